Source: an optimization exercise on an open RTL-to-GDS flow (aim: a short achievable clock period and few clock cycles). Production flows keep margins and buffers that such runs may drop.
Only simulation tests tie the RTL to the original design; equivalence was not proved.
Runs are listed by start time; runs that overlapped did not see each other's results, and the first one shown may already differ from the original design.
The series may have gaps, and a smaller design here may also do less where the tests do not look.
Power and IR drop assume default switching activity.

$ cat flow/config.mk
export PLATFORM = sky130hd
export DESIGN_NAME = rv_pipe_top
export DESIGN_NICKNAME = rv_pipe_top
export VERILOG_FILES = /design/flow/design.v
export SDC_FILE = /design/flow/constraint.sdc
export NUM_CORES = 4
export LEC_CHECK = 0
export CAP_MARGIN = 20
export CORE_MARGIN = 2
export CORE_UTILIZATION = 30
export SLEW_MARGIN = 20
$ cat flow/constraint.sdc
create_clock -name core_clock -period 11.0 [get_ports {clk_i}]
set_input_delay 2.2000 -clock core_clock [delete_from_list [all_inputs] [get_ports {clk_i}]]
set_output_delay 2.2000 -clock core_clock [all_outputs]
set_load 0.01 [all_outputs]
$ cat flow/run.sh
#!/bin/bash
# synth_recipe.tcl (not shown) runs the flow's synth.tcl, then flattens the netlist and writes it again
# the make line also repeats each setting of config.mk as NAME=value (left out here)
make -C /OpenROAD-flow-scripts/flow DESIGN_CONFIG=/design/flow/config.mk WORK_HOME=/design/flow/orfs CLKGATE_MAP_FILE= SYNTH_SCRIPT=/design/flow/synth_recipe.tcl finish
$ cat flow/design.v
`default_nettype none
package rv_cfg_pkg;
  localparam int XLEN   = 64;
  localparam int ILEN   = 32;
  localparam int REG_AW = 5;
  localparam logic [XLEN-1:0] RESET_PC = 64'h0000_0000_8000_0000;
  localparam logic [XLEN-1:0] PC_STEP  = 64'd4;
  localparam logic [ILEN-1:0] NOP_INST = 32'h0000_0013;
endpackage
`default_nettype wire
`default_nettype none
package rv_isa_pkg;
  typedef enum logic [6:0] {
    OPC_OP     = 7'b0110011,
    OPC_OP_IMM = 7'b0010011,
    OPC_LUI    = 7'b0110111,
    OPC_LOAD   = 7'b0000011,
    OPC_STORE  = 7'b0100011,
    OPC_BRANCH = 7'b1100011,
    OPC_JAL    = 7'b1101111
  } opcode_e;
  typedef enum logic [1:0] {
    WB_ALU  = 2'd0,
    WB_MEM  = 2'd1,
    WB_LINK = 2'd2
  } wb_src_e;
  typedef enum logic [1:0] {
    ALU_ADD    = 2'd0,
    ALU_SUB    = 2'd1,
    ALU_PASS_B = 2'd2,
    ALU_EQ     = 2'd3
  } alu_op_e;
  localparam int RD_LSB     = 7;
  localparam int RS1_LSB    = 15;
  localparam int RS2_LSB    = 20;
  localparam int FUNCT7_LSB = 25;
  localparam logic [6:0] FUNCT7_SUB = 7'b0100000;
endpackage
`default_nettype wire
`timescale 1ns/1ps
`default_nettype none
module fetch_unit (
  input  wire                         clk_i,
  input  wire                         reset_i,
  input  wire                         flow_i,
  input  wire                         stall_i,
  input  wire                         redirect_i,
  input  wire  [rv_cfg_pkg::XLEN-1:0] redirect_pc_i,
  output logic                        if_valid_o,
  input  wire                         if_ready_i,
  output logic [rv_cfg_pkg::XLEN-1:0] if_addr_o,
  input  wire  [rv_cfg_pkg::ILEN-1:0] if_data_i,
  output logic [rv_cfg_pkg::ILEN-1:0] id_inst_o,
  output logic [rv_cfg_pkg::XLEN-1:0] id_pc_o
);
  logic [rv_cfg_pkg::XLEN-1:0] pc_q;
  assign if_addr_o = pc_q;
  always_ff @(posedge clk_i) begin
    if (reset_i) begin
      if_valid_o <= 1'b0;
      pc_q       <= rv_cfg_pkg::RESET_PC;
      id_inst_o  <= rv_cfg_pkg::NOP_INST;
    end else begin
      if_valid_o <= 1'b1;
      if (flow_i) begin
        if (redirect_i) begin
          pc_q      <= redirect_pc_i;
          id_inst_o <= rv_cfg_pkg::NOP_INST;
        end else if (!stall_i) begin
          if (if_valid_o) begin
            pc_q <= pc_q + rv_cfg_pkg::PC_STEP;
          end
          id_inst_o <= if_valid_o ? if_data_i : rv_cfg_pkg::NOP_INST;
        end
      end
    end
  end
  always_ff @(posedge clk_i) begin
    if (flow_i && !stall_i) begin
      id_pc_o <= pc_q;
    end
  end
endmodule
`default_nettype wire
`timescale 1ns/1ps
`default_nettype none
module decode_unit (
  input  wire                           clk_i,
  input  wire                           reset_i,
  input  wire                           flow_i,
  input  wire                           flush_i,
  input  wire  [rv_cfg_pkg::ILEN-1:0]   id_inst_i,
  input  wire  [rv_cfg_pkg::XLEN-1:0]   id_pc_i,
  input  wire                           wb_we_i,
  input  wire  [rv_cfg_pkg::REG_AW-1:0] wb_rd_i,
  input  wire  [rv_cfg_pkg::XLEN-1:0]   wb_data_i,
  output logic                          stall_o,
  output rv_isa_pkg::alu_op_e           ex_op_o,
  output rv_isa_pkg::wb_src_e           ex_wb_src_o,
  output logic                          ex_we_o,
  output logic                          ex_mem_rd_o,
  output logic                          ex_mem_wr_o,
  output logic                          ex_branch_o,
  output logic                          ex_jump_o,
  output logic [rv_cfg_pkg::REG_AW-1:0] ex_rs1_o,
  output logic [rv_cfg_pkg::REG_AW-1:0] ex_rs2_o,
  output logic [rv_cfg_pkg::REG_AW-1:0] ex_rd_o,
  output logic [rv_cfg_pkg::XLEN-1:0]   ex_a_o,
  output logic [rv_cfg_pkg::XLEN-1:0]   ex_b_o,
  output logic [rv_cfg_pkg::XLEN-1:0]   ex_imm_o,
  output logic                          ex_use_imm_o,
  output logic [rv_cfg_pkg::XLEN-1:0]   ex_pc_o,
  output logic [rv_cfg_pkg::ILEN-1:0]   ex_inst_o
);
  logic [rv_cfg_pkg::XLEN-1:0]   rf_q [2**rv_cfg_pkg::REG_AW];
  logic [rv_cfg_pkg::ILEN-1:0]   inst;
  logic [rv_cfg_pkg::REG_AW-1:0] id_rs1, id_rs2, rs1, rs2, rd;
  logic [rv_cfg_pkg::XLEN-1:0]   rd_a, rd_b;
  logic [rv_cfg_pkg::XLEN-1:0]   imm_i, imm_s, imm_b, imm_u, imm_j;
  rv_isa_pkg::alu_op_e           d_op;
  rv_isa_pkg::wb_src_e           d_wb_src;
  logic                          d_we, d_mem_rd, d_mem_wr, d_branch, d_jump, d_use_imm;
  logic [rv_cfg_pkg::XLEN-1:0]   d_imm;
  assign id_rs1  = id_inst_i[rv_isa_pkg::RS1_LSB +: rv_cfg_pkg::REG_AW];
  assign id_rs2  = id_inst_i[rv_isa_pkg::RS2_LSB +: rv_cfg_pkg::REG_AW];
  assign stall_o = ex_mem_rd_o && ex_rd_o != '0 && (ex_rd_o == id_rs1 || ex_rd_o == id_rs2);
  assign inst = (flush_i || stall_o) ? rv_cfg_pkg::NOP_INST : id_inst_i;
  assign rs1  = inst[rv_isa_pkg::RS1_LSB +: rv_cfg_pkg::REG_AW];
  assign rs2  = inst[rv_isa_pkg::RS2_LSB +: rv_cfg_pkg::REG_AW];
  assign rd   = inst[rv_isa_pkg::RD_LSB +: rv_cfg_pkg::REG_AW];
  assign imm_i = {{(rv_cfg_pkg::XLEN-12){inst[31]}}, inst[31:20]};
  assign imm_s = {{(rv_cfg_pkg::XLEN-12){inst[31]}}, inst[31:25], inst[11:7]};
  assign imm_b = {{(rv_cfg_pkg::XLEN-13){inst[31]}}, inst[31], inst[7], inst[30:25],
                  inst[11:8], 1'b0};
  assign imm_u = {{(rv_cfg_pkg::XLEN-32){inst[31]}}, inst[31:12], 12'b0};
  assign imm_j = {{(rv_cfg_pkg::XLEN-21){inst[31]}}, inst[31], inst[19:12], inst[20],
                  inst[30:21], 1'b0};
  always_comb begin
    d_op      = rv_isa_pkg::ALU_ADD;
    d_wb_src  = rv_isa_pkg::WB_ALU;
    d_we      = 1'b0;
    d_mem_rd  = 1'b0;
    d_mem_wr  = 1'b0;
    d_branch  = 1'b0;
    d_jump    = 1'b0;
    d_use_imm = 1'b1;
    d_imm     = imm_i;
    case (inst[6:0])
      rv_isa_pkg::OPC_OP: begin
        d_we      = 1'b1;
        d_use_imm = 1'b0;
        if (inst[rv_isa_pkg::FUNCT7_LSB +: 7] == rv_isa_pkg::FUNCT7_SUB) begin
          d_op = rv_isa_pkg::ALU_SUB;
        end
      end
      rv_isa_pkg::OPC_OP_IMM: d_we = 1'b1;
      rv_isa_pkg::OPC_LUI: begin
        d_we  = 1'b1;
        d_op  = rv_isa_pkg::ALU_PASS_B;
        d_imm = imm_u;
      end
      rv_isa_pkg::OPC_LOAD: begin
        d_we     = 1'b1;
        d_mem_rd = 1'b1;
        d_wb_src = rv_isa_pkg::WB_MEM;
      end
      rv_isa_pkg::OPC_STORE: begin
        d_mem_wr = 1'b1;
        d_imm    = imm_s;
      end
      rv_isa_pkg::OPC_BRANCH: begin
        d_op      = rv_isa_pkg::ALU_EQ;
        d_branch  = 1'b1;
        d_use_imm = 1'b0;
        d_imm     = imm_b;
      end
      rv_isa_pkg::OPC_JAL: begin
        d_we     = 1'b1;
        d_jump   = 1'b1;
        d_wb_src = rv_isa_pkg::WB_LINK;
        d_imm    = imm_j;
      end
      default: d_use_imm = 1'b0;
    endcase
  end
  always_ff @(posedge clk_i) begin
    if (reset_i) begin
      rf_q[0] <= '0;
    end else if (wb_we_i && wb_rd_i != '0) begin
      rf_q[wb_rd_i] <= wb_data_i;
    end
  end
  assign rd_a = (wb_we_i && wb_rd_i != '0 && wb_rd_i == rs1) ? wb_data_i : rf_q[rs1];
  assign rd_b = (wb_we_i && wb_rd_i != '0 && wb_rd_i == rs2) ? wb_data_i : rf_q[rs2];
  always_ff @(posedge clk_i) begin
    if (reset_i) begin
      ex_op_o     <= rv_isa_pkg::ALU_ADD;
      ex_wb_src_o <= rv_isa_pkg::WB_ALU;
      ex_we_o     <= 1'b0;
      ex_mem_rd_o <= 1'b0;
      ex_mem_wr_o <= 1'b0;
      ex_branch_o <= 1'b0;
      ex_jump_o   <= 1'b0;
      ex_inst_o   <= rv_cfg_pkg::NOP_INST;
    end else if (flow_i) begin
      ex_op_o     <= d_op;
      ex_wb_src_o <= d_wb_src;
      ex_we_o     <= d_we;
      ex_mem_rd_o <= d_mem_rd;
      ex_mem_wr_o <= d_mem_wr;
      ex_branch_o <= d_branch;
      ex_jump_o   <= d_jump;
      ex_inst_o   <= inst;
    end
  end
  always_ff @(posedge clk_i) begin
    if (flow_i) begin
      ex_rs1_o     <= rs1;
      ex_rs2_o     <= rs2;
      ex_rd_o      <= rd;
      ex_a_o       <= rd_a;
      ex_b_o       <= rd_b;
      ex_imm_o     <= d_imm;
      ex_use_imm_o <= d_use_imm;
      ex_pc_o      <= id_pc_i;
    end
  end
endmodule
`default_nettype wire
`timescale 1ns/1ps
`default_nettype none
module execute_unit (
  input  wire                           clk_i,
  input  wire                           reset_i,
  input  wire                           flow_i,
  input  rv_isa_pkg::alu_op_e     ex_op_i,
  input  rv_isa_pkg::wb_src_e     ex_wb_src_i,
  input  wire                           ex_we_i,
  input  wire                           ex_mem_rd_i,
  input  wire                           ex_mem_wr_i,
  input  wire                           ex_branch_i,
  input  wire                           ex_jump_i,
  input  wire  [rv_cfg_pkg::REG_AW-1:0] ex_rs1_i,
  input  wire  [rv_cfg_pkg::REG_AW-1:0] ex_rs2_i,
  input  wire  [rv_cfg_pkg::REG_AW-1:0] ex_rd_i,
  input  wire  [rv_cfg_pkg::XLEN-1:0]   ex_a_i,
  input  wire  [rv_cfg_pkg::XLEN-1:0]   ex_b_i,
  input  wire  [rv_cfg_pkg::XLEN-1:0]   ex_imm_i,
  input  wire                           ex_use_imm_i,
  input  wire  [rv_cfg_pkg::XLEN-1:0]   ex_pc_i,
  input  wire  [rv_cfg_pkg::ILEN-1:0]   ex_inst_i,
  input  wire                           mem_fwd_we_i,
  input  wire  [rv_cfg_pkg::REG_AW-1:0] mem_fwd_rd_i,
  input  wire  [rv_cfg_pkg::XLEN-1:0]   mem_fwd_data_i,
  input  wire                           wb_we_i,
  input  wire  [rv_cfg_pkg::REG_AW-1:0] wb_rd_i,
  input  wire  [rv_cfg_pkg::XLEN-1:0]   wb_data_i,
  output logic                          redirect_o,
  output logic [rv_cfg_pkg::XLEN-1:0]   redirect_pc_o,
  output logic                          mm_we_o,
  output logic [rv_cfg_pkg::REG_AW-1:0] mm_rd_o,
  output rv_isa_pkg::wb_src_e           mm_wb_src_o,
  output logic                          mm_mem_rd_o,
  output logic                          mm_mem_wr_o,
  output logic [rv_cfg_pkg::XLEN-1:0]   mm_result_o,
  output logic [rv_cfg_pkg::XLEN-1:0]   mm_addr_o,
  output logic [rv_cfg_pkg::XLEN-1:0]   mm_wdata_o,
  output logic [rv_cfg_pkg::XLEN-1:0]   mm_pc_o,
  output logic [rv_cfg_pkg::ILEN-1:0]   mm_inst_o
);
  logic [rv_cfg_pkg::XLEN-1:0] op_a, fwd_b, op_b, alu_res;
  function automatic logic [rv_cfg_pkg::XLEN-1:0] fwd_sel(
    input logic [rv_cfg_pkg::REG_AW-1:0] rs,
    input logic [rv_cfg_pkg::XLEN-1:0]   rf_val
  );
    logic [rv_cfg_pkg::XLEN-1:0] val;
    val = rf_val;
    if (rs != '0 && wb_we_i && wb_rd_i == rs) begin
      val = wb_data_i;
    end
    if (rs != '0 && mem_fwd_we_i && mem_fwd_rd_i == rs) begin
      val = mem_fwd_data_i;
    end
    fwd_sel = val;
  endfunction
  always_comb begin
    op_a  = fwd_sel(ex_rs1_i, ex_a_i);
    fwd_b = fwd_sel(ex_rs2_i, ex_b_i);
    op_b  = ex_use_imm_i ? ex_imm_i : fwd_b;
    case (ex_op_i)
      rv_isa_pkg::ALU_SUB:    alu_res = op_a - op_b;
      rv_isa_pkg::ALU_PASS_B: alu_res = op_b;
      rv_isa_pkg::ALU_EQ:     alu_res = {{(rv_cfg_pkg::XLEN-1){1'b0}}, op_a == op_b};
      default:                alu_res = op_a + op_b;
    endcase
  end
  assign redirect_o    = ex_jump_i || (ex_branch_i && alu_res[0]);
  assign redirect_pc_o = ex_pc_i + ex_imm_i;
  always_ff @(posedge clk_i) begin
    if (reset_i) begin
      mm_we_o     <= 1'b0;
      mm_wb_src_o <= rv_isa_pkg::WB_ALU;
      mm_mem_rd_o <= 1'b0;
      mm_mem_wr_o <= 1'b0;
      mm_inst_o   <= rv_cfg_pkg::NOP_INST;
    end else if (flow_i) begin
      mm_we_o     <= ex_we_i;
      mm_wb_src_o <= ex_wb_src_i;
      mm_mem_rd_o <= ex_mem_rd_i;
      mm_mem_wr_o <= ex_mem_wr_i;
      mm_inst_o   <= ex_inst_i;
    end
  end
  always_ff @(posedge clk_i) begin
    if (flow_i) begin
      mm_rd_o     <= ex_rd_i;
      mm_result_o <= alu_res;
      mm_addr_o   <= op_a + ex_imm_i;
      mm_wdata_o  <= fwd_b;
      mm_pc_o     <= ex_pc_i;
    end
  end
endmodule
`default_nettype wire
`timescale 1ns/1ps
`default_nettype none
module mem_wb_unit (
  input  wire                           clk_i,
  input  wire                           reset_i,
  input  wire                           flow_i,
  input  wire                           mm_we_i,
  input  wire  [rv_cfg_pkg::REG_AW-1:0] mm_rd_i,
  input  rv_isa_pkg::wb_src_e     mm_wb_src_i,
  input  wire                           mm_mem_rd_i,
  input  wire                           mm_mem_wr_i,
  input  wire  [rv_cfg_pkg::XLEN-1:0]   mm_result_i,
  input  wire  [rv_cfg_pkg::XLEN-1:0]   mm_addr_i,
  input  wire  [rv_cfg_pkg::XLEN-1:0]   mm_wdata_i,
  input  wire  [rv_cfg_pkg::XLEN-1:0]   mm_pc_i,
  input  wire  [rv_cfg_pkg::ILEN-1:0]   mm_inst_i,
  output logic                          mem_valid_o,
  input  wire                           mem_ready_i,
  output logic [rv_cfg_pkg::XLEN-1:0]   mem_addr_o,
  output logic [rv_cfg_pkg::XLEN-1:0]   mem_wdata_o,
  input  wire  [rv_cfg_pkg::XLEN-1:0]   mem_rdata_i,
  output logic                          mem_wen_o,
  output logic                          mem_busy_o,
  output logic                          fwd_we_o,
  output logic [rv_cfg_pkg::REG_AW-1:0] fwd_rd_o,
  output logic [rv_cfg_pkg::XLEN-1:0]   fwd_data_o,
  output logic                          wb_we_o,
  output logic [rv_cfg_pkg::REG_AW-1:0] wb_rd_o,
  output logic [rv_cfg_pkg::XLEN-1:0]   wb_data_o,
  output logic [rv_cfg_pkg::XLEN-1:0]   pc_vis_o,
  output logic [rv_cfg_pkg::ILEN-1:0]   instruction_vis_o,
  output logic                          exec_once_o
);
  logic                        done_q;
  logic [rv_cfg_pkg::XLEN-1:0] rdata_q, load_data, sel_data;
  logic [rv_cfg_pkg::XLEN-1:0] wb_pc_q;
  logic [rv_cfg_pkg::ILEN-1:0] wb_inst_q;
  assign mem_valid_o = (mm_mem_rd_i || mm_mem_wr_i) && !done_q;
  assign mem_wen_o   = mm_mem_wr_i && mem_valid_o;
  assign mem_addr_o  = mm_addr_i;
  assign mem_wdata_o = mm_wdata_i;
  assign mem_busy_o  = mem_valid_o && !mem_ready_i;
  always_ff @(posedge clk_i) begin
    if (reset_i) begin
      done_q <= 1'b0;
    end else if (flow_i) begin
      done_q <= 1'b0;
    end else if (mem_valid_o && mem_ready_i) begin
      done_q <= 1'b1;
    end
  end
  always_ff @(posedge clk_i) begin
    if (mem_valid_o && mem_ready_i) begin
      rdata_q <= mem_rdata_i;
    end
  end
  assign load_data = done_q ? rdata_q : mem_rdata_i;
  always_comb begin
    case (mm_wb_src_i)
      rv_isa_pkg::WB_MEM:  sel_data = load_data;
      rv_isa_pkg::WB_LINK: sel_data = mm_pc_i + rv_cfg_pkg::PC_STEP;
      default:             sel_data = mm_result_i;
    endcase
  end
  assign fwd_we_o   = mm_we_i && !mm_mem_rd_i;
  assign fwd_rd_o   = mm_rd_i;
  assign fwd_data_o = sel_data;
  always_ff @(posedge clk_i) begin
    if (reset_i) begin
      wb_we_o     <= 1'b0;
      wb_inst_q   <= rv_cfg_pkg::NOP_INST;
      exec_once_o <= 1'b0;
    end else begin
      exec_once_o <= flow_i && wb_inst_q != rv_cfg_pkg::NOP_INST;
      if (flow_i) begin
        wb_we_o   <= mm_we_i;
        wb_inst_q <= mm_inst_i;
      end
    end
  end
  always_ff @(posedge clk_i) begin
    if (flow_i) begin
      wb_rd_o           <= mm_rd_i;
      wb_data_o         <= sel_data;
      wb_pc_q           <= mm_pc_i;
      pc_vis_o          <= wb_pc_q;
      instruction_vis_o <= wb_inst_q;
    end
  end
endmodule
`default_nettype wire
`timescale 1ns/1ps
`default_nettype none
module rv_pipe_top (
  input  wire                         clk_i,
  input  wire                         reset_i,
  output logic                        if_valid_o,
  input  wire                         if_ready_i,
  output logic [rv_cfg_pkg::XLEN-1:0] if_addr_o,
  input  wire  [rv_cfg_pkg::ILEN-1:0] if_data_i,
  output logic                        mem_valid_o,
  input  wire                         mem_ready_i,
  output logic [rv_cfg_pkg::XLEN-1:0] mem_addr_o,
  output logic [rv_cfg_pkg::XLEN-1:0] mem_wdata_o,
  input  wire  [rv_cfg_pkg::XLEN-1:0] mem_rdata_i,
  output logic                        mem_wen_o,
  output logic [rv_cfg_pkg::XLEN-1:0] pc_vis_o,
  output logic [rv_cfg_pkg::ILEN-1:0] instruction_vis_o,
  output logic                        exec_once_o
);
  logic                          flow, stall, redirect, mem_busy;
  logic [rv_cfg_pkg::XLEN-1:0]   redirect_pc, id_pc;
  logic [rv_cfg_pkg::ILEN-1:0]   id_inst;
  rv_isa_pkg::alu_op_e           ex_op;
  rv_isa_pkg::wb_src_e           ex_wb_src;
  logic                          ex_we, ex_mem_rd, ex_mem_wr, ex_branch, ex_jump, ex_use_imm;
  logic [rv_cfg_pkg::REG_AW-1:0] ex_rs1, ex_rs2, ex_rd;
  logic [rv_cfg_pkg::XLEN-1:0]   ex_a, ex_b, ex_imm, ex_pc;
  logic [rv_cfg_pkg::ILEN-1:0]   ex_inst;
  rv_isa_pkg::wb_src_e           mm_wb_src;
  logic                          mm_we, mm_mem_rd, mm_mem_wr;
  logic [rv_cfg_pkg::REG_AW-1:0] mm_rd;
  logic [rv_cfg_pkg::XLEN-1:0]   mm_result, mm_addr, mm_wdata, mm_pc;
  logic [rv_cfg_pkg::ILEN-1:0]   mm_inst;
  logic                          fwd_we, wb_we;
  logic [rv_cfg_pkg::REG_AW-1:0] fwd_rd, wb_rd;
  logic [rv_cfg_pkg::XLEN-1:0]   fwd_data, wb_data;
  assign flow = (!if_valid_o || if_ready_i) && !mem_busy;
  fetch_unit u_fetch (
    .clk_i(clk_i), .reset_i(reset_i), .flow_i(flow), .stall_i(stall),
    .redirect_i(redirect), .redirect_pc_i(redirect_pc),
    .if_valid_o(if_valid_o), .if_ready_i(if_ready_i),
    .if_addr_o(if_addr_o), .if_data_i(if_data_i),
    .id_inst_o(id_inst), .id_pc_o(id_pc)
  );
  decode_unit u_decode (
    .clk_i(clk_i), .reset_i(reset_i), .flow_i(flow), .flush_i(redirect),
    .id_inst_i(id_inst), .id_pc_i(id_pc),
    .wb_we_i(wb_we), .wb_rd_i(wb_rd), .wb_data_i(wb_data), .stall_o(stall),
    .ex_op_o(ex_op), .ex_wb_src_o(ex_wb_src), .ex_we_o(ex_we),
    .ex_mem_rd_o(ex_mem_rd), .ex_mem_wr_o(ex_mem_wr),
    .ex_branch_o(ex_branch), .ex_jump_o(ex_jump),
    .ex_rs1_o(ex_rs1), .ex_rs2_o(ex_rs2), .ex_rd_o(ex_rd),
    .ex_a_o(ex_a), .ex_b_o(ex_b), .ex_imm_o(ex_imm), .ex_use_imm_o(ex_use_imm),
    .ex_pc_o(ex_pc), .ex_inst_o(ex_inst)
  );
  execute_unit u_execute (
    .clk_i(clk_i), .reset_i(reset_i), .flow_i(flow),
    .ex_op_i(ex_op), .ex_wb_src_i(ex_wb_src), .ex_we_i(ex_we),
    .ex_mem_rd_i(ex_mem_rd), .ex_mem_wr_i(ex_mem_wr),
    .ex_branch_i(ex_branch), .ex_jump_i(ex_jump),
    .ex_rs1_i(ex_rs1), .ex_rs2_i(ex_rs2), .ex_rd_i(ex_rd),
    .ex_a_i(ex_a), .ex_b_i(ex_b), .ex_imm_i(ex_imm), .ex_use_imm_i(ex_use_imm),
    .ex_pc_i(ex_pc), .ex_inst_i(ex_inst),
    .mem_fwd_we_i(fwd_we), .mem_fwd_rd_i(fwd_rd), .mem_fwd_data_i(fwd_data),
    .wb_we_i(wb_we), .wb_rd_i(wb_rd), .wb_data_i(wb_data),
    .redirect_o(redirect), .redirect_pc_o(redirect_pc),
    .mm_we_o(mm_we), .mm_rd_o(mm_rd), .mm_wb_src_o(mm_wb_src),
    .mm_mem_rd_o(mm_mem_rd), .mm_mem_wr_o(mm_mem_wr),
    .mm_result_o(mm_result), .mm_addr_o(mm_addr), .mm_wdata_o(mm_wdata),
    .mm_pc_o(mm_pc), .mm_inst_o(mm_inst)
  );
  mem_wb_unit u_mem_wb (
    .clk_i(clk_i), .reset_i(reset_i), .flow_i(flow),
    .mm_we_i(mm_we), .mm_rd_i(mm_rd), .mm_wb_src_i(mm_wb_src),
    .mm_mem_rd_i(mm_mem_rd), .mm_mem_wr_i(mm_mem_wr),
    .mm_result_i(mm_result), .mm_addr_i(mm_addr), .mm_wdata_i(mm_wdata),
    .mm_pc_i(mm_pc), .mm_inst_i(mm_inst),
    .mem_valid_o(mem_valid_o), .mem_ready_i(mem_ready_i),
    .mem_addr_o(mem_addr_o), .mem_wdata_o(mem_wdata_o),
    .mem_rdata_i(mem_rdata_i), .mem_wen_o(mem_wen_o), .mem_busy_o(mem_busy),
    .fwd_we_o(fwd_we), .fwd_rd_o(fwd_rd), .fwd_data_o(fwd_data),
    .wb_we_o(wb_we), .wb_rd_o(wb_rd), .wb_data_o(wb_data),
    .pc_vis_o(pc_vis_o), .instruction_vis_o(instruction_vis_o),
    .exec_once_o(exec_once_o)
  );
endmodule
`default_nettype wire
==> results of run 1 <==
==> how the worst min path moves through the flow <==
stage / to / slack, ns / from
5_1_grt: u_decode.ex_pc_o[59] / 0.42 / u_fetch.id_pc_o[59]
4_1_cts: u_decode.ex_pc_o[16] / 0.41 / u_fetch.id_pc_o[16]
3_5_place_dp: u_decode.ex_pc_o[10] / 0.40 / u_fetch.id_pc_o[10]
6_report: u_decode.ex_pc_o[16] / 0.41 / u_fetch.id_pc_o[16]
2_1_floorplan: u_decode.ex_pc_o[0] / 0.40 / u_fetch.id_pc_o[0]
3_3_place_gp: u_decode.ex_pc_o[33] / 0.40 / u_fetch.id_pc_o[33]
==> cells in the final DEF (no fill, tap or decap), types with 80 or more instances in the layout <==
cell,count
nand3_1,366
mux2_2,526
nand2_1,1440
mux2i_1,911
nand4_1,134
a221oi_1,113
o21ai_0,459
nor3_1,105
o221ai_1,132
xnor2_1,200
inv_1,263
dfxtp_1,197
a21o_1,123
edfxtp_1,2906
a311o_1,122
ha_1,254
nor4_1,96
xor2_1,82
buf_12,80
a31oi_1,404
o31ai_1,152
a211oi_1,285
nor2b_1,222
nor2_1,558
clkbuf_16,345
clkdlybuf4s50_1,390
a21oi_1,1224
nor3b_1,120
o22ai_1,181
buf_4,420
==> cell usage after synthesis, types with 58 or more instances <==
library cell / instances / area (µm²)
xor2_1: 82 / 718
a21o_1: 124 / 931
a2111oi_0: 66 / 578
dfxtp_1: 208 / 4160
a221o_1: 68 / 681
o31ai_1: 153 / 1150
nand3_1: 372 / 1860
o22ai_1: 182 / 1140
and2_1: 97 / 607
o221ai_1: 133 / 1160
a311o_1: 122 / 1220
buf_2: 79 / 395
nor4_1: 98 / 613
nand4_1: 134 / 838
o21a_1: 68 / 510
mux2i_1: 926 / 9270
inv_1: 267 / 1000
edfxtp_1: 2906 / 87300
a211o_1: 66 / 578
o21ai_0: 466 / 2330
o21bai_1: 58 / 435
clkbuf_1: 876 / 3290
nor3b_1: 120 / 901
mux2_2: 526 / 5920
xnor2_1: 200 / 1750
ha_1: 256 / 3200
o2111ai_1: 62 / 543
buf_1: 108 / 405
a211oi_1: 285 / 2140
nor2_1: 597 / 2240
a21oi_1: 1227 / 6140
nor3_1: 113 / 566
a31oi_1: 404 / 2530
nor2b_1: 222 / 1390
o311ai_0: 66 / 578
nand2_1: 1445 / 5420
a221oi_1: 113 / 990
==> registers in the layout, indices dropped and copies added (netlist names), 64 cells and up <==
| name | count |
|---|---|
| u_decode.ex_a_o | 64 |
| u_decode.ex_b_o | 64 |
| u_decode.ex_pc_o | 64 |
| u_decode.rf_q | 2048 |
| u_execute.mm_addr_o | 64 |
| u_execute.mm_pc_o | 64 |
| u_execute.mm_result_o | 64 |
| u_execute.mm_wdata_o | 64 |
| u_fetch.id_pc_o | 64 |
| u_fetch.pc_q | 64 |
| u_mem_wb.pc_vis_o | 64 |
| u_mem_wb.rdata_q | 64 |
| u_mem_wb.wb_data_o | 64 |
| u_mem_wb.wb_pc_q | 64 |
==> power by group through the flow <==
stage               clock [W]  sequential [W]  combinational (W)
floorplan                   0          0.0142            0.00308
global placement            0          0.0146            0.00542
detailed placement          0          0.0146            0.00540
CTS                    0.0115          0.0143            0.00543
global route           0.0119          0.0144            0.00588
finish                 0.0114          0.0144            0.00561
==> critical path, delay by kind of cell, from the launching register on <==
family / cells / cell delay [ns]
and+or+nand+nor: 11 / 3.84
AOI/OAI and AO/OA: 7 / 2.20
buffers and inverters: 4 / 1.01
muxes: 3 / 0.99
adders and majority gates: 2 / 0.72
DFF: 1 / 0.64
xor gates and xnor gates: 1 / 0.50
==> routing by layer <==
layer	global-route usage, %	wire, µm
met5	0	224
met2	35.7	287000
met1	30.5	254000
met4	12.6	42700
met3	7.45	87600
==> through the flow <==
stage               cell area [µm²]  util, %
floorplan                    159000        -
global placement             173000     32.7
detailed placement           173000     32.7
CTS                          184000     34.8
global route                 184000     34.8
finish                       184000     34.8
==> logic make-up (layout without fill, tap and decap cells) <==
family	Yosys count	after routing	share of synthesized area, %
buf+inv	1360	1787	3.33
xor+xnor	282	282	1.55
fa+ha+maj	260	260	2.07
flops	3114	3114	57.6
simple gates	3397	3397	9.99
mux	1466	1466	9.75
other cells	0	22	0
compound gates	3825	3825	15.8
==> layout make-up <==
type | count | area [µm²] | area share [%]
Clock inverter | 202 | 1880 | 1.02
Antenna cell | 22 | 55.1 | 0.0300
Timing Repair Buffer | 896 | 8750 | 4.76
Sequential cell | 3114 | 91500 | 49.8
Tap cell | 6994 | 8750 | 4.76
Multi-Input combinational cell | 9230 | 62900 | 34.2
Inverter | 278 | 1080 | 0.588
Clock buffer | 411 | 8930 | 4.86
==> out/results.tsv, run 1 <==
stage	metric	value	unit
synth	synth_seq_cells	3114	
hold_path	min_path_cells	0	
timing	fin_setup_tns	0	ns
global_routing	grt_max_degree	171	
synth	yosysWarnings	4	
critical_path	crit_required	11.71	ns
critical_path	r2r_cells	28	
layout	final_cells	21100	
critical_path	r2r-end	u_decode.ex_a_o[37]	
power	power_switching	0.00943	W
run	drv_cap	0	
floorplanning	initial_core_util	30.1	%
route	drc_errors	0	
floorplanning	fp.dieArea	0.535	mm²
place	hpwl	430	mm
timing	clock_skew	0.0585	ns
critical_path	crit_end	u_decode.ex_a_o[37]	
place	portBuffers	391	
cts	postCtsSetupRepairBufs	0	
power	fin_total_pwr	0.0314	W
cts	clock_sinks	3114	
critical_path	cpMaxStageDelayCell	o21ai_0	
timing	finalSetupViolations	0	
synth	ys_types	88	
route	detail_route.iter0.violations	19400	
critical_path	crit_top_cell	buf_12	
critical_path	r2r_start	u_execute.mm_pc_o[3]	
power	swShare	30.0	%
synth	async_flop_share	0	%
place	gp_congestion	0.960	
timing	fmax	0.0962	GHz
critical_path	cp_data_arrival_time	11.11	ns
timing	worst_pin_slew	1.34	ns
cts	cts_root_buf	clkbuf_16	
global_routing	grt_pass1_wl	927	mm
critical_path	worstSetupPathType	reg2reg	
route	dr.pass1.iters	8	
route	wl_per_cell	31.8	µm
global_routing	antenna_found_initial	50	
critical_path	crit_fanout	117	
global_routing	grt_pass1_vias	120000	
status	outcome	finished clean	
cts	h-tree-depth	5	
cts	ctsResizeCount	0	
layout	fin_nets	14200	
route	vias	128000	
floorplanning	dieWidth	732	µm
cts	cts_buffers	337	
critical_path	r2r_slack	0.60	ns
power	power_frac_seq	45.8	%
route	wirelength	672	mm
critical_path	max_stage_delay	0.84	ns
synth	syn-cell-area	0.159	mm²
place	pre_cts_slack	0.691	ns
critical_path	worst_setup_path_end_kind	flop	
place	placedCellCount	20500	
power	peakVddDrop	126	µV
floorplanning	num_io_pins	392	
synth	avgSynthCellArea	11.6	µm²
floorplanning	rows	267	
timing	setup_ws	0.602	ns
route	ant_nets	0	
timing	rsz0062_at_grt	false	
layout	syn_to_final_growth	15.7	%
synth	ys_seq_area_share	57.6	%
global_routing	grt_usage	23.8	%
timing	holdWs	0.408	ns
power	p_per_area	171	mW/mm²
cts	clockBufferDepth	4	
power	leakage	61.0	nW
layout	drive_gt1_share	12.2	%
layout	nFillCells	51500	
power	clkPwrFrac	36.3	%
route	vias_per_cell	6.04	
cts	cts_tree	done	
synth	ys.flop_type	edfxtp_1	
timing	relSlewSlack	7.92	%
synth	synth_edf_count	2906	
hold_path	holdCritPathClass	reg2reg	
power	p_int	0.0220	W
synth	synthCells	13700	
timing	hold_viol	0	
floorplanning	fp.dieH	732	µm
cts	ctsHoldBuffers	0	
critical_path	critPathLaunchType	flop	
critical_path	startpoint	u_execute.mm_pc_o[3]	
power	combPwrFrac	17.9	%
timing	period_minus_slack	10.40	ns
floorplanning	core	0.528	mm²
global_routing	gr-total-overflow	0	
cts	clock_latency	0.98	ns
cts	path_clk_slew	0.06	ns
timing	final_max_slew_viol_count	0	
timing	fin_crit_sh	94.5	%
Testbench counts, summed over its fixed seeds: cycles 174,622.
==> inputs of run 2 (changes only) <==
==> flow/design.v (replaced) <==
`default_nettype none
package rv_cfg_pkg;
  localparam int XLEN   = 64;
  localparam int ILEN   = 32;
  localparam int REG_AW = 5;
  localparam logic [XLEN-1:0] RESET_PC = 64'h0000_0000_8000_0000;
  localparam logic [XLEN-1:0] PC_STEP  = 64'd4;
  localparam logic [ILEN-1:0] NOP_INST = 32'h0000_0013;
endpackage
`default_nettype wire
`default_nettype none
package rv_isa_pkg;
  typedef enum logic [6:0] {
    OPC_OP     = 7'b0110011,
    OPC_OP_IMM = 7'b0010011,
    OPC_LUI    = 7'b0110111,
    OPC_LOAD   = 7'b0000011,
    OPC_STORE  = 7'b0100011,
    OPC_BRANCH = 7'b1100011,
    OPC_JAL    = 7'b1101111
  } opcode_e;
  typedef enum logic [1:0] {
    WB_ALU  = 2'd0,
    WB_MEM  = 2'd1,
    WB_LINK = 2'd2
  } wb_src_e;
  typedef enum logic [1:0] {
    ALU_ADD    = 2'd0,
    ALU_SUB    = 2'd1,
    ALU_PASS_B = 2'd2,
    ALU_EQ     = 2'd3
  } alu_op_e;
  localparam int RD_LSB     = 7;
  localparam int RS1_LSB    = 15;
  localparam int RS2_LSB    = 20;
  localparam int FUNCT7_LSB = 25;
  localparam logic [6:0] FUNCT7_SUB = 7'b0100000;
endpackage
`default_nettype wire
`timescale 1ns/1ps
`default_nettype none
module rv_pipe_top (
  input  wire         clk_i,
  input  wire         reset_i,
  output logic        if_valid_o,
  input  wire         if_ready_i,
  output logic [63:0] if_addr_o,
  input  wire  [31:0] if_data_i,
  output logic        mem_valid_o,
  input  wire         mem_ready_i,
  output logic [63:0] mem_addr_o,
  output logic [63:0] mem_wdata_o,
  input  wire  [63:0] mem_rdata_i,
  output logic        mem_wen_o,
  output logic [63:0] pc_vis_o,
  output logic [31:0] instruction_vis_o,
  output logic        exec_once_o
);
  localparam logic [63:0] RESET_PC = 64'h0000_0000_8000_0000;
  localparam logic [31:0] NOP_INST = 32'h0000_0013;
  localparam logic [6:0] OPC_OP     = 7'b0110011;
  localparam logic [6:0] OPC_OP_IMM = 7'b0010011;
  localparam logic [6:0] OPC_LUI    = 7'b0110111;
  localparam logic [6:0] OPC_LOAD   = 7'b0000011;
  localparam logic [6:0] OPC_STORE  = 7'b0100011;
  localparam logic [6:0] OPC_BRANCH = 7'b1100011;
  localparam logic [6:0] OPC_JAL    = 7'b1101111;
  logic        flow, m_busy;
  logic [63:0] pc_q;
  logic        d_valid;
  logic [31:0] d_inst;
  logic [63:0] d_pc, d_pc4;
  logic [63:21] d_pchi_inc, d_pchi_dec;
  logic [20:0] d_off;
  logic        d_ptaken;
  logic [63:0] d_ptgt;
  logic        x_valid, x_nop;
  logic [31:0] x_inst;
  logic [63:0] x_pc, x_pc4, x_target, x_ptgt;
  logic        x_ptaken, x_beq, x_jal, x_load, x_store, x_writes, x_sub;
  logic [4:0]  x_rd;
  logic [63:0] x_a, x_b, x_s;
  logic        x_afm, x_bfm, x_sfm, x_sfl;
  logic        m_valid, m_load, m_store, m_writes, done_q;
  logic [4:0]  m_rd;
  logic [63:0] m_res, m_sd, rdata_q;
  logic [63:0] m_wdata;
  logic [63:0] rf_q [1:31];
  logic        x_redir, d_redir, d_stall;
  logic [63:0] x_rpc, d_target;
  assign mem_valid_o = m_valid && (m_load || m_store) && !done_q;
  assign mem_wen_o   = m_store;
  assign mem_addr_o  = m_res;
  assign mem_wdata_o = m_sd;
  assign m_busy      = mem_valid_o && !mem_ready_i;
  assign flow        = (!if_valid_o || if_ready_i) && !m_busy;
  logic        f_ptaken;
  logic [63:0] f_ptgt, f_pc4;
  logic        f_jal, f_jshort, f_bshort, f_short;
  logic [11:0] j_off, b_off;
  logic [12:0] j_lo, b_lo;
  logic [63:0] s_tgt;
  assign f_jal    = if_data_i[6:0] == OPC_JAL;
  assign f_jshort = f_jal && {if_data_i[30:28], if_data_i[20], if_data_i[19:12]} == {12{if_data_i[31]}};
  assign f_bshort = if_data_i[6:0] == OPC_BRANCH && if_data_i[19:15] == if_data_i[24:20] &&
                    if_data_i[31] == 1'b0 && if_data_i[30:28] == 3'd0 && if_data_i[7] == 1'b0;
  assign j_off    = {{4{if_data_i[31]}}, if_data_i[27:21], 1'b0};
  assign b_off    = {4'd0, if_data_i[27:25], if_data_i[11:8], 1'b0};
  add64 #(.W(12), .L(4)) u_jadd (.a_i(pc_q[11:0]), .b_i(j_off), .c_i(1'b0), .s_o(j_lo[11:0]), .c_o(j_lo[12]));
  add64 #(.W(12), .L(4)) u_badd (.a_i(pc_q[11:0]), .b_i(b_off), .c_i(1'b0), .s_o(b_lo[11:0]), .c_o(b_lo[12]));
  assign f_short  = (f_jshort && j_lo[12] == if_data_i[31]) || (f_bshort && !b_lo[12]);
  assign s_tgt    = {pc_q[63:12], f_jal ? j_lo[11:0] : b_lo[11:0]};
  assign f_ptaken = f_short;
  assign f_ptgt   = s_tgt;
  assign f_pc4     = pc_q + 64'd4;
  assign if_addr_o = pc_q;
  always_ff @(posedge clk_i) begin
    if (reset_i) begin
      if_valid_o <= 1'b1;
      pc_q       <= RESET_PC;
      d_valid    <= 1'b0;
    end else begin
      if_valid_o <= 1'b1;
      if (flow) begin
        if (x_redir) begin
          pc_q    <= x_rpc;
          d_valid <= 1'b0;
        end else if (!d_stall) begin
          if (d_redir) begin
            pc_q    <= d_target;
            d_valid <= 1'b0;
          end else begin
            if (if_valid_o) pc_q <= f_ptaken ? f_ptgt : f_pc4;
            d_valid <= if_valid_o;
          end
        end
      end
    end
  end
  always_ff @(posedge clk_i) begin
    if (flow && !d_stall) begin
      d_inst   <= if_data_i;
      d_off    <= if_data_i[3] ? {if_data_i[31], if_data_i[19:12], if_data_i[20], if_data_i[30:21], 1'b0}
                               : {{8{if_data_i[31]}}, if_data_i[7], if_data_i[30:25], if_data_i[11:8], 1'b0};
      d_pc     <= pc_q;
      d_pc4    <= f_pc4;
      d_pchi_inc <= pc_q[63:21] + 43'd1;
      d_pchi_dec <= pc_q[63:21] - 43'd1;
      d_ptaken <= f_ptaken;
      d_ptgt   <= f_ptgt;
    end
  end
  logic [6:0]  opc;
  logic [4:0]  rs1, rs2, rd;
  logic        is_op, is_opimm, is_lui, is_load, is_store, is_beq, is_jal;
  logic        use1, use2, use2x, writes;
  logic [63:0] imm_i, imm_s, imm_b, imm_u, imm_j, d_imm;
  logic [63:0] rf_a, rf_b, d_a, d_b;
  logic        static_taken;
  assign opc = d_inst[6:0];
  assign rs1 = d_inst[19:15];
  assign rs2 = d_inst[24:20];
  assign rd  = d_inst[11:7];
  assign is_op    = opc == OPC_OP;
  assign is_opimm = opc == OPC_OP_IMM;
  assign is_lui   = opc == OPC_LUI;
  assign is_load  = opc == OPC_LOAD;
  assign is_store = opc == OPC_STORE;
  assign is_beq   = opc == OPC_BRANCH;
  assign is_jal   = opc == OPC_JAL;
  assign use1   = (is_op || is_opimm || is_load || is_store || is_beq) && rs1 != 5'd0;
  assign use2x  = (is_op || is_beq) && rs2 != 5'd0;
  assign use2   = use2x || (is_store && rs2 != 5'd0);
  assign writes = (is_op || is_opimm || is_lui || is_load || is_jal) && rd != 5'd0;
  assign imm_i = {{52{d_inst[31]}}, d_inst[31:20]};
  assign imm_s = {{52{d_inst[31]}}, d_inst[31:25], d_inst[11:7]};
  assign imm_b = {{51{d_inst[31]}}, d_inst[31], d_inst[7], d_inst[30:25], d_inst[11:8], 1'b0};
  assign imm_u = {{32{d_inst[31]}}, d_inst[31:12], 12'b0};
  assign imm_j = {{43{d_inst[31]}}, d_inst[31], d_inst[19:12], d_inst[20], d_inst[30:21], 1'b0};
  always_comb begin
    if (is_store)    d_imm = imm_s;
    else if (is_lui) d_imm = imm_u;
    else if (is_jal) d_imm = '0;
    else             d_imm = imm_i;
  end
  logic [21:0] tlo;
  add64 #(.W(21), .L(5)) u_tadd (.a_i(d_pc[20:0]), .b_i(d_off), .c_i(1'b0), .s_o(tlo[20:0]), .c_o(tlo[21]));
  always_comb begin
    case ({d_off[20], tlo[21]})
      2'b01:   d_target[63:21] = d_pchi_inc;
      2'b10:   d_target[63:21] = d_pchi_dec;
      default: d_target[63:21] = d_pc[63:21];
    endcase
    d_target[20:0] = tlo[20:0];
  end
  assign rf_a = (rs1 == 5'd0) ? 64'd0 :
                (m_valid && m_writes && m_rd == rs1) ? m_wdata : rf_q[rs1];
  assign rf_b = (rs2 == 5'd0) ? 64'd0 :
                (m_valid && m_writes && m_rd == rs2) ? m_wdata : rf_q[rs2];
  always_comb begin
    if (is_jal)      d_a = d_pc4;
    else if (is_lui) d_a = 64'd0;
    else             d_a = rf_a;
  end
  assign d_b = (is_op || is_beq) ? rf_b : d_imm;
  assign d_stall = d_valid && x_valid && x_load && x_writes &&
                   ((use1 && x_rd == rs1) || (use2x && x_rd == rs2));
  assign static_taken = is_beq && (rs1 == rs2 || d_inst[31]);
  assign d_redir      = d_valid && !d_ptaken && (is_jal || static_taken) && !d_stall;
  always_ff @(posedge clk_i) begin
    if (reset_i) begin
      x_valid <= 1'b0;
    end else if (flow) begin
      x_valid <= d_valid && !x_redir && !d_stall;
    end
  end
  always_ff @(posedge clk_i) begin
    if (flow) begin
      x_inst   <= d_inst;
      x_nop    <= d_inst == NOP_INST;
      x_pc     <= d_pc;
      x_pc4    <= d_pc4;
      x_target <= d_target;
      x_ptaken <= d_ptaken || d_redir;
      x_ptgt   <= d_ptaken ? d_ptgt : d_target;
      x_beq    <= is_beq;
      x_jal    <= is_jal;
      x_load   <= is_load;
      x_store  <= is_store;
      x_writes <= writes;
      x_sub    <= is_op && d_inst[31:25] == 7'b0100000;
      x_rd     <= rd;
      x_a      <= d_a;
      x_b      <= d_b;
      x_s      <= rf_b;
      x_afm    <= use1 && x_valid && x_writes && !x_load && x_rd == rs1;
      x_bfm    <= use2x && x_valid && x_writes && !x_load && x_rd == rs2;
      x_sfm    <= use2 && x_valid && x_writes && !x_load && x_rd == rs2;
      x_sfl    <= use2 && x_valid && x_writes && x_load && x_rd == rs2;
    end
  end
  logic [63:0] load_data, xa, xb, xs, alu, sd;
  logic        eq, taken, tgt_ok;
  assign load_data = done_q ? rdata_q : mem_rdata_i;
  assign xa  = x_afm ? m_res : x_a;
  assign xb  = x_bfm ? m_res : x_b;
  assign xs  = x_sfm ? m_res : x_s;
  add64 #(.W(64)) u_alu (.a_i(xa), .b_i(xb ^ {64{x_sub}}), .c_i(x_sub), .s_o(alu), .c_o());
  assign sd  = x_sfl ? load_data : xs;
  assign eq     = xa == xb;
  assign taken  = x_jal || (x_beq && eq);
  assign tgt_ok = x_ptgt == x_target;
  assign x_redir = x_valid && (taken ? !(x_ptaken && tgt_ok) : x_ptaken);
  assign x_rpc   = taken ? x_target : x_pc4;
  always_ff @(posedge clk_i) begin
    if (reset_i) begin
      exec_once_o <= 1'b0;
    end else begin
      exec_once_o <= flow && x_valid && !x_nop;
    end
  end
  always_ff @(posedge clk_i) begin
    if (flow) begin
      pc_vis_o          <= x_pc;
      instruction_vis_o <= x_inst;
    end
  end
  always_ff @(posedge clk_i) begin
    if (reset_i) begin
      m_valid <= 1'b0;
    end else if (flow) begin
      m_valid <= x_valid;
    end
  end
  always_ff @(posedge clk_i) begin
    if (flow) begin
      m_load   <= x_load;
      m_store  <= x_store;
      m_writes <= x_writes;
      m_rd     <= x_rd;
      m_res    <= alu;
      m_sd     <= sd;
    end
  end
  always_ff @(posedge clk_i) begin
    if (reset_i) begin
      done_q <= 1'b0;
    end else if (flow) begin
      done_q <= 1'b0;
    end else if (mem_valid_o && mem_ready_i) begin
      done_q <= 1'b1;
    end
  end
  always_ff @(posedge clk_i) begin
    if (mem_valid_o && mem_ready_i) rdata_q <= mem_rdata_i;
  end
  assign m_wdata = m_load ? load_data : m_res;
  always_ff @(posedge clk_i) begin
    if (m_valid && m_writes) rf_q[m_rd] <= m_wdata;
  end
endmodule
`default_nettype wire
`default_nettype none
module add64 #(
  parameter int W = 64,
  parameter int L = 6
) (
  input  wire  [W-1:0] a_i,
  input  wire  [W-1:0] b_i,
  input  wire          c_i,
  output logic [W-1:0] s_o,
  output logic         c_o
);
  logic [W-1:0] p0;
  logic [W-1:0] g [0:L];
  logic [W-1:0] p [0:L];
  assign p0   = a_i ^ b_i;
  assign g[0] = (a_i & b_i) | {{(W-1){1'b0}}, p0[0] & c_i};
  assign p[0] = p0;
  for (genvar l = 0; l < L; l++) begin : g_lvl
    for (genvar i = 0; i < W; i++) begin : g_bit
      if (i >= (1 << l)) begin : g_comb
        assign g[l+1][i] = g[l][i] | (p[l][i] & g[l][i - (1 << l)]);
        assign p[l+1][i] = p[l][i] & p[l][i - (1 << l)];
      end else begin : g_pass
        assign g[l+1][i] = g[l][i];
        assign p[l+1][i] = p[l][i];
      end
    end
  end
  assign s_o = p0 ^ {g[L][W-2:0], c_i};
  assign c_o = g[L][W-1];
endmodule
`default_nettype wire
--- a/flow/config.mk
+++ b/flow/config.mk
@@ -8,4 +8,6 @@
 export CAP_MARGIN = 20
 export CORE_MARGIN = 2
-export CORE_UTILIZATION = 30
+export CORE_UTILIZATION = 33
+export SETUP_SLACK_MARGIN = 5
 export SLEW_MARGIN = 20
+export TNS_END_PERCENT = 20
==> out/results.tsv, run 2 <==
stage	metric	value	unit	change
synth	synthCells	9014		-34%
cts	cts_tree	done		
timing	setup_ws	5.21	ns	+4.61 ns
route	drc_errors	0		unchanged
timing	clock_skew	0.0703	ns	+0.0119 ns
route	wirelength	532	mm	-21%
cts	path_clk_slew	0.06	ns	about the same
route	dr.pass1.iters	6		-2
hold_path	holdCritPathClass	reg2reg		
layout	regArea	0.0927	mm²	+1.4%
route	wl_per_cell	34.2	µm	+7.7%
timing	worst_pin_slew	1.37	ns	+0.0270 ns
layout	final_cell_mix	edfxtp_1 (3033), mux4_2 (1140), nor2_1 (430), mux2i_1 (422), nand2_1 (411)		
global_routing	grt_usage	22.8	%	-0.99 points
synth	synth_xor_area_share	2.79	%	+1.2 points
cts	clock_sinks	3112		-0.064%
synth	synthAdderAreaFrac	0.914	%	-1.2 points
layout	largest_register_ff_count	1984		-3.1%
timing	rsz0062_at_grt	false		
route	ant_nets	0		unchanged
synth	ys.flop_type	edfxtp_1		
layout	syn_to_final_growth	15.2	%	
global_routing	grt_pass1_wl	736	mm	-21%
layout	multi_input_area	0.0531	mm²	-15%
synth	ys_seq_area_share	62.4	%	+4.9 points
status	outcome	finished clean		
layout	drive_gt1_share	23.1	%	+11 points
critical_path	worst_setup_path_end_kind	flop		
synth	yosys.area.top_type	edfxtp_1		
layout	largest-register	rf_q		
critical_path	crit_required	11.85	ns	+0.14 ns
timing	final_max_slew_viol_count	0		unchanged
run	drv_cap	0		unchanged
synth	avgSynthCellArea	16.5	µm²	+42%
floorplanning	fp.dieH	675	µm	-7.8%
cts	cts_root_buf	clkbuf_16		
timing	relSlewSlack	7.72	%	-0.20 points
timing	hold_viol	0		unchanged
floorplanning	rows	246		-7.9%
layout	fin_nets	9514		-33%
critical_path	critPathLaunchType	primary input		
synth	synth_edf_count	3033		+4.4%
floorplanning	fp.dieArea	0.455	mm²	-15%
synth	synth_top_area_share	61.4	%	+6.4 points
timing	fin_setup_tns	0	ns	unchanged
timing	period_minus_slack	5.79	ns	-4.61 ns
cts	clockBufferDepth	4		unchanged
global_routing	grt_max_degree	171		unchanged
place	gp_congestion	0.965		+0.53%
floorplanning	num_io_pins	392		unchanged
place	portBuffers	390		-0.26%
synth	yosysMostFrequentCell	edfxtp_1		
layout	nFillCells	40700		-21%
critical_path	r2r_cells	15		-46%
power	leakage	55.4	nW	-9.1%
floorplanning	initial_core_util	33.1	%	+3.0 points
critical_path	cp_data_arrival_time	6.64	ns	-4.47 ns
route	vias_per_cell	5.93		-1.8%
place	hpwl	341	mm	-21%
timing	fmax	0.173	GHz	+80%
synth	async_flop_share	0	%	unchanged
synth	synth_simple_gate_area_share	4.55	%	-5.4 points
cts	h-tree-depth	5		unchanged
cts	postCtsSetupRepairBufs	0		unchanged
synth	synth_comb_area_leader	multiplexers		
critical_path	crit_fanout	21		-82%
synth	synthTopCellsByCount	edfxtp_1 (3033), mux4_2 (1140), nor2_1 (465)		
cts	cts_buffers	324		-3.9%
synth	synth_compound_area_share	5.83	%	-9.9 points
cts	clock_latency	0.95	ns	-0.03 ns
power	peakVddDrop	126	µV	+0.37%
global_routing	gr-total-overflow	0		unchanged
cts	ctsHoldBuffers	0		unchanged
global_routing	antenna_found_initial	26		-48%
floorplanning	core	0.448	mm²	-15%
synth	yosysWarnings	10		+6
global_routing	grt_pass1_vias	92000		-23%
route	vias	92200		-28%
synth	syn-cell-area	0.148	mm²	-6.6%
timing	finalSetupViolations	0		unchanged
timing	fin_crit_sh	52.6	%	-42 points
power	p_per_area	191	mW/mm²	+12%
critical_path	worstSetupPathType	in2reg		
layout	final_common_cell	edfxtp_1		
synth	synth.area.top_cells	edfxtp_1 (61%), mux4_2 (17%), mux2i_1 (2.9%)		
floorplanning	dieWidth	675	µm	-7.8%
synth	synth_seq_cells	3112		-0.064%
synth	ys_types	93		+5.7%
synth	synthMuxAreaShare	21.2	%	+11 points
place	pre_cts_slack	4.39	ns	+3.70 ns
route	detail_route.iter0.violations	13000		-33%
hold_path	min_path_cells	0		unchanged
==> run 2: cell types whose count changed after synthesis, sizes merged, moves of 143 or more <==
| cell | previous run | this run |
|---|---|---|
| o22ai | 182 | 39 |
| mux2i | 926 | 427 |
| nand2 | 1445 | 413 |
| clkbuf | 880 | 454 |
| mux2 | 527 | 135 |
| a31oi | 404 | 15 |
| nand3 | 374 | 74 |
| ha | 256 | 102 |
| o21ai | 468 | 291 |
| mux4 | 13 | 1140 |
| inv | 275 | 112 |
| a21oi | 1228 | 428 |
==> run 2: path summary, 6_finish.rpt <==
check | start | to | slack [ns]
setup / recovery | if_data_i[22] | pc_q[57] | 5.21
hold / removal | x_inst[30] | instruction_vis_o[30] | 0.41
setup reg to reg | x_afm | pc_q[10] | 5.35
hold reg to reg | x_inst[30] | instruction_vis_o[30] | 0.41
==> run 2: layout make-up <==
cell class              instances  area share (%)
repair buffers                678            3.73
well taps                    5952            4.36
inverters                     113           0.252
clock buffers                 397            5.06
flip-flops and latches       3112            54.2
diodes                         14          0.0205
multi-input cells            5079            31.1
clock inverters               194            1.30
==> run 2: what timing repair did <==
action	4_1_cts	5_1_grt
endpoints found under the setup margin	0	10
hold endpoints to repair	0	0
gates resized for setup	0	1
==> run 2: cells by family after synthesis <==
logic type | count (synthesis)
xor+xnor | 473
other cells | 1
mux | 1702
flops | 3112
buf+inv | 823
simple gates | 1446
fa+ha+maj | 106
compound gates | 1351
==> run 2: worst max-delay path, cell delays in order <==
cell and delay (ns):
clkdlybuf4s50_1 0.75, ha_1 0.33, a211oi_1 0.38, o21bai_1 0.21, a31oi_1 0.38, a21oi_1 0.15, xor2_1 0.23, o22ai_2 0.13
buf_4 0.25, a21o_1 0.26, o211a_4 0.18, nor3_4 0.84, a32o_1 0.31
==> run 2: power breakdown <==
group / switching, W / leakage (nW) / internal, W
registers: 0.000981 / 28.8 / 0.0142
clock network: 0.00484 / 5.31 / 0.00665
logic: 0.00378 / 21.3 / 0.00226
==> run 2: per-layer routing <==
metal  routed length (µm)  global-route usage [%]  share of wire (%)  vias up
met3                48900                    4.43                9.2     1126
met4                35100                    13.0                6.6        8
met2               251000                    36.7                 47     5466
li1                     -                       -                  -    37100
met1               197000                    28.8                 37    48500
met5                   53                       0              0.010        -
==> run 2: through the flow <==
| step | cells | util (%) | total power (W) | instance area (µm²) | hold WS, ns |
|---|---|---|---|---|---|
| 2_1_floorplan | 9014 | - | 0.0183 | 148000 | 0.393 |
| 3_3_place_gp | 14900 | 35.6 | 0.0212 | 160000 | 0.403 |
| 3_5_place_dp | 14900 | 35.7 | 0.0213 | 160000 | 0.405 |
| 4_1_cts | 15500 | 38.1 | 0.0327 | 171000 | 0.409 |
| 5_1_grt | 15500 | 38.1 | 0.0336 | 171000 | 0.416 |
| 6_report | 15500 | 38.1 | 0.0327 | 171000 | 0.414 |
Testbench counts for the RTL of run 2, summed over its fixed seeds: cycles 137,232.
==> inputs of run 3 (changes only) <==
--- a/flow/design.v
+++ b/flow/design.v
@@ -40,4 +40,27 @@
 `timescale 1ns/1ps
 `default_nettype none
+module fetch_unit (
+  input  wire  [31:0] inst_i,
+  input  wire  [11:0] pc_lo_i,
+  output logic        short_o,
+  output logic [11:0] tgt_lo_o
+);
+  logic        jal, jshort, bshort;
+  logic [11:0] j_off, b_off;
+  logic [12:0] j_lo, b_lo;
+  assign jal    = inst_i[6:0] == 7'b1101111;
+  assign jshort = jal && {inst_i[30:28], inst_i[20], inst_i[19:12]} == {12{inst_i[31]}};
+  assign bshort = inst_i[6:0] == 7'b1100011 && inst_i[19:15] == inst_i[24:20] &&
+                  inst_i[31] == 1'b0 && inst_i[30:28] == 3'd0 && inst_i[7] == 1'b0;
+  assign j_off  = {{4{inst_i[31]}}, inst_i[27:21], 1'b0};
+  assign b_off  = {4'd0, inst_i[27:25], inst_i[11:8], 1'b0};
+  assign j_lo   = {1'b0, pc_lo_i} + {1'b0, j_off};
+  assign b_lo   = {1'b0, pc_lo_i} + {1'b0, b_off};
+  assign short_o  = (jshort && j_lo[12] == inst_i[31]) || (bshort && !b_lo[12]);
+  assign tgt_lo_o = jal ? j_lo[11:0] : b_lo[11:0];
+endmodule
+`default_nettype wire
+`timescale 1ns/1ps
+`default_nettype none
 module rv_pipe_top (
   input  wire         clk_i,
@@ -87,5 +110,5 @@
   logic [63:0] m_wdata;
   logic [63:0] rf_q [1:31];
-  logic        x_redir, d_redir, d_stall;
+  logic        x_redir, d_stall;
   logic [63:0] x_rpc, d_target;
   assign mem_valid_o = m_valid && (m_load || m_store) && !done_q;
@@ -97,20 +120,9 @@
   logic        f_ptaken;
   logic [63:0] f_ptgt, f_pc4;
-  logic        f_jal, f_jshort, f_bshort, f_short;
-  logic [11:0] j_off, b_off;
-  logic [12:0] j_lo, b_lo;
-  logic [63:0] s_tgt;
-  assign f_jal    = if_data_i[6:0] == OPC_JAL;
-  assign f_jshort = f_jal && {if_data_i[30:28], if_data_i[20], if_data_i[19:12]} == {12{if_data_i[31]}};
-  assign f_bshort = if_data_i[6:0] == OPC_BRANCH && if_data_i[19:15] == if_data_i[24:20] &&
-                    if_data_i[31] == 1'b0 && if_data_i[30:28] == 3'd0 && if_data_i[7] == 1'b0;
-  assign j_off    = {{4{if_data_i[31]}}, if_data_i[27:21], 1'b0};
-  assign b_off    = {4'd0, if_data_i[27:25], if_data_i[11:8], 1'b0};
-  add64 #(.W(12), .L(4)) u_jadd (.a_i(pc_q[11:0]), .b_i(j_off), .c_i(1'b0), .s_o(j_lo[11:0]), .c_o(j_lo[12]));
-  add64 #(.W(12), .L(4)) u_badd (.a_i(pc_q[11:0]), .b_i(b_off), .c_i(1'b0), .s_o(b_lo[11:0]), .c_o(b_lo[12]));
-  assign f_short  = (f_jshort && j_lo[12] == if_data_i[31]) || (f_bshort && !b_lo[12]);
-  assign s_tgt    = {pc_q[63:12], f_jal ? j_lo[11:0] : b_lo[11:0]};
-  assign f_ptaken = f_short;
-  assign f_ptgt   = s_tgt;
+  logic        f_short;
+  logic [11:0] f_tgt_lo;
+  fetch_unit u_fetch (.inst_i(if_data_i), .pc_lo_i(pc_q[11:0]), .short_o(f_short), .tgt_lo_o(f_tgt_lo));
+  assign f_ptaken = f_short && pc_q[11:2] != 10'h3ff;
+  assign f_ptgt   = {pc_q[63:12], f_tgt_lo};
   assign f_pc4     = pc_q + 64'd4;
   assign if_addr_o = pc_q;
@@ -127,11 +139,6 @@
           d_valid <= 1'b0;
         end else if (!d_stall) begin
-          if (d_redir) begin
-            pc_q    <= d_target;
-            d_valid <= 1'b0;
-          end else begin
-            if (if_valid_o) pc_q <= f_ptaken ? f_ptgt : f_pc4;
-            d_valid <= if_valid_o;
-          end
+          if (if_valid_o) pc_q <= {f_pc4[63:12], f_ptaken ? f_ptgt[11:0] : f_pc4[11:0]};
+          d_valid <= if_valid_o;
         end
       end
@@ -157,5 +164,4 @@
   logic [63:0] imm_i, imm_s, imm_b, imm_u, imm_j, d_imm;
   logic [63:0] rf_a, rf_b, d_a, d_b;
-  logic        static_taken;
   assign opc = d_inst[6:0];
   assign rs1 = d_inst[19:15];
@@ -206,6 +212,4 @@
   assign d_stall = d_valid && x_valid && x_load && x_writes &&
                    ((use1 && x_rd == rs1) || (use2x && x_rd == rs2));
-  assign static_taken = is_beq && (rs1 == rs2 || d_inst[31]);
-  assign d_redir      = d_valid && !d_ptaken && (is_jal || static_taken) && !d_stall;
   always_ff @(posedge clk_i) begin
     if (reset_i) begin
@@ -222,6 +226,6 @@
       x_pc4    <= d_pc4;
       x_target <= d_target;
-      x_ptaken <= d_ptaken || d_redir;
-      x_ptgt   <= d_ptaken ? d_ptgt : d_target;
+      x_ptaken <= d_ptaken;
+      x_ptgt   <= d_ptgt;
       x_beq    <= is_beq;
       x_jal    <= is_jal;
==> flow/flow/run.sh (new file) <==
#!/bin/bash
set -euo pipefail
bash standard.sh SETUP_SLACK_MARGIN=7 finish > standard_flow.log 2>&1
==> flow/standard.sh (new file) <==
#!/bin/bash
# synth_recipe.tcl (not shown) runs the flow's synth.tcl, then flattens the netlist and writes it again
# the make line also repeats each setting of config.mk as NAME=value (left out here)
make -C /OpenROAD-flow-scripts/flow DESIGN_CONFIG=/design/flow/config.mk WORK_HOME=/design/flow/orfs CLKGATE_MAP_FILE= SYNTH_SCRIPT=/design/flow/synth_recipe.tcl "${@:-finish}"
--- a/flow/config.mk
+++ b/flow/config.mk
@@ -8,6 +8,8 @@
 export CAP_MARGIN = 20
 export CORE_MARGIN = 2
-export CORE_UTILIZATION = 33
+export CORE_UTILIZATION = 30
 export SETUP_SLACK_MARGIN = 5
 export SLEW_MARGIN = 20
+export SYNTH_HIERARCHICAL = 1
+export SYNTH_MINIMUM_KEEP_SIZE = 0
 export TNS_END_PERCENT = 20
removed: flow/run.sh
==> out/results.tsv, run 3 <==
stage	metric	value	unit	change
critical_path	worst_setup_path_end_kind	flop		
timing	holdWs	0.416	ns	+0.00197 ns
timing	hold_viol	0		unchanged
layout	nFillCells	44800		+10%
cts	cts_buffers	316		-2.5%
floorplanning	num_io_pins	392		unchanged
floorplanning	dieWidth	701	µm	+3.8%
route	detail_route.iter0.violations	12500		-3.9%
cts	clock_latency	0.95	ns	about the same
layout	fin_nets	9654		+1.5%
synth	avgSynthCellArea	16.6	µm²	+0.70%
global_routing	antenna_found_initial	29		+12%
global_routing	grt_max_degree	156		-8.8%
critical_path	worstSetupPathType	reg2reg		
route	ant_nets	0		unchanged
route	wl_met3	47.6	mm	-2.6%
hold_path	holdCritPathClass	reg2reg		
timing	setup_ws	6.65	ns	+1.44 ns
route	top_layer	met5		
place	hpwl	328	mm	-3.8%
layout	drive_gt1_share	27.2	%	+4.1 points
floorplanning	rows	255		+3.7%
route	wirelength	539	mm	+1.3%
status	outcome	finished clean		
global_routing	grt_pass1_wl	732	mm	-0.51%
layout	final_common_cell	edfxtp_1		
cts	path_clk_slew	0.06	ns	about the same
route	wl_per_cell	33.4	µm	-2.4%
synth	synthCells	8778		-2.6%
synth	yosysWarnings	13		+3
place	portBuffers	390		unchanged
route	vias	92400		+0.25%
floorplanning	initial_core_util	30.1	%	-2.9 points
critical_path	crit_required	11.50	ns	-0.35 ns
place	gp_congestion	0.947		-1.9%
route	drc_errors	0		unchanged
layout	largest_register_ff_count	1984		unchanged
place	pre_cts_slack	4.26	ns	-0.135 ns
timing	clock_skew	0.0800	ns	+0.00966 ns
power	peakVddDrop	135	µV	+7.4%
layout	final_cell_mix	edfxtp_1 (2983), mux4_2 (1136), nor2_1 (512), buf_4 (439), mux2i_1 (420)		
cts	clockBufferDepth	4		unchanged
timing	period_minus_slack	4.35	ns	-1.44 ns
layout	syn_to_final_growth	19.3	%	
critical_path	crit_fanout	29		+38%
floorplanning	fp.dieH	701	µm	+3.8%
route	route.met2.wl	260	mm	+3.3%
timing	fin_setup_tns	0	ns	unchanged
global_routing	gr-total-overflow	0		unchanged
layout	largest-register	rf_q		
cts	cts_root_buf	clkbuf_16		
route	dr.pass1.iters	6		unchanged
layout	finalCoreUtilization	36.0	%	-2.2 points
critical_path	cp_data_arrival_time	4.85	ns	-1.79 ns
power	leakage	57.2	nW	+3.2%
cts	cts_tree	done		
cts	ctsHoldBuffers	0		unchanged
synth	syn-cell-area	0.146	mm²	-1.9%
timing	fin_crit_sh	39.5	%	-13 points
layout	regArea	0.0914	mm²	-1.4%
timing	rsz0062_at_grt	true		
route	wl_met1	200	mm	+1.6%
cts	h-tree-depth	5		unchanged
layout	multi_input_area	0.0532	mm²	+0.17%
timing	worst_pin_slew	1.29	ns	-0.0810 ns
power	p_per_area	188	mW/mm²	-1.4%
critical_path	critPathLaunchType	flop		
floorplanning	core	0.483	mm²	+7.6%
run	drv_cap	0		unchanged
cts	clock_sinks	3062		-1.6%
timing	relSlewSlack	14.1	%	+6.4 points
floorplanning	fp.dieArea	0.491	mm²	+7.8%
timing	final_max_slew_viol_count	0		unchanged
timing	fmax	0.230	GHz	+33%
global_routing	grt_pass1_vias	90600		-1.5%
route	vias_per_cell	5.73		-3.4%
timing	finalSetupViolations	0		unchanged
global_routing	grt_usage	21.0	%	-1.8 points
run 3: final cells by class:
| type | count | share of cell area [%] |
|---|---|---|
| timing repair inverter | 4 | 0.0137 |
| antenna | 18 | 0.0259 |
| clock buffer | 383 | 4.83 |
| clock inverter | 181 | 0.962 |
| timing repair buffer | 981 | 6.06 |
| sequential | 3062 | 52.6 |
| multi-input combinational | 4997 | 30.7 |
| inverter | 83 | 0.197 |
| tap | 6425 | 4.63 |
run 3: routing by layer:
metal | vias up | GRT usage, %
li1 | 37000 | -
met1 | 48900 | 26.5
met2 | 5451 | 34.7
met3 | 1089 | 3.54
met4 | 12 | 10.7
met5 | - | 0
run 3: worst max-delay path, stage by stage, from the launching register on:
cell     delay, ns
dfxtp_1       0.61
nand2_1       0.20
nor2_1        0.13
nand2_1       0.50
nor2_4        0.85
buf_4         0.79
buf_4         0.74
run 3: through the flow:
stage / total power, W / area [µm²] / std cells
after detailed placement: 0.0212 / 158000 / 15200
after floorplan: 0.0181 / 146000 / 8779
after CTS: 0.0324 / 171000 / 15900
final: 0.0327 / 174000 / 16100
after global placement: 0.0211 / 158000 / 15200
after global routing: 0.0336 / 174000 / 16100
run 3: path summary, 6_finish.rpt:
path / from / end / slack, ns / cells after the start
worst max-delay path: m_valid / rf_q[10][46] / 6.65 / 6
worst min-delay path: d_ptgt[1] / x_ptgt[1] / 0.42 / 0
worst max register to register: m_valid / rf_q[10][46] / 6.65 / 6
worst min register to register: d_ptgt[1] / x_ptgt[1] / 0.42 / 0
run 3: what timing repair did:
item,4_1_cts,5_1_grt
pin swaps,52,20
resized for setup,250,329
gates cloned,28,10
setup endpoints to repair,2105,1202
setup buffers,133,168
run 3: report_power, final:
group / total, W / internal (W) / switching, W
Sequential: 0.0144 / 0.0139 / 0.000484
Combinational: 0.00751 / 0.00285 / 0.00467
Clock: 0.0108 / 0.00601 / 0.00476
Testbench counts for the RTL of run 3, summed over its fixed seeds: cycles 137,232.
==> inputs of run 4 (changes only) <==
--- a/flow/design.v
+++ b/flow/design.v
@@ -104,15 +104,16 @@
   logic [4:0]  x_rd;
   logic [63:0] x_a, x_b, x_s;
-  logic        x_afm, x_bfm, x_sfm, x_sfl;
-  logic        m_valid, m_load, m_store, m_writes, done_q;
+  logic        x_afm, x_bfm, x_sfm, x_sfl, x_use1, x_use2x;
+  logic [4:0]  x_rs1, x_rs2;
+  logic        m_valid, m_load, m_store, m_writes, done_q, mem_req_q;
   logic [4:0]  m_rd;
-  logic [63:0] m_res, m_sd, rdata_q;
+  logic [63:0] m_res, m_sd, rdata_q, mem_addr_q;
   logic [63:0] m_wdata;
   logic [63:0] rf_q [1:31];
   logic        x_redir, d_stall;
   logic [63:0] x_rpc, d_target;
-  assign mem_valid_o = m_valid && (m_load || m_store) && !done_q;
+  assign mem_valid_o = mem_req_q;
   assign mem_wen_o   = m_store;
-  assign mem_addr_o  = m_res;
+  assign mem_addr_o  = mem_addr_q;
   assign mem_wdata_o = m_sd;
   assign m_busy      = mem_valid_o && !mem_ready_i;
@@ -210,4 +211,6 @@
   end
   assign d_b = (is_op || is_beq) ? rf_b : d_imm;
+  logic d_sub;
+  assign d_sub = is_op && d_inst[31:25] == 7'b0100000;
   assign d_stall = d_valid && x_valid && x_load && x_writes &&
                    ((use1 && x_rd == rs1) || (use2x && x_rd == rs2));
@@ -233,22 +236,33 @@
       x_store  <= is_store;
       x_writes <= writes;
-      x_sub    <= is_op && d_inst[31:25] == 7'b0100000;
+      x_sub    <= d_sub;
       x_rd     <= rd;
       x_a      <= d_a;
-      x_b      <= d_b;
+      x_b      <= d_b ^ {64{d_sub}};
       x_s      <= rf_b;
-      x_afm    <= use1 && x_valid && x_writes && !x_load && x_rd == rs1;
-      x_bfm    <= use2x && x_valid && x_writes && !x_load && x_rd == rs2;
+      x_use1   <= use1;
+      x_use2x  <= use2x;
+      x_rs1    <= rs1;
+      x_rs2    <= rs2;
       x_sfm    <= use2 && x_valid && x_writes && !x_load && x_rd == rs2;
       x_sfl    <= use2 && x_valid && x_writes && x_load && x_rd == rs2;
     end
   end
+  always_ff @(posedge clk_i) begin
+    if (flow) begin
+      x_afm <= use1 && x_valid && x_writes && !x_load && x_rd == rs1;
+      x_bfm <= use2x && x_valid && x_writes && !x_load && x_rd == rs2;
+    end else begin
+      x_afm <= x_use1 && m_valid && m_writes && !m_load && m_rd == x_rs1;
+      x_bfm <= x_use2x && m_valid && m_writes && !m_load && m_rd == x_rs2;
+    end
+  end
   logic [63:0] load_data, xa, xb, xs, alu, sd;
   logic        eq, taken, tgt_ok;
   assign load_data = done_q ? rdata_q : mem_rdata_i;
   assign xa  = x_afm ? m_res : x_a;
-  assign xb  = x_bfm ? m_res : x_b;
+  assign xb  = x_bfm ? m_res ^ {64{x_sub}} : x_b;
   assign xs  = x_sfm ? m_res : x_s;
-  add64 #(.W(64)) u_alu (.a_i(xa), .b_i(xb ^ {64{x_sub}}), .c_i(x_sub), .s_o(alu), .c_o());
+  add64 #(.W(64)) u_alu (.a_i(xa), .b_i(xb), .c_i(x_sub), .s_o(alu), .c_o());
   assign sd  = x_sfl ? load_data : xs;
   assign eq     = xa == xb;
@@ -265,8 +279,6 @@
   end
   always_ff @(posedge clk_i) begin
-    if (flow) begin
-      pc_vis_o          <= x_pc;
-      instruction_vis_o <= x_inst;
-    end
+    pc_vis_o          <= x_pc;
+    instruction_vis_o <= x_inst;
   end
   always_ff @(posedge clk_i) begin
@@ -288,10 +300,16 @@
   end
   always_ff @(posedge clk_i) begin
+    if (flow && x_valid && (x_load || x_store)) mem_addr_q <= alu;
+  end
+  always_ff @(posedge clk_i) begin
     if (reset_i) begin
-      done_q <= 1'b0;
+      done_q    <= 1'b0;
+      mem_req_q <= 1'b0;
     end else if (flow) begin
-      done_q <= 1'b0;
+      done_q    <= 1'b0;
+      mem_req_q <= x_valid && (x_load || x_store);
     end else if (mem_valid_o && mem_ready_i) begin
-      done_q <= 1'b1;
+      done_q    <= 1'b1;
+      mem_req_q <= 1'b0;
     end
   end
==> flow/flow/run.sh (replaced) <==
#!/bin/bash
set -euo pipefail
bash standard.sh SETUP_SLACK_MARGIN=7 "BUFFER_PORTS_ARGS=-buffer_cell sky130_fd_sc_hd__buf_4" finish > standard_flow.log 2>&1
==> out/results.tsv, run 4 <==
stage	metric	value	unit	change
layout	largest_register_ff_count	1984		unchanged
timing	fin_setup_tns	0	ns	unchanged
critical_path	worstSetupPathType	reg2reg		
critical_path	cp_data_arrival_time	4.96	ns	+0.11 ns
route	detail_route.iter0.violations	13500		+8.0%
timing	finalSetupViolations	0		unchanged
synth	avgSynthCellArea	16.5	µm²	-0.27%
floorplanning	rows	257		+0.78%
timing	final_max_slew_viol_count	0		unchanged
timing	fmax	0.228	GHz	-0.89%
timing	clock_skew	0.0649	ns	-0.0151 ns
power	leakage	56.2	nW	-1.8%
route	wl_per_cell	33.7	µm	+0.92%
floorplanning	fp.dieH	706	µm	+0.79%
route	wirelength	544	mm	+0.95%
run	drv_cap	0		unchanged
layout	multi_input_area	0.0541	mm²	+1.6%
timing	relSlewSlack	14.8	%	+0.76 points
place	portBuffers	390		unchanged
cts	cts_tree	done		
cts	clockBufferDepth	4		unchanged
layout	drive_gt1_share	28.9	%	+1.7 points
layout	largest-register	rf_q		
critical_path	worst_setup_path_end_kind	flop		
route	dr.pass1.iters	9		+3
floorplanning	core	0.490	mm²	+1.6%
cts	cts_buffers	324		+2.5%
timing	hold_viol	0		unchanged
synth	syn-cell-area	0.148	mm²	+1.6%
synth	yosysWarnings	13		unchanged
floorplanning	num_io_pins	392		unchanged
critical_path	crit_fanout	31		+6.9%
timing	rsz0062_at_grt	true		
power	peakVddDrop	132	µV	-2.3%
layout	syn_to_final_growth	16.6	%	
synth	synthCells	8942		+1.9%
route	vias_per_cell	5.73		about the same
cts	h-tree-depth	5		unchanged
cts	clock_sinks	3134		+2.4%
layout	nFillCells	45800		+2.2%
timing	worst_pin_slew	1.27	ns	-0.0191 ns
layout	final_cells	16100		+0.031%
hold_path	holdCritPathClass	reg2reg		
cts	ctsHoldBuffers	0		unchanged
global_routing	grt_pass1_wl	743	mm	+1.5%
route	vias	92500		+0.10%
route	ant_nets	0		unchanged
place	hpwl	349	mm	+6.2%
layout	final_common_cell	edfxtp_1		
cts	cts_root_buf	clkbuf_16		
route	drc_errors	0		unchanged
global_routing	grt_max_degree	143		-8.3%
layout	regArea	0.0924	mm²	+1.1%
power	p_per_area	173	mW/mm²	-8.4%
floorplanning	dieWidth	706	µm	+0.79%
critical_path	crit_required	11.57	ns	+0.07 ns
place	placedCellCount	15400		+1.3%
cts	clock_latency	1.00	ns	+0.05 ns
timing	period_minus_slack	4.39	ns	+0.0391 ns
global_routing	grt_usage	21.0	%	+0.076 points
layout	final_cell_mix	edfxtp_1 (2956), mux4_2 (1147), buf_4 (653), nor2_1 (582), a21oi_1 (470)		
timing	fin_crit_sh	39.9	%	+0.36 points
global_routing	antenna_found_initial	50		+72%
status	outcome	finished clean		
floorplanning	fp.dieArea	0.499	mm²	+1.6%
global_routing	gr-total-overflow	0		unchanged
cts	path_clk_slew	0.06	ns	about the same
floorplanning	initial_core_util	30.2	%	about the same
place	gp_congestion	0.963		+1.7%
global_routing	grt_pass1_vias	90600		-0.093%
layout	fin_nets	9590		-0.66%
critical_path	critPathLaunchType	flop		
-- run 4: what timing repair did --
action	4_1_cts	5_1_grt
setup buffers	90	8
cloned	17	0
resized for setup	219	9
endpoints found under the setup margin	1413	1070
pin swaps	52	2
-- run 4: worst max-delay path: stages, from the launching register on --
cell and delay (ns):
edfxtp_1 0.54, nand4b_1 0.91, nor2_4 0.81, buf_4 0.70
buf_4 0.83
-- run 4: worst paths after layout --
kind / startpoint / end / slack (ns) / cells past startpoint
max: m_rd[1] / rf_q[1][40] / 6.61 / 4
min: x_inst[3] / instruction_vis_o[3] / 0.34 / 0
max reg2reg: m_rd[1] / rf_q[1][40] / 6.61 / 4
min reg2reg: x_inst[3] / instruction_vis_o[3] / 0.34 / 0
-- run 4: through the flow --
step,setup WS (ns),instance area (µm²),power [W],hold WS (ns),utilization [%]
final,6.61,172000,0.0298,0.338,35.1
after global routing,6.61,172000,0.0305,0.345,35.1
after CTS,6.53,172000,0.0299,0.340,35.1
after detailed placement,5.17,159000,0.0185,0.327,32.4
after global placement,5.14,159000,0.0184,0.328,32.4
after floorplan,-0.908,148000,0.0168,0.323,-
-- run 4: metal layers --
metal  share of wire [%]  track usage [%]
met1                  38             27.2
met2                  47             34.2
met3                 9.3             3.81
met4                 5.6             10.1
met5               0.017                0
-- run 4: area by class of cell --
cell class,count,share of cell area (%)
clock inverters,212,1.26
flip-flops and latches,3134,53.6
well taps,6475,4.70
repair buffers,743,3.89
diodes,14,0.0203
clock buffers,383,4.95
multi-input cells,5082,31.4
inverters,96,0.215
-- run 4: power by group --
group,switching [W],internal (W)
sequential,0.000524,0.0138
clock,0.00498,0.00630
combinational,0.00257,0.00162
Testbench counts for the RTL of run 4, summed over its fixed seeds: cycles 137,232.

==> re-timing with driven ports <==
In the flow no input, the clock included, has a driving cell. The finished layouts below were timed again as built, in two steps.
Step 1: set_driving_cell puts a clkbuf_16 on clk_i and a buf_2 on each other input, an assumption about the parent block.
Step 2 times the ports against the registers' clock, not the clock port: input delays grow and output delays shrink by t, the midpoint of the rising clock arrivals with the driver on.
Slacks: ideal ports / drivers / drivers and shift; pairs: ideal ports / drivers.
run	shift t [ns]	slack for setup (ns)	latest minus earliest clock arrival (ns)	worst slew at a driven data input, ns	cell pins on the clock port's net
run 1	1.069	0.602 / 0.602 / 0.283	0.066 / 0.065	0.17	1
run 2	1.033	5.209 / 5.283 / 4.250	0.080 / 0.080	0.11	1
run 3	1.001	6.652 / 6.611 / 5.823	0.081 / 0.080	0.16	1
run 4	1.082	6.613 / 6.528 / 5.892	0.083 / 0.083	0.18	1
After both steps setup and hold are still met in every run listed. The setup slack of run 2, which loses most, moves by +0.074 ns with the drivers and by -0.959 ns with both steps.
